Source: an optimization exercise on an open RTL-to-GDS flow (aim: small area). Production flows keep margins and buffers that such runs may drop. Function was checked by simulation only, so behaviour that the tests miss may differ from the original. The runs stand in the order in which they began. Some may have run side by side, so a run need not build on the results above it, and the first need not be the original design. The series may have gaps, and a smaller design here may also do less where the tests do not look. Power and IR drop assume default switching activity.

--- flow/run.sh ---
#!/bin/bash
# synth_recipe.tcl (not shown) runs the flow's synth.tcl, then flattens the netlist and writes it again
# the make line also repeats each setting of config.mk as NAME=value (left out here)
make -C /OpenROAD-flow-scripts/flow DESIGN_CONFIG=/design/flow/config.mk WORK_HOME=/design/flow/orfs CLKGATE_MAP_FILE= SYNTH_SCRIPT=/design/flow/synth_recipe.tcl finish
--- flow/config.mk ---
export PLATFORM = sky130hd
export DESIGN_NAME = rv_multicycle_core
export DESIGN_NICKNAME = rv_multicycle_core
export VERILOG_FILES = /design/flow/design.v
export SDC_FILE = /design/flow/constraint.sdc
export NUM_CORES = 4
export LEC_CHECK = 0
export CAP_MARGIN = 20
export CORE_MARGIN = 2
export CORE_UTILIZATION = 40
export SLEW_MARGIN = 20
--- flow/constraint.sdc ---
create_clock -name core_clock -period 10.0 [get_ports {clk}]
set_input_delay 2.0000 -clock core_clock [delete_from_list [all_inputs] [get_ports {clk}]]
set_output_delay 2.0000 -clock core_clock [all_outputs]
set_load 0.01 [all_outputs]
--- flow/design.v ---
module rv_multicycle_core #(
  parameter logic [31:0] RESET_PC = 32'h0000_0000,
  parameter int unsigned ADDR_W   = 32
) (
  input  logic              clk,
  input  logic              rst,
  input  logic              run,
  input  logic              step,
  output logic [ADDR_W-1:0] mem_addr,
  output logic              mem_re,
  output logic              mem_we,
  output logic [31:0]       mem_wdata,
  input  logic [31:0]       mem_rdata,
  input  logic              mem_ready,
  input  logic [4:0]        dbg_sel,
  output logic [31:0]       dbg_data,
  output logic [31:0]       pc_dbg,
  output logic [31:0]       instr_dbg,
  output logic [2:0]        state_dbg,
  output logic              retire,
  output logic              halted
);
  typedef enum logic [2:0] {
    StFetch  = 3'd0,
    StDecode = 3'd1,
    StExec   = 3'd2,
    StMem    = 3'd3,
    StWb     = 3'd4,
    StHalt   = 3'd5
  } state_e;
  localparam logic [6:0] OpR    = 7'b0110011;
  localparam logic [6:0] OpI    = 7'b0010011;
  localparam logic [6:0] OpLoad = 7'b0000011;
  localparam logic [6:0] OpStore = 7'b0100011;
  localparam logic [6:0] OpBr   = 7'b1100011;
  localparam logic [2:0] AluAdd = 3'b000;
  localparam logic [2:0] AluSub = 3'b001;
  localparam logic [2:0] AluAnd = 3'b010;
  localparam logic [2:0] AluOr  = 3'b011;
  localparam logic [2:0] AluSlt = 3'b101;
  state_e      state_q, state_d;
  logic [31:0] pc_q, old_pc_q, ir_q, a_q, b_q, imm_q, alu_out_q, mdr_q;
  logic        step_pending_q;
  logic [31:0] regs_q [32];
  logic [6:0] opcode, funct7;
  logic [2:0] funct3;
  logic [4:0] rs1, rs2, rd;
  assign opcode = ir_q[6:0];
  assign rd     = ir_q[11:7];
  assign funct3 = ir_q[14:12];
  assign rs1    = ir_q[19:15];
  assign rs2    = ir_q[24:20];
  assign funct7 = ir_q[31:25];
  logic is_r, is_i, is_lw, is_sw, is_beq, legal;
  logic [2:0]  alu_op;
  logic [31:0] imm_d;
  always_comb begin
    is_r   = 1'b0;
    is_i   = 1'b0;
    is_lw  = 1'b0;
    is_sw  = 1'b0;
    is_beq = 1'b0;
    legal  = 1'b0;
    alu_op = AluAdd;
    imm_d  = {{20{ir_q[31]}}, ir_q[31:20]};
    unique case (opcode)
      OpR: begin
        is_r = 1'b1;
        if (funct7 == 7'b0000000) begin
          legal = 1'b1;
          case (funct3)
            3'b000:  alu_op = AluAdd;
            3'b111:  alu_op = AluAnd;
            3'b110:  alu_op = AluOr;
            3'b010:  alu_op = AluSlt;
            default: legal = 1'b0;
          endcase
        end else if (funct7 == 7'b0100000 && funct3 == 3'b000) begin
          legal  = 1'b1;
          alu_op = AluSub;
        end
      end
      OpI: begin
        is_i  = 1'b1;
        legal = 1'b1;
        case (funct3)
          3'b000:  alu_op = AluAdd;
          3'b111:  alu_op = AluAnd;
          3'b110:  alu_op = AluOr;
          3'b010:  alu_op = AluSlt;
          default: legal = 1'b0;
        endcase
      end
      OpLoad: begin
        is_lw = 1'b1;
        legal = (funct3 == 3'b010);
      end
      OpStore: begin
        is_sw = 1'b1;
        legal = (funct3 == 3'b010);
        imm_d = {{20{ir_q[31]}}, ir_q[31:25], ir_q[11:7]};
      end
      OpBr: begin
        is_beq = 1'b1;
        legal  = (funct3 == 3'b000);
        alu_op = AluSub;
        imm_d  = {{19{ir_q[31]}}, ir_q[31], ir_q[7], ir_q[30:25], ir_q[11:8], 1'b0};
      end
      default: legal = 1'b0;
    endcase
  end
  logic [31:0] src_b, alu_res;
  always_comb begin
    src_b = (is_i || is_lw || is_sw) ? imm_q : b_q;
    case (alu_op)
      AluAdd:  alu_res = a_q + src_b;
      AluSub:  alu_res = a_q - src_b;
      AluAnd:  alu_res = a_q & src_b;
      AluOr:   alu_res = a_q | src_b;
      AluSlt:  alu_res = {31'b0, $signed(a_q) < $signed(src_b)};
      default: alu_res = 32'b0;
    endcase
  end
  logic go;
  assign go = run | step_pending_q;
  logic [31:0] addr_full;
  always_comb begin
    state_d   = state_q;
    mem_re    = 1'b0;
    mem_we    = 1'b0;
    addr_full = pc_q;
    retire    = 1'b0;
    case (state_q)
      StFetch: begin
        if (go) begin
          mem_re = 1'b1;
          if (mem_ready) state_d = StDecode;
        end
      end
      StDecode: state_d = legal ? StExec : StHalt;
      StExec: begin
        if (is_beq) begin
          retire  = 1'b1;
          state_d = StFetch;
        end else if (is_lw || is_sw) begin
          state_d = StMem;
        end else begin
          state_d = StWb;
        end
      end
      StMem: begin
        addr_full = alu_out_q;
        mem_re    = is_lw;
        mem_we    = ~is_lw;
        if (mem_ready) begin
          retire  = ~is_lw;
          state_d = is_lw ? StWb : StFetch;
        end
      end
      StWb: begin
        retire  = 1'b1;
        state_d = StFetch;
      end
      StHalt:  state_d = StHalt;
      default: state_d = StFetch;
    endcase
  end
  always_ff @(posedge clk) begin
    if (rst) begin
      state_q        <= StFetch;
      pc_q           <= RESET_PC;
      old_pc_q       <= '0;
      ir_q           <= '0;
      a_q            <= '0;
      b_q            <= '0;
      imm_q          <= '0;
      alu_out_q      <= '0;
      mdr_q          <= '0;
      step_pending_q <= 1'b0;
      for (int i = 0; i < 32; i++) regs_q[i] <= '0;
    end else begin
      state_q <= state_d;
      if (state_q == StFetch && state_d != StFetch) step_pending_q <= 1'b0;
      else if (step) step_pending_q <= 1'b1;
      case (state_q)
        StFetch: begin
          if (go && mem_ready) begin
            ir_q     <= mem_rdata;
            old_pc_q <= pc_q;
            pc_q     <= pc_q + 32'd4;
          end
        end
        StDecode: begin
          a_q   <= (rs1 == 5'd0) ? 32'b0 : regs_q[rs1];
          b_q   <= (rs2 == 5'd0) ? 32'b0 : regs_q[rs2];
          imm_q <= imm_d;
        end
        StExec: begin
          alu_out_q <= alu_res;
          if (is_beq && alu_res == 32'b0) pc_q <= old_pc_q + imm_q;
        end
        StMem: begin
          if (is_lw && mem_ready) mdr_q <= mem_rdata;
        end
        StWb: begin
          if (rd != 5'd0) regs_q[rd] <= is_lw ? mdr_q : alu_out_q;
        end
        default: ;
      endcase
    end
  end
  assign mem_addr  = addr_full[ADDR_W-1:0];
  assign mem_wdata = b_q;
  assign dbg_data  = (dbg_sel == 5'd0) ? 32'b0 : regs_q[dbg_sel];
  assign pc_dbg    = pc_q;
  assign instr_dbg = ir_q;
  assign state_dbg = state_q;
  assign halted    = (state_q == StHalt);
endmodule
==> results of run 1 <==
[Yosys cell counts (all sizes together) (14+ instances only)]
cell type / number
a211oi: 75
a21o: 50
a21oi: 306
a31oi: 14
and3: 20
buf: 130
clkbuf: 456
dfxtp: 251
edfxtp: 1024
ha: 137
inv: 100
mux2i: 152
mux4: 960
nand2: 455
nand2b: 45
nand3: 43
nand4: 20
nor2: 1318
nor2b: 16
nor3: 54
o211ai: 17
o21ai: 82
o21bai: 18
o22ai: 14
o31ai: 18
or3: 18
xnor2: 27
xor2: 16
[worst max path at each step]
stage	from	to	slack (ns)
CTS	dbg_sel[0]	dbg_data[3]	2.32
floorplan	dbg_sel[0]	dbg_data[10]	3.60
global route	dbg_sel[0]	dbg_data[23]	2.16
detailed placement	dbg_sel[0]	dbg_data[3]	2.34
finish	dbg_sel[0]	dbg_data[3]	2.36
global placement	dbg_sel[0]	dbg_data[3]	2.36
[metrics by stage]
step,utilization (%),setup slack [ns],cell area [µm²]
2_1_floorplan,-,3.599,76800
6_report,45.39,2.361,86420
3_3_place_gp,42.89,2.361,81660
5_1_grt,45.39,2.165,86410
3_5_place_dp,42.92,2.340,81710
4_1_cts,45.36,2.322,86360
[worst min-delay path, delay by kind of cell, from the launching register on]
kind | cells | cell delay, ns
flops | 1 | 0.31
compound gates | 1 | 0.05
simple gates | 1 | 0.05
[power by group through the flow]
| stage | clock network (mW) | registers [mW] | logic [mW] |
|---|---|---|---|
| after floorplan | 0 | 6.10 | 1.28 |
| after CTS | 5.40 | 6.10 | 1.94 |
| after detailed placement | 0 | 6.21 | 1.93 |
| after global routing | 5.58 | 6.12 | 2.04 |
| after global placement | 0 | 6.20 | 1.93 |
| final | 5.38 | 6.11 | 1.98 |
[placed cells by master (no fill, tap or decap), types with 14 or more instances in the layout]
cell type and count:
a211oi_1 63, a21o_1 50, a21oi_1 302, a31oi_1 14, and3_1 20, buf_4 152, bufinv_16 14, clkbuf_1 29
clkbuf_16 149, clkdlybuf4s50_1 202, clkinv_1 22, clkinv_2 24, conb_1 32, dfxtp_1 241, edfxtp_1 1024, ha_1 137
inv_1 100, mux2i_1 120, mux2i_4 24, mux4_2 960, nand2_1 422, nand2_2 31, nand2b_2 31, nand3_1 43
nand4_1 20, nor2_1 1313, nor2b_1 15, nor3_1 54, o211ai_1 17, o21ai_0 70, o21bai_1 18, o22ai_1 14
o31ai_1 17, or3_1 18, xnor2_1 27, xor2_1 16
[layer usage]
layer  vias up  global-route usage [%]  wire, µm
met5         -                  0.5861       193
met2      4447                   48.51    141000
met3       970                   8.525     38220
li1      22882                       -         -
met1     29368                   38.69    106300
met4        10                   17.94     21330
[cell families after synthesis]
logic type	share of synthesized area, %
buffers and inverters	3.490
DFF	46.65
and+or+nand+nor	10.91
AOI/OAI and AO/OA	5.766
muxes	30.37
adders and majority gates	2.314
other	0.004890
xor gates and xnor gates	0.4911
[registers in the layout (all words and copies together), names as in the netlist, named ones only]
| signal | count |
|---|---|
| ir_q | 32 |
| alu_out_q | 32 |
| a_q | 32 |
| mdr_q | 32 |
| b_q | 32 |
| old_pc_q | 32 |
| regs_q | 1024 |
| imm_q | 13 |
| state_q | 3 |
| pc_q | 32 |
| step_pending_q | 1 |
[layout make-up]
cell class                 count  area, µm²  area share (%)
multi-input combinational   4084      38920           45.04
sequential                  1275      35810           41.44
clock buffer                 184       3897           4.510
timing repair buffer         372       3512           4.064
tap                         2511       3142           3.636
clock inverter                72      745.7          0.8629
inverter                     102      382.9          0.4430
antenna                        3      7.507        0.008687
==> summary.md, run 1 <==
| Metric | Value |
|---|---|
| Synth cell types | `85` |
| Clock share of power | `39.9%` |
| Crit path depth | `7` |
| Worst Hold Depth | `2` |
| Mean Syn Cell Area | `12.75 µm²` |
| Comb power frac | `14.7%` |
| CTS root buffer | `clkbuf_16` |
| Fin crit share | `76.39%` |
| Worst-Skew Late Latency | `0.82 ns` |
| Worst min-delay path class | `flop to flop` |
| Crit. End Element | `output port` |
| Worst Skew | `0.03613 ns` |
| Ys Warns | `1` |
| Clock transition at path regs | `0.06 ns` |
| Count of flip-flops with a built-in enable after synthesis | `1024` |
| Total grt overflow | `0` |
| Die width | `441.8 µm` |
| Full die area | `195200 µm²` |
| Max clock buf depth | `3` |
| First-pass GRT wire length | `429100 µm` |
| Top delay family on crit path | `multiplexers` |
| RSZ-0062 raised after global routing | `false` |
| Initial antenna violation count | `9` |
| # IOs | `209` |
| Power per cell area | `155.7 nW/µm²` |
| Vias per cell | `6.704` |
| Dpl cells | `8342` |
| Yosys top cell by area | `edfxtp_1` |
| Fillcell total | `16826` |
| Initial Utilization | `40.28%` |
| Gr usage total | `31.00%` |
| Final ANT Viol Nets | `0` |
| Leading register cell type out of synthesis | `edfxtp_1` |
| Startpoint types | `primary input` |
| Post-CTS Setup Repair Bufs | `0` |
| Setup Crit Path Kind | `primary input to output port` |
| Fin. max-slew vios | `0` |
| Via count | `57677` |
| Top cell type's share of synthesized area | `40.10%` |
| DR iter-0 viols | `9324` |
| RD Place Congestion | `0.9467` |
| Max-cap viol count | `0` |
| Worst r2r path cells | `21` |
| Internal reg-to-reg setup slack | `2.48 ns` |
| Final cell count without fillers | `8603` |
| CTS tree | `built` |
| Worst path cell trace | `buf_8 -> buf_12 -> mux4_2 -> mux4_2 -> mux2i_1 -> nor2_1 -> clkdlybuf4s50_1` |
| Hold Violations, Final | `0` |
| Sw Ratio | `26.64%` |
| # port buffers | `208` |
| Worst Hold End | `old_pc_q[14]` |
| # setup viols final | `0` |
| Synth area leaders | `edfxtp_1 40%, mux4_2 28%, dfxtp_1 6.6%` |
| Post-Syn Instances | `6016` |
| Internal power | `9.874 mW` |
| Syn Std Cell Area | `76680 µm²` |
| Clock sinks | `1275` |
| Slowest stage delay, CP | `0.65 ns` |
| Critical-path top delay cell | `mux2i_1` |
| Peak supply drop | `0.1731 mV` |
| Setup TNS | `0 ns` |
| Relative slew slack | `16.54%` |
| Final hold slack | `0.4609 ns` |
| Fin nets | `6159` |
| Chip height | `441.8 µm` |
| NetSw | `3.585 mW` |
| Area Growth Syn to Fin | `12.70%` |
| Per-cell routed wire length | `35.69 µm` |
| Final HPWL from detailed placement | `185300 µm` |
| Pleak | `27.75 nW` |
| Core footprint | `190400 µm²` |
| Reg2Reg Capture Point | `pc_q[9]` |
| Period minus WS final | `7.639 ns` |
| Std-Cell Rows | `160` |
| Post-CTS Hold Fix Bufs | `0` |
| Post-Route WL | `307100 µm` |
| H-tree levels | `4` |
| First drt pass iteration count | `6` |
| Reg power frac | `45.4%` |
| Cts bufs inserted | `142` |
| Post_cts resized | `0` |
| Power Total | `13.46 mW` |
| DRC | `0` |
| Status | `complete, no violations` |
| Reg2reg start | `ir_q[0]` |
| Share of cells above drive strength 1 | `24.77%` |
| Vias in the first global route | `55941` |
| Sequential-to-total area share from yosys stat | `46.65%` |
| Largest net degree at the start of global routing | `161` |
| Async S/R FF share, synth | `0%` |
| Worst-path fanout max | `72` |
| Hold path startpoint | `old_pc_q[14]` |
| Max Clk Rate | `130.9 MHz` |
| Critical Path AT | `5.64 ns` |
| Bufs and invs on worst path | `3` |
| Top cell by count, worst path | `mux4_2` |
| Worst-margin pin slew | `1.252 ns` |
| Critical Path RT | `8.00 ns` |
| #FFs+latches synth | `1275` |
==> inputs of run 2 (changes only) <==
==> flow/design.v (replaced) <==
module rv_multicycle_core #(
  parameter logic [31:0] RESET_PC = 32'h0000_0000,
  parameter int unsigned ADDR_W   = 32
) (
  input  logic              clk,
  input  logic              rst,
  input  logic              run,
  input  logic              step,
  output logic [ADDR_W-1:0] mem_addr,
  output logic              mem_re,
  output logic              mem_we,
  output logic [31:0]       mem_wdata,
  input  logic [31:0]       mem_rdata,
  input  logic              mem_ready,
  input  logic [4:0]        dbg_sel,
  output logic [31:0]       dbg_data,
  output logic [31:0]       pc_dbg,
  output logic [31:0]       instr_dbg,
  output logic [2:0]        state_dbg,
  output logic              retire,
  output logic              halted
);
  localparam logic [2:0] StFetch  = 3'd0;
  localparam logic [2:0] StDecode = 3'd1;
  localparam logic [2:0] StExec   = 3'd2;
  localparam logic [2:0] StMem    = 3'd3;
  localparam logic [2:0] StWb     = 3'd4;
  localparam logic [2:0] StHalt   = 3'd5;
  logic [2:0]  state_q, state_d;
  logic [31:1] pc_q;
  logic [31:0] ir_q, acc_q;
  logic        step_pending_q;
  logic [31:0] regs_q [1:31];
  logic [4:0] rs1, rs2, rd;
  assign rd  = ir_q[11:7];
  assign rs1 = ir_q[19:15];
  assign rs2 = ir_q[24:20];
  logic st_fetch, st_decode, st_exec, st_mem, st_wb;
  assign st_fetch  = (state_q == StFetch);
  assign st_decode = (state_q == StDecode);
  assign st_exec   = (state_q == StExec);
  assign st_mem    = (state_q == StMem);
  assign st_wb     = (state_q == StWb);
  logic [6:0] opcode, funct7;
  logic [2:0] funct3;
  assign opcode = ir_q[6:0];
  assign funct3 = ir_q[14:12];
  assign funct7 = ir_q[31:25];
  logic f3_alu, legal;
  assign f3_alu = (funct3 == 3'b000) || (funct3 == 3'b111) ||
                  (funct3 == 3'b110) || (funct3 == 3'b010);
  always_comb begin
    case (opcode)
      7'b0110011: legal = ((funct7 == 7'b0000000) && f3_alu) ||
                          ((funct7 == 7'b0100000) && (funct3 == 3'b000));
      7'b0010011: legal = f3_alu;
      7'b0000011: legal = (funct3 == 3'b010);
      7'b0100011: legal = (funct3 == 3'b010);
      7'b1100011: legal = (funct3 == 3'b000);
      default:    legal = 1'b0;
    endcase
  end
  logic is_aluop, is_beq, is_lw, is_sw, use_imm, sub;
  assign is_aluop = ir_q[4];                  
  assign is_beq   = ir_q[6];
  assign is_sw    = ~ir_q[4] & ir_q[5] & ~ir_q[6];
  assign is_lw    = ~ir_q[4] & ~ir_q[5];
  assign use_imm  = ~ir_q[5] | is_sw;         
  assign sub      = ir_q[4] ? (ir_q[13] | (ir_q[5] & ir_q[30])) : ir_q[6];
  logic [31:0] imm;
  assign imm = {{21{ir_q[31]}}, ir_q[30:25], ir_q[5] ? ir_q[11:7] : ir_q[24:20]};
  logic [4:0]  rsel;
  logic [31:0] rport;
  assign rsel = st_decode ? rs1 : rs2;
  always_comb begin
    rport = 32'b0;
    for (int i = 1; i < 32; i++)
      rport = rport | (regs_q[i] & {32{rsel == 5'(i)}});
  end
  always_comb begin
    dbg_data = 32'b0;
    for (int i = 1; i < 32; i++)
      dbg_data = dbg_data | (regs_q[i] & {32{dbg_sel == 5'(i)}});
  end
  logic [31:0] src_b, sum, alu_res;
  logic        slt, zero;
  assign src_b = use_imm ? imm : rport;
  assign sum   = acc_q + (src_b ^ {32{sub}}) + {31'b0, sub};
  assign slt   = (acc_q[31] ^ src_b[31]) ? acc_q[31] : sum[31];
  assign zero  = (sum == 32'b0);
  always_comb begin
    if (!is_aluop)           alu_res = sum;
    else if (ir_q[14])       alu_res = ir_q[12] ? (acc_q & src_b) : (acc_q | src_b);
    else if (ir_q[13])       alu_res = {31'b0, slt};
    else                     alu_res = sum;
  end
  logic [12:1] bimm;
  logic [31:1] pc_off, pc_sum;
  assign bimm   = {ir_q[31], ir_q[7], ir_q[30:25], ir_q[11:8]};
  assign pc_off = st_fetch ? 31'd2 : ({{19{bimm[12]}}, bimm} - 31'd2);
  assign pc_sum = pc_q + pc_off;
  logic go, fetch_done;
  assign go         = run | step_pending_q;
  assign fetch_done = st_fetch & go & mem_ready;
  always_comb begin
    state_d = state_q;
    mem_re  = 1'b0;
    mem_we  = 1'b0;
    retire  = 1'b0;
    case (state_q)
      StFetch: begin
        mem_re = go;
        if (go && mem_ready) state_d = StDecode;
      end
      StDecode: state_d = legal ? StExec : StHalt;
      StExec: begin
        if (is_beq) begin
          retire  = 1'b1;
          state_d = StFetch;
        end else if (is_aluop) begin
          state_d = StWb;
        end else begin
          state_d = StMem;
        end
      end
      StMem: begin
        mem_re = is_lw;
        mem_we = ~is_lw;
        if (mem_ready) begin
          retire  = ~is_lw;
          state_d = is_lw ? StWb : StFetch;
        end
      end
      StWb: begin
        retire  = 1'b1;
        state_d = StFetch;
      end
      StHalt:  state_d = StHalt;
      default: state_d = StFetch;
    endcase
  end
  always_ff @(posedge clk) begin
    if (rst) begin
      state_q        <= StFetch;
      pc_q           <= RESET_PC[31:1];
      ir_q           <= '0;
      step_pending_q <= 1'b0;
    end else begin
      state_q <= state_d;
      if (fetch_done) step_pending_q <= 1'b0;
      else if (step)  step_pending_q <= 1'b1;
      if (fetch_done) begin
        ir_q <= mem_rdata;
        pc_q <= pc_sum;
      end
      if (st_exec && is_beq && zero) pc_q <= pc_sum;
    end
  end
  always_ff @(posedge clk) begin
    if (st_decode)                           acc_q <= rport;
    else if (st_exec)                        acc_q <= alu_res;
    else if (st_mem && is_lw && mem_ready)   acc_q <= mem_rdata;
  end
  logic [31:0] wdata;
  assign wdata = acc_q & {32{~rst}};
  always_ff @(posedge clk) begin
    for (int i = 1; i < 32; i++)
      if (rst || (st_wb && rd == 5'(i))) regs_q[i] <= wdata;
  end
  assign mem_addr  = st_fetch ? {pc_q, 1'b0} : acc_q;
  assign mem_wdata = rport;
  assign pc_dbg    = {pc_q, 1'b0};
  assign instr_dbg = ir_q;
  assign state_dbg = state_q;
  assign halted    = (state_q == StHalt);
endmodule
==> run 2 against run 1 <==
Compared with the run above: still clean on timing, DRC and antenna; sequential share of layout area is 11 points higher; critical path depth increased by 19; synthesized cell count shrank 31%; combinational power shrank 3%; die area shrank 32%; utilization increased by 1.9 points; setup slack got worse by 1.8 ns; critical path type is now flop to flop; highest routed layer unchanged.
==> summary.md, run 2 <==
| Metric | Value |
|---|---|
| Largest net degree at the start of global routing | `66 (was 161)` |
| Cts bufs inserted | `112 (was 142)` |
| Reg power frac | `47.8% (was 45.4%)` |
| # port buffers | `207 (was 208)` |
| Initial Utilization | `40.22% (was 40.28%)` |
| Clock transition at path regs | `0.06 ns (about the same)` |
| Max-cap viol count | `0 (unchanged)` |
| Max Clk Rate | `106.4 MHz (was 130.9 MHz)` |
| RD Place Congestion | `1.041 (was 0.9467)` |
| Post-Syn Instances | `4143 (was 6016)` |
| Largest regs | `regs_q x992, acc_q x32, ir_q x32` |
| Post-CTS Setup Repair Bufs | `0 (unchanged)` |
| Most common cell after layout, fill and taps aside | `edfxtp_1 (was nor2_1)` |
| Synth area leaders | `edfxtp_1 59%, a22oi_1 8.4%, a221oi_1 3.0% (was edfxtp_1 40%, mux4_2 28%, dfxtp_1 6.6%)` |
| Final ANT Viol Nets | `0 (unchanged)` |
| Area Growth Syn to Fin | `17.68% (was 12.70%)` |
| Xor/xnor share of the synthesized area | `1.416% (was 0.4911%)` |
| H-tree levels | `3 (was 4)` |
| Register name with the most flops | `regs_q (unchanged)` |
| Worst setup margin | `0.6021 ns (was 2.361 ns)` |
| Via count | `46947 (was 57677)` |
| RSZ-0062 raised after global routing | `false (unchanged)` |
| Most frequent cells in the layout | `1024 x edfxtp_1, 581 x a22oi_1, 323 x nand2_1 (was 1313 x nor2_1, 1024 x edfxtp_1, 960 x mux4_2)` |
| Fin crit share | `93.98% (was 76.39%)` |
| Relative slew slack | `11.06% (was 16.54%)` |
| Reg area | `32090 µm² (was 35810 µm²)` |
| Period minus WS final | `9.398 ns (was 7.639 ns)` |
| Design area | `61130 µm² (was 86420 µm²)` |
| CTS root buffer | `clkbuf_16 (unchanged)` |
| Worst min-delay path class | `flop to flop (unchanged)` |
| #FFs+latches synth | `1091 (was 1275)` |
| Total grt overflow | `0 (unchanged)` |
| Dpl cells | `5960 (was 8342)` |
| CTS tree | `built (unchanged)` |
| # setup viols final | `0 (unchanged)` |
| Die width | `364.4 µm (was 441.8 µm)` |
| Area of the multi-input gates | `19450 µm² (was 38920 µm²)` |
| Synth cell types | `88 (was 85)` |
| Comb power frac | `16.2% (was 14.7%)` |
| Share of cells above drive strength 1 | `12.19% (was 24.77%)` |
| Worst-margin pin slew | `1.331 ns (was 1.252 ns)` |
| Most common cell in the netlist | `edfxtp_1 (was nor2_1)` |
| DR iter-0 viols | `11406 (was 9324)` |
| Placed inst area | `57310 µm² (was 81710 µm²)` |
| Final cell count without fillers | `6179 (was 8603)` |
| Crit. End Element | `flop (was output port)` |
| Gr usage total | `38.90% (was 31.00%)` |
| Compound-Gate Fraction of Synth Area | `20.71% (was 5.766%)` |
| Status | `complete, no violations (unchanged)` |
| DRC | `0 (unchanged)` |
| Top cell type's share of synthesized area | `59.20% (was 40.10%)` |
| Internal power | `8.377 mW (was 9.874 mW)` |
| # IOs | `209 (unchanged)` |
| Per-cell routed wire length | `43.16 µm (was 35.69 µm)` |
| Post-Route WL | `266700 µm (was 307100 µm)` |
| Post_cts resized | `0 (unchanged)` |
| NetSw | `3.506 mW (was 3.585 mW)` |
| Pleak | `21.20 nW (was 27.75 nW)` |
| First-pass GRT wire length | `355900 µm (was 429100 µm)` |
| Core footprint | `129200 µm² (was 190400 µm²)` |
| Sw Ratio | `29.50% (was 26.64%)` |
| Async S/R FF share, synth | `0% (unchanged)` |
| Power per cell area | `194.4 nW/µm² (was 155.7 nW/µm²)` |
| Setup TNS | `0 ns (unchanged)` |
| Ys Warns | `2 (was 1)` |
| Post-synthesis mux area share | `0.9803% (was 30.37%)` |
| Chip height | `364.4 µm (was 441.8 µm)` |
| Max reg flops | `992 (was 1024)` |
| Worst-Skew Late Latency | `0.78 ns (was 0.82 ns)` |
| Adder-cell share of the synthesized area | `2.269% (was 2.314%)` |
| Critical Path AT | `10.04 ns (was 5.64 ns)` |
| Mean Syn Cell Area | `12.54 µm² (was 12.75 µm²)` |
| Largest family of logic cells by synthesized area | `compound AO/OA/AOI/OAI gates (was multiplexers)` |
| Worst Skew | `0.07292 ns (was 0.03613 ns)` |
| Vias per cell | `7.598 (was 6.704)` |
| Fillcell total | `11410 (was 16826)` |
| Count of flip-flops with a built-in enable after synthesis | `1024 (unchanged)` |
| Vias in the first global route | `42837 (was 55941)` |
| Fin nets | `4446 (was 6159)` |
| Clock share of power | `36.1% (was 39.9%)` |
| Std-Cell Rows | `132 (was 160)` |
| Post-CTS Hold Fix Bufs | `0 (unchanged)` |
| Final HPWL from detailed placement | `156700 µm (was 185300 µm)` |
| Peak supply drop | `0.1444 mV (was 0.1731 mV)` |
| Clock sinks | `1091 (was 1275)` |
| Startpoint types | `flop (was primary input)` |
| Syn Std Cell Area | `51940 µm² (was 76680 µm²)` |
| Worst-path fanout max | `33 (was 72)` |
| Critical Path RT | `10.64 ns (was 8.00 ns)` |
| Setup Crit Path Kind | `flop to flop (was primary input to output port)` |
| Max clock buf depth | `3 (unchanged)` |
| First drt pass iteration count | `14 (was 6)` |
| Post-synth top cells | `1024 x edfxtp_1, 581 x a22oi_1, 323 x nand2_1 (was 1316 x nor2_1, 1024 x edfxtp_1, 960 x mux4_2)` |
| Fin. max-slew vios | `0 (unchanged)` |
| Full die area | `132800 µm² (was 195200 µm²)` |
| Simple-gate share of the synthesized area | `10.23% (was 10.91%)` |
| Yosys top cell by area | `edfxtp_1 (unchanged)` |
| Post-Place Setup Slack | `0.8347 ns (was 2.340 ns)` |
| Sequential-to-total area share from yosys stat | `61.78% (was 46.65%)` |
| Leading register cell type out of synthesis | `edfxtp_1 (unchanged)` |
| Hold Violations, Final | `0 (unchanged)` |
| Initial antenna violation count | `17 (was 9)` |
[run 2: changes by cell type in the layout (fill, tap and decap cells not counted), moves of 101 or more]
cell      delta
a21oi_1    -179
a221oi_1   +167
a22o_1     +162
a22oi_1    +580
dfxtp_1    -174
mux4_2     -960
nand3_1    +101
nor2_1    -1194
[run 2: worst max-delay path, stage by stage (launching register included)]
cell and delay (ns):
dfxtp_1 0.46, or3b_2 0.71, mux2i_4 0.84, buf_4 0.30, nor2_2 0.06, buf_4 0.34
a22o_1 0.27, a221oi_1 0.22, nand3_1 0.12, or4_1 0.78, mux2_2 0.41, xor2_1 0.15
ha_1 0.37, o21ai_0 0.14, o311a_1 0.41, a211oi_1 0.33, o21bai_1 0.15, a31oi_1 0.28
o21ai_0 0.18, a21oi_1 0.25, nor2_1 0.08, xnor2_1 0.30, o2111ai_1 0.20, or4_1 0.44
or4_4 0.64, or2_4 0.49, o311ai_1 0.33
[run 2: logic make-up (layout without fill, tap and decap cells)]
kind of cell    count (synthesis)  in the layout
compound gates               1426           1426
xor+xnor                       84             84
fa+ha+maj                      99             99
buf+inv                       349            637
flops                        1091           1091
mux                            47             47
other cells                     1              7
simple gates                 1046           1046
[run 2: worst paths after layout]
path,slack [ns],depth (start not counted),to,start
max,0.60,26,pc_q[2],state_q[1]
min,0.51,2,step_pending_q,step_pending_q
max reg2reg,0.60,26,pc_q[2],state_q[1]
min reg2reg,0.51,2,step_pending_q,step_pending_q
[run 2: final cells by class]
type                       count  share of cell area, %
inverter                      33                 0.2067
multi-input combinational   2703                  31.83
clock buffer                 130                  4.765
sequential                  1091                  52.50
timing repair buffer         394                  5.842
clock inverter                80                  1.275
antenna                        6                0.02456
tap                         1742                  3.566
[run 2: power groups by stage]
| stage | Sequential [mW] | Combinational [mW] | Clock (mW) |
|---|---|---|---|
| final | 5.67 | 1.92 | 4.29 |
| after floorplan | 5.62 | 0.975 | 0 |
| after CTS | 5.64 | 1.84 | 4.26 |
| after detailed placement | 5.73 | 1.83 | 0 |
| after global placement | 5.74 | 1.83 | 0 |
| after global routing | 5.68 | 1.99 | 4.44 |
[run 2: routing by layer]
layer  track usage, %  share of wire (%)  routed length, µm
met5                0              0.071                189
met4            25.34                8.7              23210
met3            17.58                 18              46780
met2            55.22                 40             107300
met1            47.67                 33              89260
[run 2: stage by stage]
step / hold slack, ns / util, % / power [mW]
final: 0.5053 / 47.33 / 11.88
after global routing: 0.5349 / 47.32 / 12.11
after CTS: 0.5057 / 47.23 / 11.74
after detailed placement: 0.4942 / 44.38 / 7.568
after global placement: 0.4908 / 44.35 / 7.569
after floorplan: 0.4749 / - / 6.596
==> inputs of run 3 (changes only) <==
--- a/flow/design.v
+++ b/flow/design.v
@@ -31,5 +31,4 @@
   logic [31:0] ir_q, acc_q;
   logic        step_pending_q;
-  logic [31:0] regs_q [1:31];
   logic [4:0] rs1, rs2, rd;
   assign rd  = ir_q[11:7];
@@ -70,23 +69,104 @@
   logic [31:0] imm;
   assign imm = {{21{ir_q[31]}}, ir_q[30:25], ir_q[5] ? ir_q[11:7] : ir_q[24:20]};
+  logic [31:0] ring_q [10][3];
+  logic [31:0] r31_q;
+  logic [1:0]  phase_q, clr_q;
+  logic        pend_q;
+  logic [4:0]  pend_rd_q;
+  logic        clr;
+  assign clr = rst | (clr_q != 2'd0);
+  logic [2:0] ph;        
+  assign ph = {phase_q == 2'd2, phase_q == 2'd1, phase_q == 2'd0};
+  logic [2:0] slot_ok;   
+  assign slot_ok = {clr_q == 2'd0, clr_q != 2'd2, 1'b1};
+  logic [31:1] pdec;     
+  always_comb
+    for (int r = 1; r < 32; r++) pdec[r] = pend_q && (pend_rd_q == 5'(r));
   logic [4:0]  rsel;
   logic [31:0] rport;
-  assign rsel = st_decode ? rs1 : rs2;
-  always_comb begin
-    rport = 32'b0;
-    for (int i = 1; i < 32; i++)
-      rport = rport | (regs_q[i] & {32{rsel == 5'(i)}});
-  end
-  always_comb begin
-    dbg_data = 32'b0;
-    for (int i = 1; i < 32; i++)
-      dbg_data = dbg_data | (regs_q[i] & {32{dbg_sel == 5'(i)}});
+  always_ff @(posedge clk) rsel <= fetch_done ? mem_rdata[19:15] : rs2;
+  function automatic logic [31:0] phys_sel(input logic [4:0] sel);
+    logic [31:1] asel;
+    logic [31:0] t;
+    for (int r = 1; r < 32; r++) asel[r] = (sel == 5'(r)) && !pdec[r];
+    for (int k = 0; k < 10; k++)
+      for (int s = 0; s < 3; s++) begin
+        t[3*k+s] = 1'b0;
+        for (int m = 0; m < 3; m++) t[3*k+s] = t[3*k+s] | (asel[3*k+m+1] & ph[(s - m + 3) % 3]);
+        t[3*k+s] = t[3*k+s] & slot_ok[s];
+      end
+    t[30] = asel[31];
+    t[31] = pend_q && (sel == pend_rd_q);
+    phys_sel = t;
+  endfunction
+  logic [1023:0] rf_terms;
+  always_comb begin
+    for (int k = 0; k < 10; k++)
+      for (int s = 0; s < 3; s++) rf_terms[32*(3*k+s) +: 32] = ring_q[k][s];
+    rf_terms[32*30 +: 32] = r31_q;
+    rf_terms[32*31 +: 32] = acc_q;
+  end
+  logic [31:0] rport_sel, dbg_psel;
+  assign rport_sel = phys_sel(rsel);
+  assign dbg_psel  = phys_sel(dbg_sel);
+  rf_read_port u_rport (.d(rf_terms), .sel(rport_sel), .q(rport));
+  rf_read_port u_dport (.d(rf_terms), .sel(dbg_psel), .q(dbg_data));
+  logic        wr_act, wr_now;
+  logic [4:0]  wr_rd;
+  logic [31:1] wdec;
+  logic [9:0]  ring_we;
+  logic        r31_we;
+  assign wr_act = st_wb ? (rd != 5'd0) : pend_q;
+  assign wr_rd  = st_wb ? rd : pend_rd_q;
+  always_comb begin
+    for (int r = 1; r < 32; r++) wdec[r] = wr_act && (wr_rd == 5'(r));
+    for (int k = 0; k < 10; k++) begin
+      ring_we[k] = 1'b0;
+      for (int m = 0; m < 3; m++) ring_we[k] = ring_we[k] | (wdec[3*k+m+1] & ph[(2 - m + 3) % 3]);
+    end
+    r31_we = wdec[31];
+    wr_now = (|ring_we) | r31_we;
+  end
+  logic [9:0] ring_keep, ring_load;
+  logic       r31_keep, r31_load;
+  assign ring_keep = ~(ring_we | {10{clr}});
+  assign ring_load = ring_we & {10{~clr}};
+  assign r31_keep  = ~(r31_we | clr);
+  assign r31_load  = r31_we & ~clr;
+  logic [31:0] ring_d [10];
+  logic [31:0] r31_d;
+  for (genvar k = 0; k < 10; k++) begin : g_ring_d
+    rf_ao22_w u (.a0(ring_q[k][2]), .b0(ring_keep[k]), .a1(acc_q), .b1(ring_load[k]), .y(ring_d[k]));
+  end
+  rf_ao22_w u_r31_d (.a0(r31_q), .b0(r31_keep), .a1(acc_q), .b1(r31_load), .y(r31_d));
+  always_ff @(posedge clk) begin
+    for (int k = 0; k < 10; k++) begin
+      ring_q[k][0] <= ring_d[k];
+      ring_q[k][1] <= ring_q[k][0];
+      ring_q[k][2] <= ring_q[k][1];
+    end
+    r31_q <= r31_d;
+  end
+  always_ff @(posedge clk) begin
+    if (rst) begin
+      phase_q <= 2'd0;
+      clr_q   <= 2'd2;
+      pend_q  <= 1'b0;
+    end else begin
+      phase_q <= (phase_q == 2'd2) ? 2'd0 : phase_q + 2'd1;
+      if (clr_q != 2'd0) clr_q <= clr_q - 2'd1;
+      pend_q <= wr_act && !wr_now;
+    end
+    if (st_wb) pend_rd_q <= rd;
   end
   logic [31:0] src_b, sum, alu_res;
-  logic        slt, zero;
+  logic        slt, eq;
+  logic [31:0] bx, prop;
   assign src_b = use_imm ? imm : rport;
-  assign sum   = acc_q + (src_b ^ {32{sub}}) + {31'b0, sub};
+  assign bx    = src_b ^ {32{sub}};
+  assign prop  = acc_q ^ bx;
+  assign sum   = acc_q + bx + {31'b0, sub};
   assign slt   = (acc_q[31] ^ src_b[31]) ? acc_q[31] : sum[31];
-  assign zero  = (sum == 32'b0);
+  assign eq    = &prop;
   always_comb begin
     if (!is_aluop)           alu_res = sum;
@@ -140,9 +220,17 @@
     endcase
   end
+  logic pc_ld, pc_keep, pc_load, ir_keep, ir_load;
+  assign pc_ld   = fetch_done | (st_exec & is_beq & eq);
+  assign pc_keep = ~(pc_ld | rst);
+  assign pc_load = pc_ld & ~rst;
+  assign ir_keep = ~(fetch_done | rst);
+  assign ir_load = fetch_done & ~rst;
+  logic [31:1] pc_d;
+  logic [31:0] ir_d;
+  rf_ao22_w #(31) u_pc_d (.a0(pc_q), .b0(pc_keep), .a1(pc_sum), .b1(pc_load), .y(pc_d));
+  rf_ao22_w u_ir_d (.a0(ir_q), .b0(ir_keep), .a1(mem_rdata), .b1(ir_load), .y(ir_d));
   always_ff @(posedge clk) begin
     if (rst) begin
       state_q        <= StFetch;
-      pc_q           <= RESET_PC[31:1];
-      ir_q           <= '0;
       step_pending_q <= 1'b0;
     end else begin
@@ -150,22 +238,14 @@
       if (fetch_done) step_pending_q <= 1'b0;
       else if (step)  step_pending_q <= 1'b1;
-      if (fetch_done) begin
-        ir_q <= mem_rdata;
-        pc_q <= pc_sum;
-      end
-      if (st_exec && is_beq && zero) pc_q <= pc_sum;
-    end
-  end
-  always_ff @(posedge clk) begin
-    if (st_decode)                           acc_q <= rport;
-    else if (st_exec)                        acc_q <= alu_res;
-    else if (st_mem && is_lw && mem_ready)   acc_q <= mem_rdata;
-  end
-  logic [31:0] wdata;
-  assign wdata = acc_q & {32{~rst}};
-  always_ff @(posedge clk) begin
-    for (int i = 1; i < 32; i++)
-      if (rst || (st_wb && rd == 5'(i))) regs_q[i] <= wdata;
-  end
+    end
+    pc_q <= pc_d | (RESET_PC[31:1] & {31{rst}});
+    ir_q <= ir_d;
+  end
+  logic acc_ld_m, acc_keep;
+  assign acc_ld_m = st_mem & is_lw & mem_ready;
+  assign acc_keep = ~(st_decode | st_exec | acc_ld_m);
+  always_ff @(posedge clk)
+    acc_q <= (acc_q & {32{acc_keep}}) | (rport & {32{st_decode}}) |
+             (alu_res & {32{st_exec}}) | (mem_rdata & {32{acc_ld_m}});
   assign mem_addr  = st_fetch ? {pc_q, 1'b0} : acc_q;
   assign mem_wdata = rport;
@@ -175,2 +255,52 @@
   assign halted    = (state_q == StHalt);
 endmodule
+module rf_read_port (
+  input  logic [1023:0] d,      
+  input  logic [31:0] sel,
+  output logic [31:0] q
+);
+  for (genvar j = 0; j < 32; j++) begin : g_bit
+    logic [10:0] n;
+    logic [2:0]  o;
+    for (genvar g = 0; g < 10; g++) begin : g_aoi
+      rf_aoi222 u (.a0(d[32*(3*g)+j]), .b0(sel[3*g]), .a1(d[32*(3*g+1)+j]), .b1(sel[3*g+1]),
+                   .a2(d[32*(3*g+2)+j]), .b2(sel[3*g+2]), .y(n[g]));
+    end
+    rf_aoi22 u_last (.a0(d[32*(30)+j]), .b0(sel[30]), .a1(d[32*(31)+j]), .b1(sel[31]), .y(n[10]));
+    rf_nand4 u_n0 (.a(n[0]), .b(n[1]), .c(n[2]), .d(n[3]), .y(o[0]));
+    rf_nand4 u_n1 (.a(n[4]), .b(n[5]), .c(n[6]), .d(n[7]), .y(o[1]));
+    rf_nand3 u_n2 (.a(n[8]), .b(n[9]), .c(n[10]), .y(o[2]));
+    rf_or3   u_o  (.a(o[0]), .b(o[1]), .c(o[2]), .y(q[j]));
+  end
+endmodule
+module rf_aoi222 (input logic a0, b0, a1, b1, a2, b2, output logic y);
+  assign y = ~((a0 & b0) | (a1 & b1) | (a2 & b2));
+endmodule
+module rf_aoi22 (input logic a0, b0, a1, b1, output logic y);
+  assign y = ~((a0 & b0) | (a1 & b1));
+endmodule
+module rf_nand4 (input logic a, b, c, d, output logic y);
+  assign y = ~(a & b & c & d);
+endmodule
+module rf_nand3 (input logic a, b, c, output logic y);
+  assign y = ~(a & b & c);
+endmodule
+module rf_or3 (input logic a, b, c, output logic y);
+  assign y = a | b | c;
+endmodule
+module rf_ao22_w #(
+  parameter int W = 32
+) (
+  input  logic [W-1:0] a0,
+  input  logic         b0,
+  input  logic [W-1:0] a1,
+  input  logic         b1,
+  output logic [W-1:0] y
+);
+  for (genvar j = 0; j < W; j++) begin : g_bit
+    rf_ao22 u (.a0(a0[j]), .b0(b0), .a1(a1[j]), .b1(b1), .y(y[j]));
+  end
+endmodule
+module rf_ao22 (input logic a0, b0, a1, b1, output logic y);
+  assign y = (a0 & b0) | (a1 & b1);
+endmodule
--- a/flow/config.mk
+++ b/flow/config.mk
@@ -9,3 +9,7 @@
 export CORE_MARGIN = 2
 export CORE_UTILIZATION = 40
+export CTS_BUF_LIST = sky130_fd_sc_hd__clkbuf_8
+export CTS_CLUSTER_DIAMETER = 100
+export CTS_CLUSTER_SIZE = 12
 export SLEW_MARGIN = 20
+export SYNTH_HIERARCHICAL = 1
==> run 3 against run 2 <==
Compared with the run above: non-clock buffer count is 41 lower; final cell count is 8.3% lower; combinational power is 44% lower; critical path type is now primary input to output port; highest routed layer unchanged.
==> summary.md, run 3 <==
| Metric | Value |
|---|---|
| Synth area leaders | `dfxtp_1 51%, a222oi_1 16%, a22o_1 8.5% (was edfxtp_1 59%, a22oi_1 8.4%, a221oi_1 3.0%)` |
| Final hold slack | `0.3360 ns (was 0.5053 ns)` |
| Final HPWL from detailed placement | `125300 µm (was 156700 µm)` |
| Initial antenna violation count | `8 (was 17)` |
| Status | `complete, no violations (unchanged)` |
| RD Place Congestion | `0.9846 (was 1.041)` |
| Critical Path AT | `6.48 ns (was 10.04 ns)` |
| Die width | `332.3 µm (was 364.4 µm)` |
| Register name with the most flops | `ring_q (was regs_q)` |
| Post-CTS Setup Repair Bufs | `0 (unchanged)` |
| Chip height | `332.3 µm (was 364.4 µm)` |
| Pleak | `17.91 nW (was 21.20 nW)` |
| # port buffers | `207 (unchanged)` |
| RSZ-0062 raised after global routing | `false (unchanged)` |
| Crit. End Element | `output port (was flop)` |
| Setup Crit Path Kind | `primary input to output port (was flop to flop)` |
| Largest net degree at the start of global routing | `65 (was 66)` |
| Std-Cell Rows | `120 (was 132)` |
| Area Growth Syn to Fin | `15.66% (was 17.68%)` |
| Post-Route WL | `198400 µm (was 266700 µm)` |
| CTS tree | `built (unchanged)` |
| First-pass GRT wire length | `279300 µm (was 355900 µm)` |
| Post-Syn Instances | `3901 (was 4143)` |
| Per-cell routed wire length | `35.03 µm (was 43.16 µm)` |
| Period minus WS final | `8.477 ns (was 9.398 ns)` |
| DRC | `0 (unchanged)` |
| Most frequent cells in the layout | `1106 x dfxtp_1, 671 x a222oi_1, 417 x a22o_1 (was 1024 x edfxtp_1, 581 x a22oi_1, 323 x nand2_1)` |
| Share of cells above drive strength 1 | `9.944% (was 12.19%)` |
| Count of flip-flops with a built-in enable after synthesis | `0 (was 1024)` |
| Synth cell types | `69 (was 88)` |
| Setup TNS | `0 ns (unchanged)` |
| Post_cts resized | `0 (unchanged)` |
| Leading register cell type out of synthesis | `dfxtp_1 (was edfxtp_1)` |
| Peak supply drop | `0.1070 mV (was 0.1444 mV)` |
| # IOs | `209 (unchanged)` |
| Top cell type's share of synthesized area | `51.35% (was 59.20%)` |
| Power per cell area | `161.9 nW/µm² (was 194.4 nW/µm²)` |
| Clock sinks | `1106 (was 1091)` |
| Worst-path fanout max | `22 (was 33)` |
| Worst Skew | `0.05446 ns (was 0.07292 ns)` |
| Mean Syn Cell Area | `11.05 µm² (was 12.54 µm²)` |
| Post-synth top cells | `1106 x dfxtp_1, 671 x a222oi_1, 417 x a22o_1 (was 1024 x edfxtp_1, 581 x a22oi_1, 323 x nand2_1)` |
| Fillcell total | `10033 (was 11410)` |
| Max-cap viol count | `0 (unchanged)` |
| Most common cell after layout, fill and taps aside | `dfxtp_1 (was edfxtp_1)` |
| Max Clk Rate | `118.0 MHz (was 106.4 MHz)` |
| Hold Violations, Final | `0 (unchanged)` |
| Full die area | `110400 µm² (was 132800 µm²)` |
| Via count | `41895 (was 46947)` |
| Vias per cell | `7.395 (was 7.598)` |
| Final ANT Viol Nets | `0 (unchanged)` |
| First drt pass iteration count | `14 (unchanged)` |
| Max reg flops | `960 (was 992)` |
| Syn Std Cell Area | `43120 µm² (was 51940 µm²)` |
| Ys Warns | `10 (was 2)` |
| Clock transition at path regs | `0.08 ns (was 0.06 ns)` |
| CTS root buffer | `clkbuf_8 (was clkbuf_16)` |
| Fin. max-slew vios | `0 (unchanged)` |
| Total grt overflow | `0 (unchanged)` |
| Core footprint | `107100 µm² (was 129200 µm²)` |
| # setup viols final | `0 (unchanged)` |
| Async S/R FF share, synth | `0% (unchanged)` |
| Most common cell in the netlist | `dfxtp_1 (was edfxtp_1)` |
| Yosys top cell by area | `dfxtp_1 (was edfxtp_1)` |
| Gr usage total | `33.98% (was 38.90%)` |
| Sequential-to-total area share from yosys stat | `51.35% (was 61.78%)` |
| Cts bufs inserted | `102 (was 112)` |
| Worst-margin pin slew | `1.218 ns (was 1.331 ns)` |
| #FFs+latches synth | `1106 (was 1091)` |
| Vias in the first global route | `39231 (was 42837)` |
| Relative slew slack | `18.64% (was 11.06%)` |
| Fin nets | `4359 (was 4446)` |
| Post-CTS Hold Fix Bufs | `0 (unchanged)` |
| DR iter-0 viols | `9766 (was 11406)` |
| Critical Path RT | `8.00 ns (was 10.64 ns)` |
| Worst min-delay path class | `flop to flop (unchanged)` |
| Fin crit share | `84.77% (was 93.98%)` |
| H-tree levels | `3 (unchanged)` |
| Initial Utilization | `40.28% (was 40.22%)` |
| Max clock buf depth | `3 (unchanged)` |
| Worst-Skew Late Latency | `0.81 ns (was 0.78 ns)` |
| Startpoint types | `primary input (was flop)` |
run 3: changes by cell type after synthesis, moves of 53 or more:
| cell | previous run | this run |
|---|---|---|
| a221oi_1 | 177 | 3 |
| a222oi_1 | 55 | 671 |
| a22o_1 | 163 | 417 |
| a22oi_1 | 581 | 67 |
| a22oi_2 | 0 | 64 |
| clkbuf_1 | 284 | 100 |
| dfxtp_1 | 67 | 1106 |
| edfxtp_1 | 1024 | 0 |
| nand2_1 | 323 | 208 |
| nand3_1 | 144 | 86 |
| nor2_1 | 171 | 118 |
run 3: layer usage:
layer | GRT usage (%) | up-vias | share of wire (%) | wire length [µm]
met3 | 12.83 | 589 | 15 | 29790
met1 | 43.90 | 20571 | 38 | 74760
met2 | 48.15 | 3409 | 41 | 81070
met5 | 0 | - | 0.0066 | 13
li1 | - | 17324 | - | -
met4 | 19.70 | 2 | 6.5 | 12810
run 3: per-stage QoR:
stage	utilization [%]	setup slack, ns	std cells	power [mW]	cell area (µm²)
2_1_floorplan	-	2.092	3901	5.134	43120
3_3_place_gp	45.05	1.862	5541	5.624	48230
3_5_place_dp	45.05	1.712	5541	5.628	48230
4_1_cts	46.51	1.719	5655	8.057	49800
5_1_grt	46.57	1.423	5658	8.313	49850
6_report	46.58	1.523	5665	8.075	49870
run 3: layout make-up:
class	instances	area (µm²)	area share (%)
flip-flops and latches	1106	22140	44.40
multi-input cells	2632	21000	42.11
repair buffers	353	3208	6.433
well taps	1403	1755	3.520
clock buffers	104	1431	2.870
inverters	49	183.9	0.3688
clock inverters	10	131.4	0.2634
diodes	8	20.02	0.04014
run 3: where the power goes:
group / switching, mW / total, mW / internal, mW
clock: 1.54 / 2.51 / 0.972
sequential: 0.0649 / 4.49 / 4.43
combinational: 0.758 / 1.07 / 0.314
total: 2.36 / 8.08 / 5.71
run 3: path summary, 6_finish.rpt:
path / startpoint / endpoint / slack [ns] / cells after the start
setup / recovery: dbg_sel[1] / dbg_data[11] / 1.52 / 11
hold / removal: ring_q[25][22] / ring_q[26][22] / 0.34 / 0
setup reg to reg: pend_q / acc_q[12] / 2.27 / 23
hold reg to reg: ring_q[25][22] / ring_q[26][22] / 0.34 / 0
run 3: cell families (layout without fill, tap and decap cells):
family                     Yosys count  after routing  synth area share [%]
xor gates and xnor gates           104            104                 2.113
muxes                               24             24                0.6036
DFF                               1106           1106                 51.35
and+or+nand+nor                    820            820                 9.652
adders and majority gates           84             84                 2.409
buffers and inverters              163            516                 1.471
other                                1              9              0.008697
AOI/OAI and AO/OA                 1599           1599                 32.39
run 3: Yosys stat by module, one instance, submodules excluded, a selection:
module	area (µm²)	copies in the design	flip-flops and latches	cells inside
rv_multicycle_core	30750	1	1106	2526
rf_aoi22	12.51	64	0	1
rf_aoi222	10.01	640	0	1
rf_ao22	8.758	415	0	1
rf_nand4	6.256	128	0	1
rf_or3	6.256	64	0	1
rf_nand3	5.005	64	0	1
run 3: worst max-delay path, cell delays in order:
cell and delay (ns):
clkdlybuf4s50_1 0.58, nand2b_1 0.33, or2_2 0.40, nor4_1 0.41
a22oi_1 0.22, a21oi_4 0.98, buf_4 0.37, a222oi_1 0.10
nand4_1 0.27, or3_1 0.24, clkdlybuf4s50_1 0.56
==> inputs of run 4 (changes only) <==
==> flow/flow/run.sh (new file) <==
#!/bin/bash
# Own flow: the standard layout, except that synthesis maps the
# combinational logic with an area-oriented ABC script (registers are mapped
# by the unchanged ORFS synthesis before ABC runs) and the port buffers use
# the smallest buffer cell.
set -euo pipefail
HERE=$(pwd)
export AREA_ABC_SCRIPT=$HERE/flow/area.abc
export BUFFER_PORTS_ARGS="-buffer_cell sky130_fd_sc_hd__buf_1"
# Synthesis: the make command of standard.sh with our synthesis script.
MAKECMD=$(grep '^make ' standard.sh | sed 's/ "\${@:-finish}"$//')
MAKECMD=${MAKECMD/SYNTH_SCRIPT=$HERE\/synth_recipe.tcl/SYNTH_SCRIPT=$HERE\/flow\/area_synth.tcl}
echo "$MAKECMD synth" > synth_cmd.log
eval "$MAKECMD synth" > synth.log 2>&1
# Everything after synthesis: the standard flow.
bash standard.sh > standard.log 2>&1
==> flow/flow/area.abc (new file) <==
&get -n
&st
&dch -f
&nf -a
&put
topo
stime -c
==> flow/flow/area_synth.tcl (new file) <==
# synth_recipe.tcl with a different ABC script for the combinational mapping:
# ORFS synth.tcl is read and run unchanged except for the abc call.
proc synth {args} { yosys synth -nofsm -noshare {*}$args }
set f [open $::env(SCRIPTS_DIR)/synth.tcl]
set txt [read $f]
close $f
set n [string first {log_cmd abc {*}$abc_args} $txt]
if { $n < 0 } { error "abc call not found in synth.tcl" }
set txt [string map [list {log_cmd abc {*}$abc_args} {set abc_args [lreplace $abc_args 1 1 $::env(AREA_ABC_SCRIPT)]; log_cmd abc {*}$abc_args}] $txt]
eval $txt
# left out here: clear keep_hierarchy, flatten, clean up, hide names made inside functions, write 1_2_yosys.v
==> flow/standard.sh (new file) <==
#!/bin/bash
# synth_recipe.tcl (not shown) runs the flow's synth.tcl, then flattens the netlist and writes it again
# the make line also repeats each setting of config.mk as NAME=value (left out here)
make -C /OpenROAD-flow-scripts/flow DESIGN_CONFIG=/design/flow/config.mk WORK_HOME=/design/flow/orfs CLKGATE_MAP_FILE= SYNTH_SCRIPT=/design/flow/synth_recipe.tcl "${@:-finish}"
removed: flow/run.sh
==> run 4 against run 3 <==
Compared with the run above: sequential power hardly changed; first-iteration DRC count is 0.33% lower; routed wire length is 1.2% higher; non-clock buffer count is 1 higher; clock skew is 0.0083 ns higher; clock power hardly changed; largest cell class unchanged; via count is 1.7% higher; sequential cell count stayed put; combinational power is 16% higher; highest routed layer unchanged; synthesized cell count is 1.8% lower; total power is 2.5% higher; setup slack better by 0.54 ns.
==> summary.md, run 4 <==
| Metric | Value |
|---|---|
| Max clock buf depth | `3 (unchanged)` |
| Worst Hold End | `ring_q[28][23] (was ring_q[26][22])` |
| Worst r2r path cells | `24 (was 23)` |
| Reg2Reg Capture Point | `acc_q[0] (was acc_q[12])` |
| Most common cell in the netlist | `dfxtp_1 (unchanged)` |
| Std-Cell Rows | `119 (was 120)` |
| Core footprint | `105100 µm² (was 107100 µm²)` |
| Relative slew slack | `23.73% (was 18.64%)` |
| Post_cts resized | `0 (unchanged)` |
| Largest net degree at the start of global routing | `61 (was 65)` |
| Power per cell area | `171.6 nW/µm² (was 161.9 nW/µm²)` |
| Fillcell total | `9990 (was 10033)` |
| Fin crit share | `79.38% (was 84.77%)` |
| # IOs | `209 (unchanged)` |
| Crit. End Element | `flop (was output port)` |
| Max-cap viol count | `0 (unchanged)` |
| Via count | `42589 (was 41895)` |
| Share of cells above drive strength 1 | `7.986% (was 9.944%)` |
| Worst Skew | `0.06273 ns (was 0.05446 ns)` |
| Die width | `329.3 µm (was 332.3 µm)` |
| Worst min-delay path class | `flop to flop (unchanged)` |
| Simple-gate share of the synthesized area | `9.975% (was 9.652%)` |
| Post-CTS Hold Fix Bufs | `0 (unchanged)` |
| Most frequent cells in the layout | `1106 x dfxtp_1, 672 x a222oi_1, 415 x a22o_1 (was 1106 x dfxtp_1, 671 x a222oi_1, 417 x a22o_1)` |
| Finished Core Util | `45.87% (was 46.58%)` |
| CTS tree | `built (unchanged)` |
| Largest family of logic cells by synthesized area | `compound AO/OA/AOI/OAI gates (unchanged)` |
| Critical Path AT | `8.63 ns (was 6.48 ns)` |
| Mean Syn Cell Area | `11.05 µm² (about the same)` |
| Max reg flops | `960 (unchanged)` |
| Count of flip-flops with a built-in enable after synthesis | `0 (unchanged)` |
| #FFs+latches synth | `1106 (unchanged)` |
| Setup TNS | `0 ns (unchanged)` |
| Compound-Gate Fraction of Synth Area | `32.18% (was 32.39%)` |
| # port buffers | `207 (unchanged)` |
| Register name with the most flops | `ring_q (unchanged)` |
| Max Clk Rate | `126.0 MHz (was 118.0 MHz)` |
| Synth area leaders | `dfxtp_1 52%, a222oi_1 16%, a22o_1 8.6% (was dfxtp_1 51%, a222oi_1 16%, a22o_1 8.5%)` |
| Fin nets | `4400 (was 4359)` |
| DRC | `0 (unchanged)` |
| Worst Hold Depth | `0 (unchanged)` |
| Status | `complete, no violations (unchanged)` |
| Post-synth top cells | `1106 x dfxtp_1, 672 x a222oi_1, 415 x a22o_1 (was 1106 x dfxtp_1, 671 x a222oi_1, 417 x a22o_1)` |
| Xor/xnor share of the synthesized area | `2.214% (was 2.113%)` |
| Startpoint types | `flop (was primary input)` |
| Total grt overflow | `0 (unchanged)` |
| H-tree levels | `3 (unchanged)` |
| Cts bufs inserted | `103 (was 102)` |
| Ys Warns | `10 (unchanged)` |
| Syn Std Cell Area | `42320 µm² (was 43120 µm²)` |
| Post-Route WL | `200800 µm (was 198400 µm)` |
| Worst-Skew Late Latency | `0.83 ns (was 0.81 ns)` |
| Reg2reg start | `pend_rd_q[4] (was pend_q)` |
| Chip height | `329.3 µm (was 332.3 µm)` |
| Initial antenna violation count | `7 (was 8)` |
| Full die area | `108400 µm² (was 110400 µm²)` |
| Peak supply drop | `0.2514 mV (was 0.1070 mV)` |
| Post-Syn Instances | `3829 (was 3901)` |
| First drt pass iteration count | `12 (was 14)` |
| Final ANT Viol Nets | `0 (unchanged)` |
| Fin. max-slew vios | `0 (unchanged)` |
| Adder-cell share of the synthesized area | `2.312% (was 2.409%)` |
| Initial Utilization | `40.26% (was 40.28%)` |
| Top delay family on crit path | `simple AND/OR/NAND/NOR gates (unchanged)` |
| Final HPWL from detailed placement | `123700 µm (was 125300 µm)` |
| Top cell by count, worst path | `nand2_1 (was clkdlybuf4s50_1)` |
| Hold Violations, Final | `0 (unchanged)` |
| Vias per cell | `7.480 (was 7.395)` |
| Leading register cell type out of synthesis | `dfxtp_1 (unchanged)` |
| Clock transition at path regs | `0.10 ns (was 0.08 ns)` |
| Sequential-to-total area share from yosys stat | `52.31% (was 51.35%)` |
| Clock sinks | `1106 (unchanged)` |
| Critical-path top delay cell | `or3_1 (was a21oi_4)` |
| Worst-path fanout max | `18 (was 22)` |
| CTS root buffer | `clkbuf_8 (unchanged)` |
| First-pass GRT wire length | `281000 µm (was 279300 µm)` |
| Setup Crit Path Kind | `flop to flop (was primary input to output port)` |
| Internal reg-to-reg setup slack | `2.06 ns (was 2.27 ns)` |
| Hold path startpoint | `ring_q[27][23] (was ring_q[25][22])` |
| Critical Path RT | `10.69 ns (was 8.00 ns)` |
| Post-synthesis mux area share | `0.5676% (was 0.6036%)` |
| Async S/R FF share, synth | `0% (unchanged)` |
| Pleak | `17.12 nW (was 17.91 nW)` |
| Area Growth Syn to Fin | `13.94% (was 15.66%)` |
| # setup viols final | `0 (unchanged)` |
| Final hold slack | `0.3358 ns (was 0.3360 ns)` |
| DR iter-0 viols | `9734 (was 9766)` |
| Gr usage total | `35.27% (was 33.98%)` |
| Per-cell routed wire length | `35.27 µm (was 35.03 µm)` |
| RD Place Congestion | `1.011 (was 0.9846)` |
| Most common cell after layout, fill and taps aside | `dfxtp_1 (unchanged)` |
| Bufs and invs on worst path | `2 (was 3)` |
| Worst path cell trace | `and2_0 -> nand4_1 -> nand2_1 -> nor4_1 -> a22oi_1 -> nand2_1 -> buf_4 -> a222oi_1 -> nand4_1 -> or3_1 -> o21ai_0 -> xor2_1 -> ha_1 -> nand2_1 -> o21ai_0 -> a21o_1 -> nor2b_1 -> a2111oi_1 -> buf_4 -> xnor2_1 -> a21oi_1 -> o32ai_1 -> mux2i_1 -> a21bo_1 (was clkdlybuf4s50_1 -> nand2b_1 -> or2_2 -> nor4_1 -> a22oi_1 -> a21oi_4 -> buf_4 -> a222oi_1 -> nand4_1 -> or3_1 -> clkdlybuf4s50_1)` |
| Vias in the first global route | `39293 (was 39231)` |
| Top cell type's share of synthesized area | `52.31% (was 51.35%)` |
| RSZ-0062 raised after global routing | `false (unchanged)` |
| Worst-margin pin slew | `1.141 ns (was 1.218 ns)` |
| Post-CTS Setup Repair Bufs | `0 (unchanged)` |
| Yosys top cell by area | `dfxtp_1 (unchanged)` |
| Period minus WS final | `7.938 ns (was 8.477 ns)` |
| Synth cell types | `53 (was 69)` |
| Slowest stage delay, CP | `0.72 ns (was 0.98 ns)` |
run 4: cell types whose count changed in the layout (fill, tap and decap cells not counted), sizes merged, moves of 34 or more:
| cell | previous run | this run |
|---|---|---|
| nand2 | 208 | 256 |
| buf | 146 | 354 |
| inv | 56 | 11 |
| clkdlybuf4s50 | 207 | 0 |
| o21ai | 89 | 123 |
| clkinv | 1 | 42 |
| nor2 | 118 | 152 |
run 4: through the flow:
stage / worst slack (ns) / std cells / cell area (µm²) / total power [mW]
2_1_floorplan: 2.700 / 3829 / 42320 / 5.236
3_3_place_gp: 2.488 / 5569 / 46600 / 5.800
3_5_place_dp: 2.485 / 5570 / 46620 / 5.800
4_1_cts: 2.393 / 5685 / 48170 / 8.229
5_1_grt: 1.858 / 5687 / 48200 / 8.484
6_report: 2.062 / 5694 / 48220 / 8.273
run 4: logic make-up (layout without fill, tap and decap cells):
kind of cell / count (synthesis) / count (layout)
compound gates: 1615 / 1615
xor+xnor: 107 / 107
fa+ha+maj: 78 / 78
buf+inv: 45 / 511
flops: 1106 / 1106
mux: 23 / 23
other cells: 1 / 9
simple gates: 854 / 854
run 4: area by class of cell:
| cell class | instances | area [µm²] | share of cell area (%) |
|---|---|---|---|
| antenna | 8 | 20.02 | 0.04152 |
| clock buffer | 104 | 1431 | 2.968 |
| clock inverter | 11 | 117.6 | 0.2439 |
| inverter | 42 | 157.7 | 0.3269 |
| multi-input combinational | 2678 | 20690 | 42.91 |
| sequential | 1106 | 22140 | 45.92 |
| tap | 1391 | 1740 | 3.609 |
| timing repair buffer | 354 | 1921 | 3.983 |
run 4: worst max-delay path by stage:
| stage | start | endpoint | slack (ns) | depth (start not counted) |
|---|---|---|---|---|
| floorplan | phase_q[0] | pc_q[10] | 2.70 | 16 |
| global placement | dbg_sel[0] | dbg_data[27] | 2.49 | 10 |
| detailed placement | pend_rd_q[4] | acc_q[0] | 2.48 | 24 |
| CTS | pend_rd_q[4] | acc_q[0] | 2.39 | 24 |
| global route | pend_rd_q[4] | acc_q[0] | 1.86 | 24 |
| finish | pend_rd_q[4] | acc_q[0] | 2.06 | 24 |
run 4: report_power, final:
group	total, mW	internal (mW)	leakage (nW)	switching (mW)
logic	1.24	0.329	7.40	0.915
registers	4.51	4.43	8.91	0.0749
clock network	2.52	0.951	0.815	1.57
run 4: Yosys stat by module, one instance, submodules excluded, a selection:
module	cell area (µm²)	flip-flops and latches	cells inside
rf_aoi222	10.01	0	1
rf_nand4	6.256	0	1
rf_or3	6.256	0	1
rv_multicycle_core	30280	1106	2454
rf_aoi22	7.507	0	1
rf_nand3	5.005	0	1
rf_ao22	8.758	0	1
run 4: layer usage:
layer / part of all wire [%] / track usage [%] / vias up
met1: 38 / 45.05 / 20807
met2: 41 / 51.05 / 3637
met5: 0.14 / 1.348 / -
met4: 6.4 / 19.62 / 12
met3: 15 / 13.18 / 660
li1: - / - / 17473
==> inputs of run 5 (changes only) <==
--- a/flow/design.v
+++ b/flow/design.v
@@ -85,5 +85,8 @@
   logic [4:0]  rsel;
   logic [31:0] rport;
-  always_ff @(posedge clk) rsel <= fetch_done ? mem_rdata[19:15] : rs2;
+  logic imm_sel;
+  assign imm_sel = st_exec & use_imm;
+  always_ff @(posedge clk)
+    rsel <= fetch_done ? mem_rdata[19:15] : (st_decode & use_imm) ? 5'd0 : rs2;
   function automatic logic [31:0] phys_sel(input logic [4:0] sel);
     logic [31:1] asel;
@@ -110,6 +113,8 @@
   assign rport_sel = phys_sel(rsel);
   assign dbg_psel  = phys_sel(dbg_sel);
-  rf_read_port u_rport (.d(rf_terms), .sel(rport_sel), .q(rport));
-  rf_read_port u_dport (.d(rf_terms), .sel(dbg_psel), .q(dbg_data));
+  rf_read_port #(.IMM(1)) u_rport (.d(rf_terms), .sel(rport_sel), .imm(imm), .imm_sel(imm_sel),
+                                   .q(rport));
+  rf_read_port #(.IMM(0)) u_dport (.d(rf_terms), .sel(dbg_psel), .imm(32'b0), .imm_sel(1'b0),
+                                   .q(dbg_data));
   logic        wr_act, wr_now;
   logic [4:0]  wr_rd;
@@ -163,5 +168,5 @@
   logic        slt, eq;
   logic [31:0] bx, prop;
-  assign src_b = use_imm ? imm : rport;
+  assign src_b = rport;
   assign bx    = src_b ^ {32{sub}};
   assign prop  = acc_q ^ bx;
@@ -255,7 +260,11 @@
   assign halted    = (state_q == StHalt);
 endmodule
-module rf_read_port (
+module rf_read_port #(
+  parameter bit IMM = 0         
+) (
   input  logic [1023:0] d,      
   input  logic [31:0] sel,
+  input  logic [31:0] imm,
+  input  logic        imm_sel,
   output logic [31:0] q
 );
@@ -267,5 +276,10 @@
                    .a2(d[32*(3*g+2)+j]), .b2(sel[3*g+2]), .y(n[g]));
     end
-    rf_aoi22 u_last (.a0(d[32*(30)+j]), .b0(sel[30]), .a1(d[32*(31)+j]), .b1(sel[31]), .y(n[10]));
+    if (IMM) begin : g_imm
+      rf_aoi222 u_last (.a0(d[32*(30)+j]), .b0(sel[30]), .a1(d[32*(31)+j]), .b1(sel[31]),
+                        .a2(imm[j]), .b2(imm_sel), .y(n[10]));
+    end else begin : g_noimm
+      rf_aoi22 u_last (.a0(d[32*(30)+j]), .b0(sel[30]), .a1(d[32*(31)+j]), .b1(sel[31]), .y(n[10]));
+    end
     rf_nand4 u_n0 (.a(n[0]), .b(n[1]), .c(n[2]), .d(n[3]), .y(o[0]));
     rf_nand4 u_n1 (.a(n[4]), .b(n[5]), .c(n[6]), .d(n[7]), .y(o[1]));
==> flow/flow/area.abc (replaced) <==
&get -n
&st
&dch -f
&nf -a
&put
mfs2 -a
&get -n
&st
&dch -f
&nf -a
&put
mfs2 -a
&get -n
&st
&dch -f
&nf -a
&put
topo
stime -c
==> run 5 against run 4 <==
Compared with the run above: critical path type is now primary input to output port; clock power shrank 2%; non-clock buffer count shrank 4; clock-buffer cell count shrank 1.
==> summary.md, run 5 <==
| Metric | Value |
|---|---|
| Clock share of power | `28.9% (was 30.5%)` |
| Final ANT Viol Nets | `0 (unchanged)` |
| Compound-Gate Fraction of Synth Area | `31.91% (was 32.18%)` |
| Sw Ratio | `31.93% (was 30.93%)` |
| Comb power frac | `17.2% (was 15.0%)` |
| Simple-gate share of the synthesized area | `10.09% (was 9.975%)` |
| Xor/xnor share of the synthesized area | `2.136% (was 2.214%)` |
| Setup TNS | `0 ns (unchanged)` |
| Count of flip-flops with a built-in enable after synthesis | `0 (unchanged)` |
| Worst-Skew Late Latency | `0.81 ns (was 0.83 ns)` |
| Power Total | `8.514 mW (was 8.273 mW)` |
| Worst path cell trace | `buf_1 -> or2_0 -> nor3_1 -> a222oi_1 -> clkinv_1 -> buf_4 -> a222oi_1 -> nand4_1 -> or3_1 -> buf_1 (was and2_0 -> nand4_1 -> nand2_1 -> nor4_1 -> a22oi_1 -> nand2_1 -> buf_4 -> a222oi_1 -> nand4_1 -> or3_1 -> o21ai_0 -> xor2_1 -> ha_1 -> nand2_1 -> o21ai_0 -> a21o_1 -> nor2b_1 -> a2111oi_1 -> buf_4 -> xnor2_1 -> a21oi_1 -> o32ai_1 -> mux2i_1 -> a21bo_1)` |
| Mean Syn Cell Area | `11.16 µm² (was 11.05 µm²)` |
| Yosys top cell by area | `dfxtp_1 (unchanged)` |
| Synth area leaders | `dfxtp_1 53%, a222oi_1 17%, a22o_1 8.7% (was dfxtp_1 52%, a222oi_1 16%, a22o_1 8.6%)` |
| DR iter-0 viols | `10013 (was 9734)` |
| Per-cell routed wire length | `35.58 µm (was 35.27 µm)` |
| # setup viols final | `0 (unchanged)` |
| #FFs+latches synth | `1106 (unchanged)` |
| Slowest stage delay, CP | `0.86 ns (was 0.72 ns)` |
| First-pass GRT wire length | `278400 µm (was 281000 µm)` |
| Post-Route WL | `198600 µm (was 200800 µm)` |
| Register name with the most flops | `ring_q (unchanged)` |
| Final HPWL from detailed placement | `120700 µm (was 123700 µm)` |
| Total grt overflow | `0 (unchanged)` |
| Leading register cell type out of synthesis | `dfxtp_1 (unchanged)` |
| Initial antenna violation count | `10 (was 7)` |
| Area Growth Syn to Fin | `13.70% (was 13.94%)` |
| Final cell count without fillers | `5583 (was 5694)` |
| Hold Violations, Final | `0 (unchanged)` |
| Post-CTS Hold Fix Bufs | `0 (unchanged)` |
| Synth cell types | `51 (was 53)` |
| Share of cells above drive strength 1 | `7.910% (was 7.986%)` |
| Reg area | `22140 µm² (about the same)` |
| Post-synth top cells | `1106 x dfxtp_1, 704 x a222oi_1, 416 x a22o_1 (was 1106 x dfxtp_1, 672 x a222oi_1, 415 x a22o_1)` |
| Gr usage total | `35.23% (was 35.27%)` |
| Post-CTS Setup Repair Bufs | `0 (unchanged)` |
| Cts bufs inserted | `102 (was 103)` |
| Post-synthesis mux area share | `0.07780% (was 0.5676%)` |
| Largest family of logic cells by synthesized area | `compound AO/OA/AOI/OAI gates (unchanged)` |
| Max reg flops | `960 (unchanged)` |
| Critical Path AT | `6.15 ns (was 8.63 ns)` |
| Most common cell after layout, fill and taps aside | `dfxtp_1 (unchanged)` |
| Max Clk Rate | `122.8 MHz (was 126.0 MHz)` |
| NetSw | `2.718 mW (was 2.558 mW)` |
| Std-Cell Rows | `118 (was 119)` |
| Adder-cell share of the synthesized area | `2.472% (was 2.312%)` |
| Async S/R FF share, synth | `0% (unchanged)` |
| Vias in the first global route | `39272 (was 39293)` |
| Largest net degree at the start of global routing | `39 (was 61)` |
| Setup Crit Path Kind | `primary input to output port (was flop to flop)` |
| CTS root buffer | `clkbuf_8 (unchanged)` |
| Reg2reg start | `rsel[1] (was pend_rd_q[4])` |
| # IOs | `209 (unchanged)` |
| Fin nets | `4307 (was 4400)` |
| Reg power frac | `53.9% (was 54.5%)` |
| Hold path startpoint | `ring_q[19][27] (was ring_q[27][23])` |
| Worst Skew | `0.06665 ns (was 0.06273 ns)` |
| Wl on met1 | `73070 µm (was 75410 µm)` |
| Core footprint | `103600 µm² (was 105100 µm²)` |
| Worst-path fanout max | `21 (was 18)` |
| First drt pass iteration count | `13 (was 12)` |
| Max-cap viol count | `0 (unchanged)` |
| Full die area | `107100 µm² (was 108400 µm²)` |
| # port buffers | `207 (unchanged)` |
| Worst min-delay path class | `flop to flop (unchanged)` |
| DRC | `0 (unchanged)` |
| Most common cell in the netlist | `dfxtp_1 (unchanged)` |
| Critical Path RT | `8.00 ns (was 10.69 ns)` |
| RSZ-0062 raised after global routing | `false (unchanged)` |
| Worst Setup SP | `dbg_sel[4] (was pend_rd_q[4])` |
| Clock sinks | `1106 (unchanged)` |
| Initial Utilization | `40.34% (was 40.26%)` |
| Pleak | `16.79 nW (was 17.12 nW)` |
| Fin. max-slew vios | `0 (unchanged)` |
| Max clock buf depth | `3 (unchanged)` |
| Peak supply drop | `0.1096 mV (was 0.2514 mV)` |
| H-tree levels | `3 (unchanged)` |
| Power per cell area | `179.1 nW/µm² (was 171.6 nW/µm²)` |
| Top Layer Used | `met5 (unchanged)` |
| Metal2 WL | `83130 µm (was 82350 µm)` |
| Critical-path top delay cell | `clkinv_1 (was or3_1)` |
| CTS tree | `built (unchanged)` |
| Startpoint types | `primary input (was flop)` |
| Syn Std Cell Area | `41820 µm² (was 42320 µm²)` |
| Vias per cell | `7.484 (was 7.480)` |
| Ys Warns | `10 (unchanged)` |
| Met3 WL post-DR | `28480 µm (was 29920 µm)` |
| Fin crit share | `81.45% (was 79.38%)` |
| Dpl cells | `5466 (was 5570)` |
| Period minus WS final | `8.145 ns (was 7.938 ns)` |
| RD Place Congestion | `0.9804 (was 1.011)` |
| Status | `complete, no violations (unchanged)` |
| Most frequent cells in the layout | `1105 x dfxtp_1, 704 x a222oi_1, 416 x a22o_1 (was 1106 x dfxtp_1, 672 x a222oi_1, 415 x a22o_1)` |
| Internal power | `5.795 mW (was 5.715 mW)` |
| Top cell type's share of synthesized area | `52.95% (was 52.31%)` |
| Worst-margin pin slew | `1.269 ns (was 1.141 ns)` |
| Area of the multi-input gates | `20220 µm² (was 20690 µm²)` |
| Relative slew slack | `15.22% (was 23.73%)` |
| Chip height | `327.3 µm (was 329.3 µm)` |
| Die width | `327.3 µm (was 329.3 µm)` |
| Fillcell total | `9829 (was 9990)` |
| Post_cts resized | `0 (unchanged)` |
| Clock transition at path regs | `0.08 ns (was 0.10 ns)` |
| Finished Core Util | `45.87% (about the same)` |
| Crit. End Element | `output port (was flop)` |
| Via count | `41785 (was 42589)` |
| Post-Syn Instances | `3746 (was 3829)` |
| Sequential-to-total area share from yosys stat | `52.95% (was 52.31%)` |
-- run 5: per-stage QoR --
step	hold WS (ns)	cell area [µm²]	setup WS, ns
after floorplan	0.3497	41820	2.021
after global placement	0.3500	46000	2.115
after detailed placement	0.3555	46020	2.129
after CTS	0.3223	47530	2.125
after global routing	0.3371	47530	1.776
final	0.3119	47540	1.855
-- run 5: kinds of logic after synthesis --
group,after synthesis
and+or+nand+nor,868
adders and majority gates,83
AOI/OAI and AO/OA,1554
muxes,3
DFF,1106
buffers and inverters,29
xor gates and xnor gates,102
other,1
-- run 5: final cells by class --
class	count	share of cell area, %
Tap cell	1380	3.632
Antenna cell	6	0.03158
Inverter	19	0.1500
Timing Repair Buffer	350	3.908
Multi-Input combinational cell	2611	42.53
Sequential cell	1106	46.57
Clock buffer	103	2.982
Clock inverter	8	0.1948
-- run 5: path summary, 6_finish.rpt --
| path | slack [ns] | depth (start not counted) | end |
|---|---|---|---|
| worst max-delay path | 1.85 | 10 | dbg_data[13] |
| worst min-delay path | 0.31 | 0 | ring_q[20][27] |
| worst max register to register | 2.25 | 25 | acc_q[30] |
| worst min register to register | 0.31 | 0 | ring_q[20][27] |
-- run 5: power by group through the flow --
stage / Sequential (mW) / Combinational (mW) / Clock [mW]
2_1_floorplan: 4.67 / 0.744 / 0
3_3_place_gp: 4.69 / 1.40 / 0
3_5_place_dp: 4.69 / 1.41 / 0
4_1_cts: 4.58 / 1.41 / 2.46
5_1_grt: 4.60 / 1.53 / 2.62
6_report: 4.59 / 1.47 / 2.46
-- run 5: Yosys stat by module (local to each module, per instance), a selection --
| module | flip-flops and latches | cells |
|---|---|---|
| rf_ao22 | 0 | 1 |
| rf_aoi22 | 0 | 1 |
| rf_aoi222 | 0 | 1 |
| rf_nand3 | 0 | 1 |
| rf_nand4 | 0 | 1 |
| rf_or3 | 0 | 1 |
| rv_multicycle_core | 1106 | 2371 |
-- run 5: metal layers --
layer | vias up | GRT usage, %
li1 | 17132 | -
met5 | - | 0.04437
met1 | 20282 | 43.90
met4 | 14 | 22.59
met3 | 837 | 11.85
met2 | 3520 | 52.06
-- run 5: worst max-delay path, delay by kind of cell --
family | cells | cell delay (ns)
simple gates | 4 | 1.18
compound gates | 2 | 0.68
buf+inv | 4 | 2.24
==> inputs of run 6 (changes only) <==
--- a/flow/config.mk
+++ b/flow/config.mk
@@ -8,5 +8,5 @@
 export CAP_MARGIN = 20
 export CORE_MARGIN = 2
-export CORE_UTILIZATION = 40
+export CORE_UTILIZATION = 55
 export CTS_BUF_LIST = sky130_fd_sc_hd__clkbuf_8
 export CTS_CLUSTER_DIAMETER = 100
==> run 6 against run 5 <==
Compared with the run above: still clean; final area decreased by 1.1%; routed wire length increased by 1.3%; setup slack improved by 0.072 ns; clock-buffer cell count increased by 1; via count increased by 4.4%; critical endpoint is now acc_q[30]; largest cell class unchanged.
==> summary.md, run 6 <==
| Metric | Value |
|---|---|
| Sequential-to-total area share from yosys stat | `52.95% (unchanged)` |
| Hold Violations, Final | `0 (unchanged)` |
| Worst r2r path cells | `25 (unchanged)` |
| Design area | `47000 µm² (was 47540 µm²)` |
| Setup TNS | `0 ns (unchanged)` |
| Worst-margin pin slew | `1.330 ns (was 1.269 ns)` |
| Fin nets | `4307 (unchanged)` |
| Final ANT Viol Nets | `0 (unchanged)` |
| Mean Syn Cell Area | `11.16 µm² (unchanged)` |
| Synth cell types | `51 (unchanged)` |
| Peak supply drop | `0.1336 mV (was 0.1096 mV)` |
| DRC | `0 (unchanged)` |
| Synth area leaders | `dfxtp_1 53%, a222oi_1 17%, a22o_1 8.7% (unchanged)` |
| Crit. End Element | `flop (was output port)` |
| Post-CTS Setup Repair Bufs | `0 (unchanged)` |
| Top cell by count, worst path | `o21ai_0` |
| Count of flip-flops with a built-in enable after synthesis | `0 (unchanged)` |
| DR iter-0 viols | `12123 (was 10013)` |
| Worst Hold Depth | `0 (unchanged)` |
| Post-Syn Instances | `3746 (unchanged)` |
| Post-Route WL | `201200 µm (was 198600 µm)` |
| Internal reg-to-reg setup slack | `1.93 ns (was 2.25 ns)` |
| Clock transition at path regs | `0.09 ns (was 0.08 ns)` |
| Initial antenna violation count | `5 (was 10)` |
| Reg2Reg Capture Point | `acc_q[30] (unchanged)` |
| # setup viols final | `0 (unchanged)` |
| Post-synth top cells | `1106 x dfxtp_1, 704 x a222oi_1, 416 x a22o_1 (unchanged)` |
| Per-cell routed wire length | `38.86 µm (was 35.58 µm)` |
| Clock share of power | `28.7% (was 28.9%)` |
| Comb power frac | `17.7% (was 17.2%)` |
| Critical Path AT | `8.71 ns (was 6.15 ns)` |
| Reg2reg start | `pend_rd_q[4] (was rsel[1])` |
| Chip height | `279.7 µm (was 327.3 µm)` |
| CTS root buffer | `clkbuf_8 (unchanged)` |
| Power per cell area | `182.2 nW/µm² (was 179.1 nW/µm²)` |
| Pleak | `16.79 nW (about the same)` |
| Bufs and invs on worst path | `1 (was 4)` |
| Yosys top cell by area | `dfxtp_1 (unchanged)` |
| Setup Crit Path Kind | `flop to flop (was primary input to output port)` |
| # IOs | `209 (unchanged)` |
| Max reg flops | `960 (unchanged)` |
| Ys Warns | `10 (unchanged)` |
| Cts bufs inserted | `102 (unchanged)` |
| Vias in the first global route | `41560 (was 39272)` |
| Worst min-delay path class | `flop to flop (unchanged)` |
| Period minus WS final | `8.073 ns (was 8.145 ns)` |
| Die width | `279.7 µm (was 327.3 µm)` |
| Placed inst area | `45470 µm² (was 46020 µm²)` |
| #FFs+latches synth | `1106 (unchanged)` |
| Vias per cell | `8.421 (was 7.484)` |
| # port buffers | `207 (unchanged)` |
| Status | `complete, no violations (unchanged)` |
| Fin crit share | `80.73% (was 81.45%)` |
| First drt pass iteration count | `15 (was 13)` |
| Core footprint | `75570 µm² (was 103600 µm²)` |
| Top delay family on crit path | `compound AO/OA/AOI/OAI gates (was buffers and inverters)` |
| Max clock buf depth | `3 (unchanged)` |
| NetSw | `2.766 mW (was 2.718 mW)` |
| Post-Place Setup Slack | `2.504 ns (was 2.129 ns)` |
| Reg power frac | `53.6% (was 53.9%)` |
| Worst Hold End | `ring_q[28][21] (was ring_q[20][27])` |
| Leading register cell type out of synthesis | `dfxtp_1 (unchanged)` |
| Full die area | `78250 µm² (was 107100 µm²)` |
| Final hold slack | `0.3232 ns (was 0.3119 ns)` |
| Total grt overflow | `0 (unchanged)` |
| Relative slew slack | `11.11% (was 15.22%)` |
| Top cell type's share of synthesized area | `52.95% (unchanged)` |
| Max Clk Rate | `123.9 MHz (was 122.8 MHz)` |
| Post_cts resized | `0 (unchanged)` |
| Fin. max-slew vios | `0 (unchanged)` |
| Most common cell after layout, fill and taps aside | `dfxtp_1 (unchanged)` |
| RD Place Congestion | `1.094 (was 0.9804)` |
| Clock sinks | `1106 (unchanged)` |
| Post-CTS Hold Fix Bufs | `0 (unchanged)` |
| Critical-path top delay cell | `nand2_1 (was clkinv_1)` |
| Sw Ratio | `32.30% (was 31.93%)` |
| Max-cap viol count | `0 (unchanged)` |
| Worst-Skew Late Latency | `0.81 ns (about the same)` |
| Internal power | `5.798 mW (was 5.795 mW)` |
| Worst Skew | `0.08307 ns (was 0.06665 ns)` |
| Initial Utilization | `55.33% (was 40.34%)` |
| Largest net degree at the start of global routing | `43 (was 39)` |
| Register name with the most flops | `ring_q (unchanged)` |
| First-pass GRT wire length | `283400 µm (was 278400 µm)` |
| CTS tree | `built (unchanged)` |
| Share of cells above drive strength 1 | `7.958% (was 7.910%)` |
| H-tree levels | `3 (unchanged)` |
| Most frequent cells in the layout | `1106 x dfxtp_1, 704 x a222oi_1, 416 x a22o_1 (was 1105 x dfxtp_1, 704 x a222oi_1, 416 x a22o_1)` |
| Most common cell in the netlist | `dfxtp_1 (unchanged)` |
| Std-Cell Rows | `101 (was 118)` |
| Worst setup margin | `1.927 ns (was 1.855 ns)` |
| Area Growth Syn to Fin | `12.39% (was 13.70%)` |
| Worst-path fanout max | `19 (was 21)` |
| Via count | `43611 (was 41785)` |
| Startpoint types | `flop (was primary input)` |
| Slowest stage delay, CP | `0.75 ns (was 0.86 ns)` |
| Gr usage total | `49.07% (was 35.23%)` |
| Hold path startpoint | `ring_q[27][21] (was ring_q[19][27])` |
| Syn Std Cell Area | `41820 µm² (unchanged)` |
| RSZ-0062 raised after global routing | `false (unchanged)` |
| Critical Path RT | `10.63 ns (was 8.00 ns)` |
| Async S/R FF share, synth | `0% (unchanged)` |
| Final HPWL from detailed placement | `118700 µm (was 120700 µm)` |
-- run 6: cell types whose count changed in the layout (fill, tap and decap cells not counted), sizes merged --
cell / previous run / this run
diode: 6 / 4
clkbuf: 103 / 104
inv: 5 / 4
-- run 6: power by group through the flow --
| stage | combinational, mW | sequential, mW | clock [mW] |
|---|---|---|---|
| 6_report | 1.52 | 4.59 | 2.46 |
| 5_1_grt | 1.55 | 4.60 | 2.60 |
| 4_1_cts | 1.43 | 4.58 | 2.43 |
| 3_5_place_dp | 1.42 | 4.69 | 0 |
| 3_3_place_gp | 1.41 | 4.68 | 0 |
| 2_1_floorplan | 0.744 | 4.67 | 0 |
-- run 6: stage by stage --
stage	instances	util, %	power, mW
after detailed placement	5064	60.17	6.108
after CTS	5175	62.18	8.446
after global placement	5064	60.17	6.091
after floorplan	3746	-	5.412
final	5179	62.19	8.565
after global routing	5176	62.18	8.750
-- run 6: worst reg2reg max path, delay by kind of cell (launching register included) --
| kind | cells | cell delay (ns) |
|---|---|---|
| adders and majority gates | 1 | 0.31 |
| buffers and inverters | 1 | 0.55 |
| DFF | 1 | 0.40 |
| and+or+nand+nor | 9 | 2.88 |
| xor gates and xnor gates | 1 | 0.11 |
| AOI/OAI and AO/OA | 13 | 3.68 |
-- run 6: area by class of cell --
class,instances,area (µm²)
antenna,4,10.01
clock buffer,104,1431
clock inverter,7,86.33
fill,6220,28570
inverter,19,71.32
multi-input combinational,2611,20180
sequential,1106,22140
tap,978,1224
timing repair buffer,350,1851
-- run 6: how the worst max path moves through the flow --
| stage | slack, ns | start | end | cells past startpoint |
|---|---|---|---|---|
| floorplan | 2.02 | pend_rd_q[1] | pc_q[10] | 16 |
| global placement | 2.49 | pend_rd_q[4] | acc_q[30] | 25 |
| detailed placement | 2.50 | pend_rd_q[4] | acc_q[30] | 25 |
| CTS | 2.38 | pend_rd_q[4] | acc_q[30] | 25 |
| global route | 1.55 | pend_q | acc_q[30] | 25 |
| finish | 1.93 | pend_rd_q[4] | acc_q[30] | 25 |
-- run 6: per-module statistics from Yosys (local to each module, per instance), a selection --
module | flip-flops and latches | times used | cells
rf_ao22 | 0 | 415 | 1
rf_nand3 | 0 | 64 | 1
rf_or3 | 0 | 64 | 1
rv_multicycle_core | 1106 | 1 | 2371
rf_nand4 | 0 | 128 | 1
rf_aoi22 | 0 | 32 | 1
-- run 6: cell families after synthesis --
group                      synth area share, %
other                                 0.008968
xor gates and xnor gates                 2.136
AOI/OAI and AO/OA                        31.91
and+or+nand+nor                          10.09
DFF                                      52.95
muxes                                  0.07779
adders and majority gates                2.472
buffers and inverters                   0.3501
-- run 6: metal layers --
metal	part of all wire (%)	wire length, µm	vias to the layer above	track usage, %
met1	34	69120	20794	59.98
met2	40	80270	4530	68.27
li1	-	-	17123	-
met5	0.028	57	-	0.5003
met4	9.3	18620	4	37.06
met3	16	33170	1160	20.67
==> inputs of run 7 (changes only) <==
--- a/flow/flow/run.sh
+++ b/flow/flow/run.sh
@@ -3,9 +3,10 @@
 # combinational logic with an area-oriented ABC script (registers are mapped
 # by the unchanged ORFS synthesis before ABC runs) and the port buffers use
-# the smallest buffer cell.
+# the smallest buffer cell, and the clock tree uses no dummy loads.
 set -euo pipefail
 HERE=$(pwd)
 export AREA_ABC_SCRIPT=$HERE/flow/area.abc
 export BUFFER_PORTS_ARGS="-buffer_cell sky130_fd_sc_hd__buf_1"
+export CTS_ARGS="-sink_clustering_enable -repair_clock_nets -sink_clustering_size 12 -sink_clustering_max_diameter 100 -buf_list sky130_fd_sc_hd__clkbuf_8 -dont_use_dummy_load"
 # Synthesis: the make command of standard.sh with our synthesis script.
 MAKECMD=$(grep '^make ' standard.sh | sed 's/ "\${@:-finish}"$//')
==> run 7 against run 6 <==
Compared with the run above: still clean; clock-buffer cell count is 2 lower; synthesized area stayed put; synthesized cell count stayed put; first-iteration DRC count is 2.6% lower; non-clock buffer count stayed put; via count is 0.26% higher; clock skew is 0.030 ns higher; total power is 0.83% lower; fmax is 0.65% higher; register-to-register slack better by 0.05 ns; critical path type unchanged; largest power group unchanged; highest routed layer unchanged.
==> summary.md, run 7 <==
| Metric | Value |
|---|---|
| Critical-path top delay cell | `nand2_1 (unchanged)` |
| Clock transition at path regs | `0.09 ns (about the same)` |
| Max clock buf depth | `3 (unchanged)` |
| Vias in the first global route | `41512 (was 41560)` |
| Most common cell after layout, fill and taps aside | `dfxtp_1 (unchanged)` |
| Worst-path fanout max | `19 (unchanged)` |
| Worst min-delay path class | `flop to flop (unchanged)` |
| Power per cell area | `181.1 nW/µm² (was 182.2 nW/µm²)` |
| Period minus WS final | `8.021 ns (was 8.073 ns)` |
| Gr usage total | `49.04% (was 49.07%)` |
| Per-cell routed wire length | `38.96 µm (was 38.86 µm)` |
| Chip height | `279.7 µm (unchanged)` |
| Top cell type's share of synthesized area | `52.95% (unchanged)` |
| # IOs | `209 (unchanged)` |
| Relative slew slack | `15.23% (was 11.11%)` |
| Post-CTS Setup Repair Bufs | `0 (unchanged)` |
| Yosys top cell by area | `dfxtp_1 (unchanged)` |
| # port buffers | `207 (unchanged)` |
| Finished Core Util | `62.05% (was 62.19%)` |
| Internal power | `5.764 mW (was 5.798 mW)` |
| Setup TNS | `0 ns (unchanged)` |
| Bufs and invs on worst path | `1 (unchanged)` |
| Final HPWL from detailed placement | `118700 µm (unchanged)` |
| Via count | `43723 (was 43611)` |
| Total grt overflow | `0 (unchanged)` |
| #FFs+latches synth | `1106 (unchanged)` |
| Die width | `279.7 µm (unchanged)` |
| Std-Cell Rows | `101 (unchanged)` |
| Share of cells above drive strength 1 | `7.760% (was 7.958%)` |
| Startpoint types | `flop (unchanged)` |
| Syn Std Cell Area | `41820 µm² (unchanged)` |
| Fin crit share | `80.21% (was 80.73%)` |
| Vias per cell | `8.454 (was 8.421)` |
| Critical Path RT | `10.58 ns (was 10.63 ns)` |
| Sequential-to-total area share from yosys stat | `52.95% (unchanged)` |
| Placed inst area | `45470 µm² (unchanged)` |
| Sw Ratio | `32.14% (was 32.30%)` |
| NetSw | `2.729 mW (was 2.766 mW)` |
| Pleak | `16.74 nW (was 16.79 nW)` |
| CTS tree | `built (unchanged)` |
| Post-Route WL | `201500 µm (was 201200 µm)` |
| Area Growth Syn to Fin | `12.13% (was 12.39%)` |
| Full die area | `78250 µm² (unchanged)` |
| CTS root buffer | `clkbuf_8 (unchanged)` |
| Leading register cell type out of synthesis | `dfxtp_1 (unchanged)` |
| Max Clk Rate | `124.7 MHz (was 123.9 MHz)` |
| DR iter-0 viols | `11808 (was 12123)` |
| Most frequent cells in the layout | `1106 x dfxtp_1, 704 x a222oi_1, 416 x a22o_1 (unchanged)` |
| Ys Warns | `10 (unchanged)` |
| Reg power frac | `54.1% (was 53.6%)` |
| Top delay family on crit path | `compound AO/OA/AOI/OAI gates (unchanged)` |
| Fin. max-slew vios | `0 (unchanged)` |
| Power Total | `8.494 mW (was 8.565 mW)` |
| Mean Syn Cell Area | `11.16 µm² (unchanged)` |
| Max reg flops | `960 (unchanged)` |
| Top cell by count, worst path | `o21ai_0 (unchanged)` |
| Comb power frac | `17.8% (was 17.7%)` |
| Final ANT Viol Nets | `0 (unchanged)` |
| Critical Path AT | `8.61 ns (was 8.71 ns)` |
| DRC | `0 (unchanged)` |
| First drt pass iteration count | `17 (was 15)` |
| Most common cell in the netlist | `dfxtp_1 (unchanged)` |
| Worst-margin pin slew | `1.268 ns (was 1.330 ns)` |
| Initial antenna violation count | `4 (was 5)` |
| Post-synth top cells | `1106 x dfxtp_1, 704 x a222oi_1, 416 x a22o_1 (unchanged)` |
| Post-Syn Instances | `3746 (unchanged)` |
| Count of flip-flops with a built-in enable after synthesis | `0 (unchanged)` |
| Core footprint | `75570 µm² (unchanged)` |
| Setup Crit Path Kind | `flop to flop (unchanged)` |
| Worst-Skew Late Latency | `0.78 ns (was 0.81 ns)` |
| # setup viols final | `0 (unchanged)` |
| Post-CTS Hold Fix Bufs | `0 (unchanged)` |
| Cts bufs inserted | `102 (unchanged)` |
| RD Place Congestion | `1.094 (unchanged)` |
| Async S/R FF share, synth | `0% (unchanged)` |
| Worst Skew | `0.1135 ns (was 0.08307 ns)` |
| Design area | `46890 µm² (was 47000 µm²)` |
| Initial Utilization | `55.33% (unchanged)` |
| Synth cell types | `51 (unchanged)` |
| Dpl cells | `5064 (unchanged)` |
| Hold Violations, Final | `0 (unchanged)` |
| Synth area leaders | `dfxtp_1 53%, a222oi_1 17%, a22o_1 8.7% (unchanged)` |
| Clock share of power | `28.1% (was 28.7%)` |
| H-tree levels | `3 (unchanged)` |
| Fin nets | `4307 (unchanged)` |
| Final cell count without fillers | `5172 (was 5179)` |
| Crit. End Element | `flop (unchanged)` |
| Post_cts resized | `0 (unchanged)` |
| Peak supply drop | `0.1336 mV (about the same)` |
| Status | `complete, no violations (unchanged)` |
| RSZ-0062 raised after global routing | `false (unchanged)` |
| Max-cap viol count | `0 (unchanged)` |
| Fillcell total | `6233 (was 6220)` |
| First-pass GRT wire length | `283100 µm (was 283400 µm)` |
| Register name with the most flops | `ring_q (unchanged)` |
| Largest net degree at the start of global routing | `43 (unchanged)` |
| Slowest stage delay, CP | `0.70 ns (was 0.75 ns)` |
| Clock sinks | `1106 (unchanged)` |
[run 7: modules after synthesis, one instance, submodules excluded, a selection]
module | area, µm² | cells | copies in the design | flops+latches
rf_nand3 | 5.005 | 1 | 64 | 0
rf_ao22 | 8.758 | 1 | 415 | 0
rf_or3 | 6.256 | 1 | 64 | 0
rf_nand4 | 6.256 | 1 | 128 | 0
rf_aoi22 | 7.507 | 1 | 32 | 0
rv_multicycle_core | 29690 | 2371 | 1 | 1106
rf_aoi222 | 10.01 | 1 | 672 | 0
[run 7: final cells by class]
cell class / count / area (µm²) / area share, %
Clock buffer: 102 / 1404 / 2.994
Inverter: 19 / 71.32 / 0.1521
Timing Repair Buffer: 350 / 1851 / 3.947
Sequential cell: 1106 / 22140 / 47.22
Multi-Input combinational cell: 2611 / 20180 / 43.04
Tap cell: 978 / 1224 / 2.610
Antenna cell: 6 / 15.01 / 0.03202
[run 7: layer usage]
layer	track usage [%]	vias to the layer above	wire length (µm)	share of wire (%)
met4	37.71	6	18370	9.1
met1	59.95	20960	68650	34
li1	-	17091	-	-
met2	68.34	4513	80740	40
met5	0.5629	-	73	0.036
met3	20.09	1153	33670	17
[run 7: final timing paths]
path                        from        endpoint  slack [ns]  depth (start not counted)
setup / recovery    pend_rd_q[4]       acc_q[30]        1.98                         25
hold / removal    ring_q[27][21]  ring_q[28][21]        0.28                          0
setup reg to reg    pend_rd_q[4]       acc_q[30]        1.98                         25
hold reg to reg   ring_q[27][21]  ring_q[28][21]        0.28                          0
[run 7: stage by stage]
| stage | setup WS [ns] | hold WS (ns) |
|---|---|---|
| after global placement | 2.491 | 0.3531 |
| after global routing | 1.561 | 0.2715 |
| after floorplan | 2.021 | 0.3497 |
| final | 1.979 | 0.2831 |
| after detailed placement | 2.504 | 0.3564 |
| after CTS | 2.396 | 0.2509 |
[run 7: power groups by stage]
stage          Combinational (mW)  Sequential, mW  Clock [mW]
4_1_cts                      1.43            4.58        2.35
6_report                     1.52            4.59        2.39
3_5_place_dp                 1.42            4.69           0
5_1_grt                      1.55            4.60        2.52
3_3_place_gp                 1.41            4.68           0
2_1_floorplan               0.744            4.67           0
[run 7: cell families after synthesis]
| kind of cell | count (synthesis) | synth area share [%] |
|---|---|---|
| other | 1 | 0.008968 |
| and+or+nand+nor | 868 | 10.09 |
| DFF | 1106 | 52.95 |
| muxes | 3 | 0.07779 |
| AOI/OAI and AO/OA | 1554 | 31.91 |
| buffers and inverters | 29 | 0.3501 |
| xor gates and xnor gates | 102 | 2.136 |
| adders and majority gates | 83 | 2.472 |

[static timing again, ports no longer ideal]
The results above use ideal ports. As a check the final layouts listed here were re-extracted and re-timed, cells and wires unchanged.
Step 1 sets driving cells, clkbuf_16 on the clock port and buf_2 on the other inputs (assumed; they add their load-dependent delay and slew).
Step 2 times the ports against the registers' clock, not the clock port: input delays grow and output delays shrink by t, the midpoint of the rising clock arrivals with the driver on.
Three values: ideal ports, drivers, drivers and shift; two values: the first two.
run	t, ns	setup WS [ns]	worst hold slack (ns)	clock arrival spread, ns	worst data-port slew with drivers (ns)
run 1	0.885	2.361 / 2.314 / 2.314	0.461 / 0.461 / 0.461	0.038 / 0.038	0.08
run 2	0.817	0.602 / 0.602 / 0.602	0.505 / 0.505 / 0.505	0.074 / 0.074	0.11
run 3	0.849	1.523 / 1.500 / 1.500	0.336 / 0.336 / 0.336	0.054 / 0.055	0.06
run 4	0.867	2.062 / 2.062 / 2.062	0.336 / 0.336 / 0.336	0.063 / 0.063	0.08
run 5	0.853	1.855 / 1.828 / 1.828	0.312 / 0.312 / 0.312	0.067 / 0.067	0.06
run 6	0.832	1.927 / 1.927 / 1.927	0.323 / 0.323 / 0.323	0.083 / 0.083	0.07
run 7	0.795	1.979 / 1.979 / 1.979	0.283 / 0.283 / 0.283	0.123 / 0.123	0.07
After both steps every run listed still meets setup and hold. For run 1, which loses most, drivers alone change the setup slack by -0.047 ns; drivers and shift together by -0.047 ns.
